Context: an optimization exercise on an open-source flow, tuned for small area. The choices shown serve that exercise and are no tape-out recipe.
The RTL was checked by simulation tests, not by an equivalence proof against the original design.
Runs are listed by start time; runs that overlapped did not see each other's results, and the first one shown may already differ from the original design.
Some runs may be left out. An edit can pass the tests and still lose a function that they never use.

$ cat constraint.sdc
create_clock -name core_clock -period 10.0 [get_ports {clk}]
set_input_delay 2.0000 -clock core_clock [delete_from_list [all_inputs] [get_ports {clk}]]
set_output_delay 2.0000 -clock core_clock [all_outputs]
set_load 0.01 [all_outputs]
$ cat run.sh
#!/bin/bash
# synth_recipe.tcl (not shown) runs the flow's synth.tcl, then flattens the netlist and writes it again
# the make line also repeats each setting of config.mk as NAME=value (left out here)
make -C /OpenROAD-flow-scripts/flow DESIGN_CONFIG=/design/flow/config.mk WORK_HOME=/design/flow/orfs CLKGATE_MAP_FILE= SYNTH_SCRIPT=/design/flow/synth_recipe.tcl finish
$ cat config.mk
export PLATFORM = sky130hd
export DESIGN_NAME = debug_uart_top
export DESIGN_NICKNAME = debug_uart_top
export VERILOG_FILES = /design/flow/design.v
export SDC_FILE = /design/flow/constraint.sdc
export NUM_CORES = 4
export LEC_CHECK = 0
export CAP_MARGIN = 20
export CORE_MARGIN = 2
export CORE_UTILIZATION = 60
export CTS_BUF_LIST = sky130_fd_sc_hd__clkbuf_16
export CTS_CLUSTER_DIAMETER = 150
export CTS_CLUSTER_SIZE = 25
export SLEW_MARGIN = 20
export SYNTH_HIERARCHICAL = 1
$ cat design.v
`default_nettype none
package uart_pkg;
	localparam int uart_data_bits = 8;
	localparam int uart_stop_bits = 1;
endpackage
`default_nettype wire
`default_nettype none
package dbg_cmd_pkg;
	localparam logic [7:0] cmd_halt_cpu          = 8'h00;
	localparam logic [7:0] cmd_resume_cpu        = 8'h01;
	localparam logic [7:0] cmd_write_byte        = 8'h02;
	localparam logic [7:0] cmd_read_byte         = 8'h03;
	localparam logic [7:0] cmd_reset_cpu         = 8'h04;
	localparam logic [7:0] cmd_ping              = 8'h05;
	localparam logic [7:0] cmd_hold_cpu_reset    = 8'h06;
	localparam logic [7:0] cmd_release_cpu_reset = 8'h07;
	localparam logic [7:0] ack_byte = 8'h00;
	localparam int reset_pulse_bits = 9;
	localparam int addr_width = 16;
endpackage
`default_nettype wire
`default_nettype none
module ram_bit (
	input wire clk,
	input wire wl,
	input wire wln,
	input wire d,
	output logic q
);
	always_ff @(posedge clk)
		q <= (wln | d) & (wl | q);
endmodule
module ram_aoi222 (
	input wire a1,
	input wire a2,
	input wire b1,
	input wire b2,
	input wire c1,
	input wire c2,
	output wire y
);
	assign y = ~((a1 & a2) | (b1 & b2) | (c1 & c2));
endmodule
module ram_nand4 (
	input wire a,
	input wire b,
	input wire c,
	input wire d,
	output wire y
);
	assign y = ~(a & b & c & d);
endmodule
module ram_nor4 (
	input wire a,
	input wire b,
	input wire c,
	input wire d,
	output wire y
);
	assign y = ~(a | b | c | d);
endmodule
module ram_word (
	input wire clk,
	input wire rown,
	input wire rwn,
	input wire rw,
	input wire col,
	input wire coln,
	input wire [7:0] wdata,
	output wire sel,
	output wire [7:0] q
);
	wire wl;
	wire wln;
	assign sel = ~(rown | coln);
	assign wl = ~(rwn | coln);
	assign wln = ~(rw & col);
	genvar b;
	generate
		for (b = 0; b < 8; b = b + 1) begin : g_bit
			ram_bit u_bit (
				.clk(clk),
				.wl(wl),
				.wln(wln),
				.d(wdata[b]),
				.q(q[b])
			);
		end
	endgenerate
endmodule
module target_ram (
	input wire clk,
	input wire we,
	input wire re,
	input wire [7:0] addr,
	input wire [7:0] wdata,
	output logic [7:0] rdata
);
	logic [15:0] row;
	logic [15:0] col;
	wire [255:0] sel;
	wire [7:0] q [0:255];
	assign row = 16'b1 << addr[7:4];
	assign col = 16'b1 << addr[3:0];
	genvar gi, gb, gk;
	generate
		for (gi = 0; gi < 256; gi = gi + 1) begin : g_word
			ram_word u_word (
				.clk(clk),
				.rown(~row[gi / 16]),
				.rwn(~(row[gi / 16] & we)),
				.rw(row[gi / 16] & we),
				.col(col[gi % 16]),
				.coln(~col[gi % 16]),
				.wdata(wdata),
				.sel(sel[gi]),
				.q(q[gi])
			);
		end
		for (gb = 0; gb < 8; gb = gb + 1) begin : g_rd
			wire [85:0] y;
			wire [21:0] t1;
			wire [5:0] t2;
			for (gk = 0; gk < 85; gk = gk + 1) begin : g_aoi
				ram_aoi222 u_aoi (
					.a1(sel[3 * gk]), .a2(q[3 * gk][gb]),
					.b1(sel[3 * gk + 1]), .b2(q[3 * gk + 1][gb]),
					.c1(sel[3 * gk + 2]), .c2(q[3 * gk + 2][gb]),
					.y(y[gk])
				);
			end
			assign y[85] = ~(sel[255] & q[255][gb]);
			for (gk = 0; gk < 21; gk = gk + 1) begin : g_n4
				ram_nand4 u_n4 (.a(y[4 * gk]), .b(y[4 * gk + 1]), .c(y[4 * gk + 2]), .d(y[4 * gk + 3]), .y(t1[gk]));
			end
			assign t1[21] = ~(y[84] & y[85]);
			for (gk = 0; gk < 5; gk = gk + 1) begin : g_r4
				ram_nor4 u_r4 (.a(t1[4 * gk]), .b(t1[4 * gk + 1]), .c(t1[4 * gk + 2]), .d(t1[4 * gk + 3]), .y(t2[gk]));
			end
			assign t2[5] = ~(t1[20] | t1[21]);
			always_ff @(posedge clk) begin
				if (re)
					rdata[gb] <= ~&t2;
			end
		end
	endgenerate
endmodule
`default_nettype wire
`default_nettype none
module debug_uart_top #(
	parameter int clks_per_bit = 8
) (
	input wire clk,
	input wire rst,
	input wire uart_rx,
	output wire uart_tx,
	input wire [dbg_cmd_pkg::addr_width-1:0] cpu_addr,
	input wire [7:0] cpu_wdata,
	input wire cpu_we,
	input wire cpu_re,
	output wire [7:0] cpu_rdata,
	output wire cpu_halt,
	output wire cpu_rst,
	input wire cpu_is_halted,
	output wire bus_grant
);
	localparam int cnt_w = $clog2(clks_per_bit);
	localparam logic [cnt_w-1:0] bit_last = cnt_w'(clks_per_bit - 1);
	localparam logic [cnt_w-1:0] half_last = cnt_w'(clks_per_bit / 2 - 1);
	localparam logic [1:0] rx_idle  = 2'd0;
	localparam logic [1:0] rx_start = 2'd1;
	localparam logic [1:0] rx_data_st = 2'd2;
	logic [1:0] rx_sync;
	logic rx_s;
	logic [1:0] rx_state;
	logic [cnt_w-1:0] rx_cnt;
	logic [2:0] rx_idx;
	logic [7:0] rx_data;
	logic rx_valid;
	assign rx_s = rx_sync[1];
	always_ff @(posedge clk or negedge rst) begin
		if (!rst) begin
			rx_sync <= 2'b11;
			rx_state <= rx_idle;
			rx_cnt <= '0;
			rx_idx <= '0;
			rx_valid <= 1'b0;
		end else begin
			rx_sync <= {rx_sync[0], uart_rx};
			rx_valid <= 1'b0;
			case (rx_state)
				rx_idle: begin
					if (!rx_s) begin
						rx_state <= rx_start;
						rx_cnt <= '0;
					end
				end
				rx_start: begin
					if (rx_cnt == half_last) begin
						rx_cnt <= '0;
						if (!rx_s) begin
							rx_state <= rx_data_st;
							rx_idx <= '0;
						end else begin
							rx_state <= rx_idle;
						end
					end else begin
						rx_cnt <= rx_cnt + 1'b1;
					end
				end
				rx_data_st: begin
					if (rx_cnt == bit_last) begin
						rx_cnt <= '0;
						rx_idx <= rx_idx + 1'b1;
						if (rx_idx == 3'd7) begin
							rx_state <= 2'd3;
							rx_valid <= 1'b1;
						end
					end else begin
						rx_cnt <= rx_cnt + 1'b1;
					end
				end
				default: begin
					if (rx_cnt == bit_last) begin
						if (rx_s)
							rx_state <= rx_idle;
					end else begin
						rx_cnt <= rx_cnt + 1'b1;
					end
				end
			endcase
		end
	end
	always_ff @(posedge clk) begin
		if (rx_state == rx_data_st && rx_cnt == bit_last)
			rx_data <= {rx_s, rx_data[7:1]};
	end
	localparam logic [3:0] st_idle       = 4'd0;
	localparam logic [3:0] st_rd_hi      = 4'd1;
	localparam logic [3:0] st_rd_lo      = 4'd2;
	localparam logic [3:0] st_rd_wait    = 4'd3;
	localparam logic [3:0] st_rd_reply   = 4'd4;
	localparam logic [3:0] st_wr_hi      = 4'd5;
	localparam logic [3:0] st_wr_lo      = 4'd6;
	localparam logic [3:0] st_wr_data    = 4'd7;
	localparam logic [3:0] st_reset_hold = 4'd8;
	localparam logic [3:0] st_send_ack   = 4'd9;
	logic [3:0] state;
	logic [dbg_cmd_pkg::reset_pulse_bits-1:0] cnt;
	logic we_q;
	logic re_q;
	logic tx_start;
	logic halt_q;
	logic crst_q;
	logic [7:0] dbg_addr;
	logic tx_ready;
	logic tx_load;
	assign cpu_halt = halt_q;
	assign cpu_rst = crst_q;
	assign bus_grant = (halt_q && cpu_is_halted) || !crst_q;
	always_ff @(posedge clk or negedge rst) begin
		if (!rst) begin
			state <= st_idle;
			cnt <= '0;
			we_q <= 1'b0;
			re_q <= 1'b0;
			tx_start <= 1'b0;
			halt_q <= 1'b0;
			crst_q <= 1'b1;
		end else begin
			tx_start <= 1'b0;
			we_q <= 1'b0;
			re_q <= 1'b0;
			case (state)
				st_idle: begin
					cnt <= '0;
					if (rx_valid) begin
						case (rx_data)
							dbg_cmd_pkg::cmd_halt_cpu: begin
								halt_q <= 1'b1;
								state <= st_send_ack;
							end
							dbg_cmd_pkg::cmd_resume_cpu: begin
								halt_q <= 1'b0;
								state <= st_send_ack;
							end
							dbg_cmd_pkg::cmd_write_byte: state <= st_wr_hi;
							dbg_cmd_pkg::cmd_read_byte: state <= st_rd_hi;
							dbg_cmd_pkg::cmd_reset_cpu: begin
								crst_q <= 1'b0;
								state <= st_reset_hold;
							end
							dbg_cmd_pkg::cmd_ping: state <= st_send_ack;
							dbg_cmd_pkg::cmd_hold_cpu_reset: begin
								crst_q <= 1'b0;
								state <= st_send_ack;
							end
							dbg_cmd_pkg::cmd_release_cpu_reset: begin
								crst_q <= 1'b1;
								state <= st_send_ack;
							end
							default: begin
								halt_q <= 1'b0;
								crst_q <= 1'b1;
							end
						endcase
					end
				end
				st_rd_hi: if (rx_valid) state <= st_rd_lo;
				st_rd_lo: begin
					if (rx_valid) begin
						re_q <= 1'b1;
						state <= st_rd_wait;
					end
				end
				st_rd_wait: state <= st_rd_reply;
				st_rd_reply: begin
					if (tx_ready) begin
						tx_start <= 1'b1;
						state <= st_idle;
					end
				end
				st_wr_hi: if (rx_valid) state <= st_wr_lo;
				st_wr_lo: if (rx_valid) state <= st_wr_data;
				st_wr_data: begin
					if (rx_valid) begin
						we_q <= 1'b1;
						state <= st_send_ack;
					end
				end
				st_reset_hold: begin
					if (cnt[dbg_cmd_pkg::reset_pulse_bits-1]) begin
						crst_q <= 1'b1;
						state <= st_send_ack;
					end else begin
						cnt <= cnt + 1'b1;
					end
				end
				st_send_ack: begin
					if (tx_ready) begin
						tx_start <= 1'b1;
						state <= st_idle;
					end
				end
				default: begin
					state <= st_idle;
					cnt <= '0;
					halt_q <= 1'b0;
					crst_q <= 1'b1;
				end
			endcase
		end
	end
	always_ff @(posedge clk) begin
		if (rx_valid && (state == st_rd_lo || state == st_wr_lo))
			dbg_addr <= rx_data;
	end
	wire [7:0] ram_addr;
	wire [7:0] ram_wdata;
	wire ram_we;
	wire ram_re;
	wire [7:0] ram_rdata;
	assign ram_addr = bus_grant ? dbg_addr : cpu_addr[7:0];
	assign ram_wdata = bus_grant ? rx_data : cpu_wdata;
	assign ram_we = bus_grant ? we_q : cpu_we;
	assign ram_re = bus_grant ? re_q : cpu_re;
	assign cpu_rdata = ram_rdata;
	target_ram target_ram_inst (
		.clk(clk),
		.we(ram_we),
		.re(ram_re),
		.addr(ram_addr),
		.wdata(ram_wdata),
		.rdata(ram_rdata)
	);
	localparam logic [1:0] tx_idle  = 2'd0;
	localparam logic [1:0] tx_st_start = 2'd1;
	localparam logic [1:0] tx_st_data  = 2'd2;
	logic [1:0] tx_state;
	logic [cnt_w-1:0] tx_cnt;
	logic [2:0] tx_idx;
	logic [7:0] tx_shreg;
	logic tx_out;
	assign uart_tx = tx_out;
	assign tx_ready = (tx_state == tx_idle);
	assign tx_load = (state == st_rd_reply || state == st_send_ack) && tx_ready;
	always_ff @(posedge clk or negedge rst) begin
		if (!rst) begin
			tx_state <= tx_idle;
			tx_cnt <= '0;
			tx_idx <= '0;
			tx_out <= 1'b1;
		end else begin
			if (tx_state == tx_idle) begin
				if (tx_start) begin
					tx_state <= tx_st_start;
					tx_cnt <= '0;
					tx_out <= 1'b0;
				end
			end else if (tx_cnt != bit_last) begin
				tx_cnt <= tx_cnt + 1'b1;
			end else begin
				tx_cnt <= '0;
				case (tx_state)
					tx_st_start: begin
						tx_state <= tx_st_data;
						tx_idx <= '0;
						tx_out <= tx_shreg[0];
					end
					tx_st_data: begin
						tx_idx <= tx_idx + 1'b1;
						if (tx_idx == 3'd7) begin
							tx_state <= 2'd3;
							tx_out <= 1'b1;
						end else begin
							tx_out <= tx_shreg[1];
						end
					end
					default: tx_state <= tx_idle;
				endcase
			end
		end
	end
	always_ff @(posedge clk) begin
		if (tx_load)
			tx_shreg <= (state == st_rd_reply) ? ram_rdata : dbg_cmd_pkg::ack_byte;
		else if (tx_state == tx_st_data && tx_cnt == bit_last)
			tx_shreg <= {1'b0, tx_shreg[7:1]};
	end
endmodule
`default_nettype wire
==> reports/metrics.csv, run 1 <==
metric;value;unit
timing.rr.end;target_ram_inst.rdata[6];
cts_made_buffers;94;
ff_latch_area;42900;µm²
grt_overflow;0;
fin_setup_tns;0;ns
fin_crit_sh;72.7;%
drive_gt1_share;4.65;%
r2r_slack;3.82;ns
die_x;356;µm
synth_seq_cells;2118;
post_synth.cell_area_avg;12.0;µm²
wl;249000;µm
synth_compound_area_share;34.0;%
maxCapViolCount;0;
worstRegToRegCells;13;
drc;0;
worstSetupEndpointType;flop;
tightest_slew;1.26;ns
rsz0062_at_grt;false;
synth_area_leader_cell;dfxtp_1;
fin_nets;6420;
hp-class;flop to flop;
holdPathEnd;rx_sync[1];
synthMuxAreaShare;0.387;%
io_pins;42;
vias_per_cell;7.74;
synthXorXnorAreaFrac;0.0823;%
root_buffer;clkbuf_16;
yosysUniqueCellTypes;69;
grt_usage;37.5;%
drv_slew;0;
yosys_warnings;9;
cts.sinks;2118;
fill_cells;9878;
synth_edf_count;32;
status;finished clean;
synth_area_leaders;dfxtp_1, o22a_1, a222oi_1, nor2_1, nand2_1;
gp_congestion;0.968;
hpwl;156000;µm
hp-start;rx_sync[0];
initial_utilization;60.3;%
synth-simple-area-share;7.33;%
die_h;356;µm
multi_input_area;31600;µm²
startpoint_type;input port;
critPathKind;input port to flop;
fin_skew;0.0265;ns
hold_viol;0;
relSlewSlack;15.7;%
cts_hold_buf;0;
via_count;62162;
h-tree-depth;3;
fin_cells;8033;
final_cell_area;80300;µm²
setup_viol;0;
syn_area;74500;µm²
ant_nets;0;
async_flop_share;1.79;%
place_area;77700;µm²
crit_path_max_fanout;14;
die-area;127000;µm²
clockBufferDepth;3;
first_iter_violations;11607;
hold_depth;0;
area_growth_syn_to_layout;7.79;%
worst_slack;2.73;ns
first_pass_iters;14;
critPathLaunch;cpu_is_halted;
synth_cells;6194;
synth_top_area_share;55.1;%
ys_seq_area_share;57.6;%
preCtsSetupSlack;2.26;ns
core;123000;µm²
antenna_found_initial;8;
placedCellCount;7916;
synthAdderAreaFrac;0.252;%
core.rowCount;129;
routedWlPerCell;31.0;µm
synthesis.nets;6239;
synth_comb_area_leader;compound AO/OA/AOI/OAI gates;
port_buffers;33;
min_period;7.27;ns
cp.arrival;7.77;ns
grt_pass1_vias;57132;
synthTopCellsByCount;dfxtp_1, o22a_1, a222oi_1, nor2_1, nand2_1;
required;10.50;ns
grt_first_pass_wirelength;367000;µm
grt_max_degree;165;
cts_tree;built;
cts_resized;0;
fmax;138;MHz
clkLatencyLatePin;0.75;ns
post_cts_buffers;0;
synthFlopType;dfxtp_1;
r2r_start;crst_q;
clk_pin_slew;0.10;ns
-- cells by family after synthesis --
kind of cell,count (synthesis)
AND/OR/NAND/NOR,1175
adder cells (fa/ha/maj),15
multiplexers,26
flip-flops,2118
XOR/XNOR,7
buffers and inverters,44
AO/OA/AOI/OAI,2809
-- cells in the final DEF, fill, tap and decap left out, types with 5 or more instances in the layout --
cell type        synthesis  layout
nor4_2                  40      41
nor2_4                   0       8
dfrtp_1                 34      34
edfxtp_1                32      32
nor2_1                 559     550
diode_2                  0       6
a22o_1                  12      12
clkbuf_16                0      97
o22a_1                2048    2048
a211o_1                  9       9
inv_6                    0       5
nand4b_1                10      10
buf_4                    1      67
nand3_2                  0       5
mux2_2                  22      15
a21oi_1                 12      12
o21ai_0                 18      17
dfxtp_1               2048    2048
mux2_8                   0       7
nand4_1                170     170
inv_1                   16      23
nor2b_1                  6       6
ha_1                    15      15
clkdlybuf4s50_1          0      32
buf_12                   0      13
nand2b_1                 9       9
nand2_2                  0       8
xnor2_1                  5       5
nand3_1                 24      18
a222oi_1               680     680
nor3_2                   1      10
nand2_1                312     304
-- Yosys stat by module (local to each module, per instance) --
module,cells inside,flops+latches
ram_word,3,0
ram_aoi222,1,0
ram_nand4,1,0
ram_nor4,1,0
target_ram,154,8
ram_bit,2,1
debug_uart_top,288,62
-- flip-flops by register name (all words and copies together) (netlist names), 4 cells and up --
name                                         flops
cnt                                              9
dbg_addr                                         8
rx_data                                          8
state                                            4
target_ram_inst.g_word.u_word.g_bit.u_bit.q   2048
target_ram_inst.rdata                            8
tx_shreg                                         8
-- through the flow --
step,hold WS [ns],util [%]
2_1_floorplan,0.345,-
3_3_place_gp,0.350,63.0
3_5_place_dp,0.352,63.0
4_1_cts,0.363,65.0
5_1_grt,0.369,65.0
6_report,0.362,65.0
-- critical path, cell delays in order --
cell             delay (ns)
clkdlybuf4s50_1        0.41
a21boi_2               0.57
buf_4                  0.35
mux2_2                 0.52
nor2b_1                0.26
nand2_2                0.55
buf_4                  0.42
buf_4                  0.29
nor2_1                 0.17
a222oi_1               0.49
nand4_1                0.39
nor4_2                 0.64
nand4b_1               0.31
a211o_1                0.37
-- layer usage --
| metal | share of wire [%] | routed length [µm] | track usage (%) |
|---|---|---|---|
| met1 | 41 | 103000 | 52.8 |
| met2 | 42 | 105000 | 54.8 |
| met3 | 11 | 28500 | 8.94 |
| met4 | 4.9 | 12100 | 16.5 |
| met5 | 0.0092 | 23 | 0 |
-- worst max path at each step --
stage / endpoint / slack [ns]
2_1_floorplan: target_ram_inst.g_word[0].u_word.g_bit[2].u_bit.q / 2.25
3_3_place_gp: target_ram_inst.rdata[3] / 2.31
3_5_place_dp: target_ram_inst.rdata[0] / 2.26
4_1_cts: target_ram_inst.rdata[0] / 3.07
5_1_grt: target_ram_inst.rdata[2] / 2.69
6_report: target_ram_inst.rdata[6] / 2.73
-- layout make-up --
| class | instances | share of cell area (%) |
|---|---|---|
| flip-flops and latches | 2118 | 53.5 |
| multi-input cells | 4032 | 39.4 |
| clock buffers | 97 | 3.02 |
| well taps | 1637 | 2.55 |
| repair buffers | 113 | 1.36 |
| clock inverters | 14 | 0.0967 |
| inverters | 16 | 0.0748 |
| diodes | 6 | 0.0187 |
Power of run 1 is not shown: the default activity estimate is doubtful for this run.
==> run 2, diff against run 1 <==
--- a/config.mk
+++ b/config.mk
@@ -12,3 +12,3 @@
 export CTS_CLUSTER_DIAMETER = 150
-export CTS_CLUSTER_SIZE = 25
+export CTS_CLUSTER_SIZE = 30
 export SLEW_MARGIN = 20
==> reports/metrics.csv, run 2 <==
metric;value;unit;change
status;finished clean;;
preCtsSetupSlack;2.26;ns;unchanged
worstSetupEndpointType;flop;;
synth_cells;6194;;unchanged
timing.rr.end;target_ram_inst.rdata[4];;
critPathLaunch;cpu_is_halted;;
maxCapViolCount;0;;unchanged
post_synth.cell_area_avg;12.0;µm²;unchanged
vias_per_cell;7.74;;about the same
die_h;356;µm;unchanged
root_buffer;clkbuf_16;;
synth_seq_cells;2118;;unchanged
post_cts_buffers;0;;unchanged
required;10.49;ns;about the same
via_count;62061;;-0.16%
place_area;77700;µm²;unchanged
rsz0062_at_grt;false;;
setup_viol;0;;unchanged
synth_area_leader_cell;dfxtp_1;;
grt_max_degree;165;;unchanged
fin_crit_sh;72.9;%;+0.16 points
core;123000;µm²;unchanged
relSlewSlack;14.2;%;-1.6 points
yosysUniqueCellTypes;69;;unchanged
crit_path_max_fanout;16;;+2
startpoint_type;input port;;
hpwl;156000;µm;unchanged
tightest_slew;1.28;ns;+0.0238 ns
crit_end;target_ram_inst.rdata[4];;
die_x;356;µm;unchanged
async_flop_share;1.79;%;unchanged
r2r_slack;3.84;ns;+0.02 ns
synth_edf_count;32;;unchanged
grt_overflow;0;;unchanged
cts_tree;built;;
wl;249000;µm;about the same
synth_area_leaders;dfxtp_1, o22a_1, a222oi_1, nor2_1, nand2_1;;
grt_pass1_vias;56876;;-0.45%
fin_nets;6406;;-0.22%
first_pass_iters;14;;unchanged
largest_register_ffs;2048;;unchanged
synth_top_area_share;55.1;%;unchanged
final_core_util;64.7;%;-0.26 points
fin_setup_tns;0;ns;unchanged
worst_slack;2.71;ns;-0.0158 ns
hold_viol;0;;unchanged
cts_made_buffers;80;;-15%
ys_seq_area_share;57.6;%;unchanged
critical_path.max_stage_delay;0.85;ns;+0.21 ns
final_cell_area;79900;µm²;-0.40%
initial_utilization;60.3;%;unchanged
h-tree-depth;3;;unchanged
antenna_found_initial;10;;+2
synthesis.nets;6239;;unchanged
cts_hold_buf;0;;unchanged
routedWlPerCell;31.0;µm;+0.15%
die-area;127000;µm²;unchanged
first_iter_violations;12140;;+4.6%
final_cell_mix;o22a_1, dfxtp_1, a222oi_1;;
critPathKind;input port to flop;;
cp_cell_sequence;clkdlybuf4s50_1 > a21boi_2 > buf_4 > mux2_2 > and2_1 > nand2_1 > nor2_1 > a222oi_1 > nand4_1 > nor4_2 > nand3_1 > a211o_1;;
drv_slew;0;;unchanged
gp_congestion;0.968;;unchanged
hp-class;flop to flop;;
largest-register;target_ram_inst.g_word.u_word.g_bit.u_bit.q;;
clockBufferDepth;3;;unchanged
syn_area;74500;µm²;unchanged
min_period;7.29;ns;+0.0158 ns
grt_usage;37.4;%;-0.072 points
synthFlopType;dfxtp_1;;
r2r_start;crst_q;;
cts_resized;0;;unchanged
cp.arrival;7.78;ns;about the same
ant_nets;0;;unchanged
reg.largest.list;target_ram_inst.g_word.u_word.g_bit.u_bit.q (2048), cnt (9);;
drc;0;;unchanged
cp_slowest_cell;nor4_2;;
fin_skew;0.0320;ns;+0.00553 ns
fill_cells;9903;;+0.25%
clk_pin_slew;0.12;ns;+0.02 ns
yosys_warnings;9;;unchanged
drive_gt1_share;4.44;%;-0.21 points
fmax;137;MHz;-0.22%
port_buffers;33;;unchanged
synthTopCellsByCount;dfxtp_1, o22a_1, a222oi_1, nor2_1, nand2_1;;
core.rowCount;129;;unchanged
grt_first_pass_wirelength;366000;µm;-0.14%
cts.sinks;2118;;unchanged
clkLatencyLatePin;0.73;ns;-0.02 ns
io_pins;42;;unchanged
area_growth_syn_to_layout;7.35;%;
worstRegToRegCells;11;;-2
## run 2: cell counts after synthesis
Identical to the previous run, type by type.
## run 2: worst min-delay path by stage
stage / depth (start not counted) / slack (ns) / start / end
CTS: 0 / 0.37 / rx_sync[0] / rx_sync[1]
detailed placement: 0 / 0.35 / rx_sync[0] / rx_sync[1]
finish: 0 / 0.36 / rx_sync[0] / rx_sync[1]
floorplan: 0 / 0.35 / rx_sync[0] / rx_sync[1]
global placement: 0 / 0.35 / rx_sync[0] / rx_sync[1]
global route: 0 / 0.37 / rx_sync[0] / rx_sync[1]
## run 2: critical path, delay by kind of cell
kind | cells | cell delay, ns
simple gates | 6 | 2.96
compound gates | 3 | 1.52
buf+inv | 2 | 0.76
mux | 1 | 0.51
## run 2: per-module statistics from Yosys (local to each module, per instance)
module          flops+latches  cell area (µm²)  cells inside
ram_word                    0             11.3             3
ram_aoi222                  0             10.0             1
ram_nor4                    0             12.5             1
debug_uart_top             62             3260           288
ram_bit                     1             28.8             2
ram_nand4                   0             6.26             1
target_ram                  8             1010           154
## run 2: routing by layer
layer | track usage, % | vias to the layer above | routed length [µm]
li1 | - | 26767 | -
met1 | 52.9 | 30880 | 102000
met2 | 55.2 | 3782 | 106000
met3 | 8.73 | 626 | 29200
met4 | 15.3 | 6 | 11400
met5 | 0 | - | 37
## run 2: cell families (layout without fill, tap and decap cells)
group	after synthesis	in the layout	share of synthesized area [%]
muxes	26	26	0.387
xor gates and xnor gates	7	7	0.0823
buffers and inverters	44	225	0.284
and+or+nand+nor	1175	1175	7.33
AOI/OAI and AO/OA	2809	2809	34.0
adders and majority gates	15	15	0.252
other	0	3	0
DFF	2118	2118	57.6
## run 2: cell type report
cell class	instances	area (µm²)	share of cell area, %
timing repair buffer	113	1090	1.36
sequential	2118	42900	53.7
multi-input combinational	4032	31600	39.6
clock inverter	11	63.8	0.0798
clock buffer	85	2130	2.66
antenna	3	7.51	0.00939
inverter	16	60.1	0.0751
tap	1637	2050	2.56
## run 2: metrics by stage
step | cells | hold WS [ns]
6_report | 8015 | 0.363
3_5_place_dp | 7916 | 0.352
2_1_floorplan | 6194 | 0.345
3_3_place_gp | 7916 | 0.350
5_1_grt | 8012 | 0.371
4_1_cts | 8012 | 0.365
Power of run 2 is not shown: the default activity estimate is doubtful for this run.
==> run 3, diff against run 2 <==
--- a/design.v
+++ b/design.v
@@ -121,4 +121,3 @@
 			wire [85:0] y;
-			wire [21:0] t1;
-			wire [5:0] t2;
+			wire [0:0] t2;
 			for (gk = 0; gk < 85; gk = gk + 1) begin : g_aoi
@@ -132,13 +131,6 @@
 			assign y[85] = ~(sel[255] & q[255][gb]);
-			for (gk = 0; gk < 21; gk = gk + 1) begin : g_n4
-				ram_nand4 u_n4 (.a(y[4 * gk]), .b(y[4 * gk + 1]), .c(y[4 * gk + 2]), .d(y[4 * gk + 3]), .y(t1[gk]));
-			end
-			assign t1[21] = ~(y[84] & y[85]);
-			for (gk = 0; gk < 5; gk = gk + 1) begin : g_r4
-				ram_nor4 u_r4 (.a(t1[4 * gk]), .b(t1[4 * gk + 1]), .c(t1[4 * gk + 2]), .d(t1[4 * gk + 3]), .y(t2[gk]));
-			end
-			assign t2[5] = ~(t1[20] | t1[21]);
+			assign t2[0] = &y;
 			always_ff @(posedge clk) begin
 				if (re)
-					rdata[gb] <= ~&t2;
+					rdata[gb] <= ~t2[0];
 			end
@@ -180,2 +172,4 @@
 	assign rx_s = rx_sync[1];
+	wire rx_bit_end = (rx_cnt == bit_last);
+	wire rx_half = (rx_cnt == half_last);
 	always_ff @(posedge clk or negedge rst) begin
@@ -184,4 +178,2 @@
 			rx_state <= rx_idle;
-			rx_cnt <= '0;
-			rx_idx <= '0;
 			rx_valid <= 1'b0;
@@ -191,41 +183,11 @@
 			case (rx_state)
-				rx_idle: begin
-					if (!rx_s) begin
-						rx_state <= rx_start;
-						rx_cnt <= '0;
-					end
-				end
-				rx_start: begin
-					if (rx_cnt == half_last) begin
-						rx_cnt <= '0;
-						if (!rx_s) begin
-							rx_state <= rx_data_st;
-							rx_idx <= '0;
-						end else begin
-							rx_state <= rx_idle;
-						end
-					end else begin
-						rx_cnt <= rx_cnt + 1'b1;
-					end
-				end
+				rx_idle: if (!rx_s) rx_state <= rx_start;
+				rx_start: if (rx_half) rx_state <= rx_s ? rx_idle : rx_data_st;
 				rx_data_st: begin
-					if (rx_cnt == bit_last) begin
-						rx_cnt <= '0;
-						rx_idx <= rx_idx + 1'b1;
-						if (rx_idx == 3'd7) begin
-							rx_state <= 2'd3;
-							rx_valid <= 1'b1;
-						end
-					end else begin
-						rx_cnt <= rx_cnt + 1'b1;
-					end
-				end
-				default: begin
-					if (rx_cnt == bit_last) begin
-						if (rx_s)
-							rx_state <= rx_idle;
-					end else begin
-						rx_cnt <= rx_cnt + 1'b1;
+					if (rx_bit_end && rx_idx == 3'd7) begin
+						rx_state <= 2'd3;
+						rx_valid <= 1'b1;
 					end
 				end
+				default: if (rx_bit_end && rx_s) rx_state <= rx_idle;
 			endcase
@@ -234,2 +196,17 @@
 	always_ff @(posedge clk) begin
+		case (rx_state)
+			rx_idle: rx_cnt <= '0;
+			rx_start: begin
+				rx_cnt <= rx_half ? '0 : rx_cnt + 1'b1;
+				rx_idx <= '0;
+			end
+			rx_data_st: begin
+				rx_cnt <= rx_cnt + 1'b1;
+				if (rx_bit_end)
+					rx_idx <= rx_idx + 1'b1;
+			end
+			default: if (!rx_bit_end) rx_cnt <= rx_cnt + 1'b1;
+		endcase
+	end
+	always_ff @(posedge clk) begin
 		if (rx_state == rx_data_st && rx_cnt == bit_last)
@@ -263,3 +240,2 @@
 			state <= st_idle;
-			cnt <= '0;
 			we_q <= 1'b0;
@@ -275,3 +251,2 @@
 				st_idle: begin
-					cnt <= '0;
 					if (rx_valid) begin
@@ -334,4 +309,2 @@
 						state <= st_send_ack;
-					end else begin
-						cnt <= cnt + 1'b1;
 					end
@@ -346,3 +319,2 @@
 					state <= st_idle;
-					cnt <= '0;
 					halt_q <= 1'b0;
@@ -354,2 +326,8 @@
 	always_ff @(posedge clk) begin
+		if (state == st_idle)
+			cnt <= '0;
+		else if (state == st_reset_hold && !cnt[dbg_cmd_pkg::reset_pulse_bits-1])
+			cnt <= cnt + 1'b1;
+	end
+	always_ff @(posedge clk) begin
 		if (rx_valid && (state == st_rd_lo || state == st_wr_lo))
@@ -386,2 +364,3 @@
 	assign tx_load = (state == st_rd_reply || state == st_send_ack) && tx_ready;
+	wire tx_bit_end = (tx_cnt == bit_last);
 	always_ff @(posedge clk or negedge rst) begin
@@ -389,24 +368,19 @@
 			tx_state <= tx_idle;
-			tx_cnt <= '0;
-			tx_idx <= '0;
 			tx_out <= 1'b1;
 		end else begin
-			if (tx_state == tx_idle) begin
-				if (tx_start) begin
-					tx_state <= tx_st_start;
-					tx_cnt <= '0;
-					tx_out <= 1'b0;
-				end
-			end else if (tx_cnt != bit_last) begin
-				tx_cnt <= tx_cnt + 1'b1;
-			end else begin
-				tx_cnt <= '0;
-				case (tx_state)
-					tx_st_start: begin
+			case (tx_state)
+				tx_idle: begin
+					if (tx_start) begin
+						tx_state <= tx_st_start;
+						tx_out <= 1'b0;
+					end
+				end
+				tx_st_start: begin
+					if (tx_bit_end) begin
 						tx_state <= tx_st_data;
-						tx_idx <= '0;
 						tx_out <= tx_shreg[0];
 					end
-					tx_st_data: begin
-						tx_idx <= tx_idx + 1'b1;
+				end
+				tx_st_data: begin
+					if (tx_bit_end) begin
 						if (tx_idx == 3'd7) begin
@@ -418,7 +392,17 @@
 					end
-					default: tx_state <= tx_idle;
-				endcase
-			end
+				end
+				default: if (tx_bit_end) tx_state <= tx_idle;
+			endcase
 		end
 	end
+	always_ff @(posedge clk) begin
+		if (tx_state == tx_idle)
+			tx_cnt <= '0;
+		else
+			tx_cnt <= tx_cnt + 1'b1;
+		if (tx_state != tx_st_data)
+			tx_idx <= '0;
+		else if (tx_bit_end)
+			tx_idx <= tx_idx + 1'b1;
+	end
 	always_ff @(posedge clk) begin
--- a/config.mk
+++ b/config.mk
@@ -12,3 +12,3 @@
 export CTS_CLUSTER_DIAMETER = 150
-export CTS_CLUSTER_SIZE = 30
+export CTS_CLUSTER_SIZE = 25
 export SLEW_MARGIN = 20
==> reports/metrics.csv, run 3 <==
metric;value;unit;change
crit_path_max_fanout;16;;unchanged
yosysUniqueCellTypes;52;;-25%
grt_overflow;0;;unchanged
largest_register_ffs;2048;;unchanged
fin_skew;0.0304;ns;-0.00165 ns
largest-register;target_ram_inst.g_word.u_word.g_bit.u_bit.q;;
startpoint_type;input port;;
fin_crit_sh;72.4;%;-0.44 points
final_core_util;65.2;%;+0.50 points
fill_cells;9716;;-1.9%
maxCapViolCount;0;;unchanged
critPathKind;input port to flop;;
grt_first_pass_wirelength;364000;µm;-0.49%
die-area;126000;µm²;-0.80%
antenna_found_initial;9;;-1
synth_top_area_share;55.9;%;+0.85 points
initial_utilization;60.5;%;+0.22 points
synthesis.nets;6201;;-0.61%
min_period;7.24;ns;-0.0440 ns
synth_edf_count;38;;+19%
grt_usage;37.5;%;+0.15 points
worstSetupEndpointType;flop;;
ys_seq_area_share;58.0;%;+0.41 points
drc;0;;unchanged
clkLatencyLatePin;0.75;ns;+0.02 ns
reg.largest.list;target_ram_inst.g_word.u_word.g_bit.u_bit.q (2048), cnt (9);;
fin_nets;6397;;-0.14%
yosysMostFrequentCell;dfxtp_1;;
place_area;77100;µm²;-0.82%
die_h;355;µm;-0.40%
first_iter_violations;12642;;+4.1%
synthTopCellsByCount;dfxtp_1, o22a_1, a222oi_1, nor2_1, nand2_1;;
post_synth.cell_area_avg;12.0;µm²;-0.19%
tightest_slew;1.34;ns;+0.0603 ns
r2r_slack;3.90;ns;+0.06 ns
root_buffer;clkbuf_16;;
rsz0062_at_grt;false;;
yosys_warnings;9;;unchanged
final_cell_mix;dfxtp_1, o22a_1, a222oi_1;;
h-tree-depth;3;;unchanged
cp.arrival;7.69;ns;-0.09 ns
syn_area;73900;µm²;-0.80%
holdPathEnd;rx_sync[1];;
via_count;61448;;-0.99%
layout_commonest_cell;dfxtp_1;;
r2r_start;crst_q;;
relSlewSlack;10.6;%;-3.6 points
required;10.44;ns;-0.05 ns
async_flop_share;0.803;%;-0.99 points
port_buffers;33;;unchanged
clk_pin_slew;0.10;ns;-0.02 ns
hp-start;rx_sync[0];;
gp_congestion;0.993;;+2.6%
core.rowCount;128;;-0.78%
post_cts_buffers;0;;unchanged
synthFlopType;dfxtp_1;;
synth_cells;6156;;-0.61%
synth_area_leaders;dfxtp_1, o22a_1, a222oi_1, nor2_1, nand2_1;;
final_cell_area;79600;µm²;-0.40%
crit_top_cell;nand4_1;;
hpwl;158000;µm;+1.0%
drv_slew;0;;unchanged
cts.sinks;2118;;unchanged
cp_cell_sequence;clkdlybuf4s50_1 > a21oi_2 > mux2_2 > nor2b_1 > nand2_1 > nor2_1 > a222oi_1 > nand4_1 > or4_1 > a2111oi_1 > nand4_1;;
synth_seq_cells;2118;;unchanged
cts_made_buffers;94;;+18%
area_growth_syn_to_layout;7.79;%;
setup_viol;0;;unchanged
grt_max_degree;159;;-3.6%
cts_tree;built;;
cp_slowest_cell;a2111oi_1;;
fin_setup_tns;0;ns;unchanged
clockBufferDepth;3;;unchanged
die_x;355;µm;-0.40%
fmax;138;MHz;+0.61%
io_pins;42;;unchanged
core;122000;µm²;-1.2%
critical_path.max_stage_delay;1.01;ns;+0.16 ns
wl;247000;µm;-0.53%
hold_depth;0;;unchanged
ant_nets;0;;unchanged
vias_per_cell;7.69;;-0.70%
drive_gt1_share;3.80;%;-0.64 points
cts_resized;0;;unchanged
grt_pass1_vias;56137;;-1.3%
status;finished clean;;
synth_area_leader_cell;dfxtp_1;;
hold_viol;0;;unchanged
first_pass_iters;12;;-2
hp-class;flop to flop;;
routedWlPerCell;31.0;µm;-0.25%
timing.rr.end;target_ram_inst.rdata[7];;
worstRegToRegCells;11;;unchanged
cts_hold_buf;0;;unchanged
[run 3: cell types whose count changed in the layout (fill, tap and decap cells not counted), sizes merged, moves of 8 or more]
| cell | change |
|---|---|
| nand4b | -9 |
| inv | +28 |
| nand2b | -8 |
| and4 | +8 |
| nor2 | -28 |
| clkbuf | +12 |
| dfxtp | +15 |
| or4 | +17 |
| a211o | -10 |
| dfrtp | -21 |
| nor2b | +15 |
| nor4 | -15 |
| nand2 | +9 |
[run 3: worst max-delay path by stage]
stage / from / end / cells after the start
6_report: cpu_is_halted / target_ram_inst.rdata[7] / 11
5_1_grt: cpu_is_halted / target_ram_inst.rdata[3] / 11
4_1_cts: cpu_is_halted / target_ram_inst.rdata[3] / 11
3_5_place_dp: cpu_is_halted / target_ram_inst.rdata[3] / 11
3_3_place_gp: cpu_is_halted / target_ram_inst.rdata[4] / 11
2_1_floorplan: cpu_is_halted / target_ram_inst.g_word[0].u_word.g_bit[2].u_bit.q / 4
[run 3: layout make-up]
class                           count  area (µm²)  area share (%)
Sequential cell                  2118       42900            53.9
Multi-Input combinational cell   3975       30900            38.9
Clock buffer                       97        2430            3.05
Tap cell                         1625        2030            2.55
Timing Repair Buffer              117        1090            1.36
Inverter                           46         173           0.217
Clock inverter                     12        70.1          0.0880
Antenna cell                        2        5.00         0.00629
[run 3: metal layers]
metal / global-route usage (%) / up-vias / share of wire [%]
met5: 0 / - / 0.050
met4: 16.5 / 18 / 5.0
met3: 6.90 / 630 / 10
met2: 56.2 / 3617 / 43
met1: 53.2 / 30547 / 41
li1: - / 26636 / -
[run 3: cells by family after synthesis]
family / Yosys count / synth area share [%]
AOI/OAI and AO/OA: 2786 / 34.1
xor gates and xnor gates: 5 / 0.0593
adders and majority gates: 15 / 0.254
buffers and inverters: 63 / 0.332
DFF: 2118 / 58.0
muxes: 24 / 0.359
and+or+nand+nor: 1145 / 6.87
[run 3: worst max-delay path: cells and delay by family]
family	cells	cell delay (ns)
AO/OA/AOI/OAI	3	2.25
AND/OR/NAND/NOR	6	2.48
buffers and inverters	1	0.41
multiplexers	1	0.51
[run 3: Yosys stat by module (local to each module, per instance)]
module / area (µm²) / flip-flops and latches / cells / times used
target_ram: 2160 / 8 / 340 / 1
ram_aoi222: 10.0 / 0 / 1 / 680
ram_bit: 28.8 / 1 / 2 / 2048
debug_uart_top: 3060 / 62 / 272 / 1
ram_word: 11.3 / 0 / 3 / 256
[run 3: stage by stage]
step / hold slack, ns / setup slack, ns / cells
5_1_grt: 0.370 / 2.74 / 7990
2_1_floorplan: 0.345 / 2.29 / 6156
4_1_cts: 0.363 / 3.10 / 7990
6_report: 0.363 / 2.76 / 7992
3_5_place_dp: 0.348 / 2.33 / 7881
3_3_place_gp: 0.346 / 2.33 / 7881
Power of run 3 is not shown: the default activity estimate is doubtful for this run.
==> run 4, diff against run 3 <==
--- a/design.v
+++ b/design.v
@@ -25,4 +25,4 @@
 	input wire wl,
-	input wire wln,
-	input wire d,
+	input wire wa,
+	input wire xd,
 	output logic q
@@ -30,3 +30,3 @@
 	always_ff @(posedge clk)
-		q <= (wln | d) & (wl | q);
+		q <= (wa | xd) & (wl | q);
 endmodule
@@ -43,19 +43,8 @@
 endmodule
-module ram_nand4 (
+module ram_nand2 (
 	input wire a,
 	input wire b,
-	input wire c,
-	input wire d,
 	output wire y
 );
-	assign y = ~(a & b & c & d);
-endmodule
-module ram_nor4 (
-	input wire a,
-	input wire b,
-	input wire c,
-	input wire d,
-	output wire y
-);
-	assign y = ~(a | b | c | d);
+	assign y = ~(a & b);
 endmodule
@@ -65,6 +54,4 @@
 	input wire rwn,
-	input wire rw,
-	input wire col,
 	input wire coln,
-	input wire [7:0] wdata,
+	input wire [7:0] xd,
 	output wire sel,
@@ -73,6 +60,4 @@
 	wire wl;
-	wire wln;
 	assign sel = ~(rown | coln);
 	assign wl = ~(rwn | coln);
-	assign wln = ~(rw & col);
 	genvar b;
@@ -83,4 +68,4 @@
 				.wl(wl),
-				.wln(wln),
-				.d(wdata[b]),
+				.wa(coln),
+				.xd(xd[b]),
 				.q(q[b])
@@ -101,2 +86,3 @@
 	wire [255:0] sel;
+	wire [7:0] xd [0:15];
 	wire [7:0] q [0:255];
@@ -104,4 +90,11 @@
 	assign col = 16'b1 << addr[3:0];
+	wire [15:0] rw;
+	wire [7:0] wdn;
+	assign rw = row & {16{we}};
+	assign wdn = ~wdata;
 	genvar gi, gb, gk;
 	generate
+		for (gi = 0; gi < 128; gi = gi + 1) begin : g_xd
+			ram_nand2 u_xd (.a(rw[gi / 8]), .b(wdn[gi % 8]), .y(xd[gi / 8][gi % 8]));
+		end
 		for (gi = 0; gi < 256; gi = gi + 1) begin : g_word
@@ -111,6 +104,4 @@
 				.rwn(~(row[gi / 16] & we)),
-				.rw(row[gi / 16] & we),
-				.col(col[gi % 16]),
 				.coln(~col[gi % 16]),
-				.wdata(wdata),
+				.xd(xd[gi / 16]),
 				.sel(sel[gi]),
==> reports/metrics.csv, run 4 <==
metric;value;unit;change
die_x;354;µm;-0.34%
fin_crit_sh;74.8;%;+2.3 points
gp_congestion;0.938;;-5.6%
synth_area_leaders;dfxtp_1, o22a_1, a222oi_1, nor2_1, edfxtp_1;;
busiest_layer;met2;;
required;10.42;ns;-0.02 ns
area_growth_syn_to_layout;8.01;%;
grt_first_pass_wirelength;356000;µm;-2.2%
post_synth.cell_area_avg;12.2;µm²;+1.6%
grt_usage;36.6;%;-0.98 points
crit_family;simple AND/OR/NAND/NOR gates;;
maxCapViolCount;0;;unchanged
root_buffer;clkbuf_16;;
crit_top_cell;nand4_1;;
cts.sinks;2118;;unchanged
cp_cell_sequence;clkdlybuf4s50_1 > a21oi_4 > mux2_2 > and2_1 > nand3_1 > nor2_1 > a222oi_1 > nand4_1 > or4_1 > nor4_1 > nand4_1;;
fill_cells;9472;;-2.5%
critPathKind;input port to flop;;
crit_path_max_fanout;20;;+4
initial_utilization;60.3;%;-0.18 points
multi_input_area;30500;µm²;-1.6%
port_buffers;33;;unchanged
via_count;60628;;-1.3%
reg.largest.list;target_ram_inst.g_word.u_word.g_bit.u_bit.q (2048), cnt (9);;
synthesis.nets;6065;;-2.2%
path_buf_inv;1;;unchanged
hp-class;flop to flop;;
yosys_warnings;9;;unchanged
cts_tree;built;;
grt_max_degree;70;;-56%
ys_seq_area_share;58.5;%;+0.40 points
fin_nets;6277;;-1.9%
syn_area;73300;µm²;-0.69%
layout_commonest_cell;dfxtp_1;;
die-area;125000;µm²;-0.68%
synth_seq_cells;2118;;unchanged
startpoint_type;input port;;
synth_area_leader_cell;dfxtp_1;;
synth_cells;6020;;-2.2%
clk_pin_slew;0.10;ns;about the same
clkLatencyLatePin;0.75;ns;about the same
fmax;134;MHz;-3.1%
cts_made_buffers;94;;unchanged
fin_skew;0.0356;ns;+0.00528 ns
tightest_slew;1.28;ns;-0.0591 ns
final_cell_mix;dfxtp_1, o22a_1, a222oi_1;;
post_cts_buffers;0;;unchanged
ant_nets;0;;unchanged
vias_per_cell;7.69;;about the same
synth_edf_count;38;;unchanged
status;finished clean;;
hpwl;157000;µm;-0.90%
h-tree-depth;3;;unchanged
clockBufferDepth;3;;unchanged
synth_top_area_share;56.3;%;+0.39 points
gr-usage-met3;6.41;%;-0.49 points
ff_latch_area;42900;µm²;unchanged
grt_pass1_vias;56124;;-0.023%
worst_hold_slack;0.365;ns;+0.00204 ns
met2_usage;55.9;%;-0.25 points
async_flop_share;0.803;%;unchanged
hold_viol;0;;unchanged
cts_resized;0;;unchanged
first_pass_iters;8;;-4
worstSetupEndpointType;flop;;
routedWlPerCell;30.4;µm;-1.7%
die_h;354;µm;-0.34%
core.rowCount;128;;unchanged
critical_path.max_stage_delay;1.10;ns;+0.09 ns
yosysMostFrequentCell;dfxtp_1;;
largest-register;target_ram_inst.g_word.u_word.g_bit.u_bit.q;;
min_period;7.48;ns;+0.234 ns
cp.arrival;7.89;ns;+0.20 ns
relSlewSlack;13.8;%;+3.2 points
synthTopCellsByCount;dfxtp_1, o22a_1, a222oi_1, nor2_1, nand2_1;;
drc;0;;unchanged
rsz0062_at_grt;false;;
antenna_found_initial;8;;-1
cts_hold_buf;0;;unchanged
setup_viol;0;;unchanged
io_pins;42;;unchanged
drv_slew;0;;unchanged
yosysUniqueCellTypes;52;;unchanged
cp_slowest_cell;nor4_1;;
core;122000;µm²;-0.39%
first_iter_violations;10692;;-15%
largest_register_ffs;2048;;unchanged
grt_overflow;0;;unchanged
synthFlopType;dfxtp_1;;
fin_setup_tns;0;ns;unchanged
final_core_util;65.2;%;about the same
wl;240000;µm;-3.1%
use_met1;51.0;%;-2.2 points
drive_gt1_share;4.08;%;+0.28 points
run 4: cell types whose count changed in the layout (fill, tap and decap cells not counted), sizes merged:
cell    delta
nand2    -128
buf       +16
diode      +8
clkinv     -5
inv        -2
run 4: area by class of cell:
type | count | area share, %
inverters | 38 | 0.180
clock buffers | 97 | 3.06
clock inverters | 13 | 0.0932
diodes | 10 | 0.0316
well taps | 1625 | 2.57
multi-input cells | 3847 | 38.5
flip-flops and latches | 2118 | 54.1
repair buffers | 133 | 1.50
run 4: stage by stage:
| stage | worst slack (ns) | instance area, µm² | instances |
|---|---|---|---|
| floorplan | 1.60 | 73300 | 6020 |
| finish | 2.52 | 79200 | 7881 |
| global route | 2.43 | 79200 | 7871 |
| CTS | 2.53 | 79200 | 7868 |
| global placement | 1.64 | 76600 | 7758 |
| detailed placement | 1.76 | 76700 | 7758 |
run 4: modules after synthesis, one instance, submodules excluded:
module	flip-flops and latches	times used	area [µm²]	cells inside
ram_word	0	256	7.51	2
ram_bit	1	2048	28.8	2
ram_nand2	0	128	3.75	1
target_ram	8	1	2130	332
debug_uart_top	62	1	3060	272
ram_aoi222	0	680	10.0	1
run 4: final timing paths:
path	slack, ns	cells past startpoint	start	to
worst max register to register	3.67	11	crst_q	target_ram_inst.rdata[0]
min in group asynchronous	1.74	1	rst	we_q
worst min-delay path	0.36	0	rx_sync[0]	rx_sync[1]
max in group asynchronous	7.76	1	rst	rx_valid
worst max-delay path	2.52	11	cpu_is_halted	target_ram_inst.rdata[0]
worst min register to register	0.36	0	rx_sync[0]	rx_sync[1]
run 4: worst register-to-register path: stages (launching register included):
cell and delay [ns]:
dfstp_2 0.54, inv_1 0.07, a21oi_4 0.51, mux2_2 0.46
and2_1 0.50, nand3_1 0.87, nor2_1 0.37, a222oi_1 0.61
nand4_1 0.20, or4_1 0.64, nor4_1 1.10, nand4_1 0.15
run 4: logic make-up (layout without fill, tap and decap cells):
logic type | count (synthesis) | in the layout | share of synthesized area [%]
AND/OR/NAND/NOR | 1017 | 1017 | 6.26
adder cells (fa/ha/maj) | 15 | 15 | 0.256
multiplexers | 24 | 24 | 0.362
buffers and inverters | 55 | 281 | 0.293
flip-flops | 2118 | 2118 | 58.5
AO/OA/AOI/OAI | 2786 | 2786 | 34.3
XOR/XNOR | 5 | 5 | 0.0597
other | 0 | 10 | 0
run 4: routing by layer:
metal	part of all wire (%)	vias up
li1	-	26303
met5	0.031	-
met4	4.5	10
met1	41	30452
met2	44	3380
met3	9.6	483
Power of run 4 is not shown: the default activity estimate is doubtful for this run.
==> run 5, diff against run 4 <==
--- a/design.v
+++ b/design.v
@@ -217,2 +217,3 @@
 	logic [dbg_cmd_pkg::reset_pulse_bits-1:0] cnt;
+	wire pulse_done;
 	logic we_q;
@@ -297,3 +298,3 @@
 				st_reset_hold: begin
-					if (cnt[dbg_cmd_pkg::reset_pulse_bits-1]) begin
+					if (pulse_done) begin
 						crst_q <= 1'b1;
@@ -319,5 +320,6 @@
 			cnt <= '0;
-		else if (state == st_reset_hold && !cnt[dbg_cmd_pkg::reset_pulse_bits-1])
-			cnt <= cnt + 1'b1;
+		else
+			cnt <= {cnt[7:0], ~(cnt[8] ^ cnt[4])};
 	end
+	assign pulse_done = (cnt == 9'h19f);
 	always_ff @(posedge clk) begin
==> flow/run.sh (new file) <==
#!/bin/bash
# The standard layout (standard.sh, standard synthesis included) with two
# settings changed through ORFS's own variables:
#  - the port buffers that global placement inserts use the smallest buffer,
#    sky130_fd_sc_hd__buf_1 (every input and output port is still buffered);
#  - clock tree synthesis uses clkbuf_16 with sink clusters of at most 25
#    flip-flops within 150 um, and inserts no dummy loads.
# Every tool's full output is in ORFS's logs under orfs/logs; make's output
# is in standard.log in this folder.
set -euo pipefail
export BUFFER_PORTS_ARGS="-buffer_cell sky130_fd_sc_hd__buf_1"
export CTS_ARGS="-sink_clustering_enable -repair_clock_nets -sink_clustering_size 25 -sink_clustering_max_diameter 150 -buf_list sky130_fd_sc_hd__clkbuf_16 -dont_use_dummy_load"
bash standard.sh > standard.log 2>&1
==> standard.sh (new file) <==
#!/bin/bash
# synth_recipe.tcl (not shown) runs the flow's synth.tcl, then flattens the netlist and writes it again
# the make line also repeats each setting of config.mk as NAME=value (left out here)
make -C /OpenROAD-flow-scripts/flow DESIGN_CONFIG=/design/flow/config.mk WORK_HOME=/design/flow/orfs CLKGATE_MAP_FILE= SYNTH_SCRIPT=/design/flow/synth_recipe.tcl "${@:-finish}"
removed: run.sh
==> reports/metrics.csv, run 5 <==
metric;value;unit;change
status;finished clean;;
cts_tree;built;;
timing.rr.end;target_ram_inst.rdata[5];;
synth_area_leader_cell;dfxtp_1;;
layout_commonest_cell;dfxtp_1;;
synth_edf_count;38;;unchanged
antenna_found_initial;11;;+3
hp-start;rx_sync[0];;
port_buffers;33;;unchanged
io_pins;42;;unchanged
synthFlopType;dfxtp_1;;
synthesis.nets;6040;;-0.41%
grt_pass1_vias;55304;;-1.5%
core.rowCount;128;;unchanged
crit_path_max_fanout;20;;unchanged
fin_skew;0.0351;ns;-0.000510 ns
clk_pin_slew;0.09;ns;about the same
post_cts_buffers;0;;unchanged
post_synth.cell_area_avg;12.2;µm²;+0.20%
required;10.42;ns;about the same
async_flop_share;0.803;%;unchanged
synth_cells;5996;;-0.40%
hp-class;flop to flop;;
setup_viol;0;;unchanged
initial_utilization;60.3;%;about the same
clkLatencyLatePin;0.73;ns;-0.02 ns
synthAdderAreaFrac;0.239;%;-0.017 points
worstSetupEndpointType;flop;;
vias_per_cell;7.67;;-0.34%
fin_nets;6241;;-0.57%
r2r_start;crst_q;;
root_buffer;clkbuf_16;;
holdPathEnd;rx_sync[1];;
hpwl;155000;µm;-0.74%
synth_comb_area_leader;compound AO/OA/AOI/OAI gates;;
cts_resized;0;;unchanged
cts_made_buffers;94;;unchanged
ant_nets;0;;unchanged
cts_hold_buf;0;;unchanged
largest_register_ffs;2048;;unchanged
yosysUniqueCellTypes;52;;unchanged
startpoint_type;input port;;
critical_path.max_stage_delay;1.00;ns;-0.10 ns
cp_slowest_cell;a2111oi_2;;
die_x;353;µm;-0.10%
synth_area_leaders;dfxtp_1, o22a_1, a222oi_1, nor2_1, edfxtp_1;;
r2r_slack;3.49;ns;-0.18 ns
routedWlPerCell;30.6;µm;+0.47%
worstRegToRegCells;10;;-1
ys_seq_area_share;58.6;%;+0.12 points
via_count;59975;;-1.1%
crit_family;simple AND/OR/NAND/NOR gates;;
maxCapViolCount;0;;unchanged
gp_congestion;0.888;;-5.3%
relSlewSlack;27.4;%;+14 points
critPathKind;input port to flop;;
min_period;7.37;ns;-0.110 ns
hold_depth;0;;unchanged
drive_gt1_share;3.68;%;-0.40 points
hold_viol;0;;unchanged
drc;0;;unchanged
die_h;353;µm;-0.10%
first_iter_violations;10135;;-5.2%
cts.sinks;2118;;unchanged
syn_area;73200;µm²;-0.20%
tightest_slew;1.09;ns;-0.195 ns
path_buf_inv;1;;unchanged
synth_seq_cells;2118;;unchanged
wl;239000;µm;-0.27%
cp_cell_sequence;buf_1 > a21boi_2 > mux2_2 > nor2_1 > nand2_1 > nor2_1 > a222oi_1 > nand4_1 > or4_1 > a2111oi_2 > nand4_1;;
grt_usage;36.5;%;about the same
synth_compound_area_share;34.3;%;about the same
synthMuxAreaShare;0.391;%;+0.030 points
cp.arrival;7.79;ns;-0.10 ns
grt_overflow;0;;unchanged
yosys_warnings;9;;unchanged
largest-register;target_ram_inst.g_word.u_word.g_bit.u_bit.q;;
h-tree-depth;3;;unchanged
grt_first_pass_wirelength;354000;µm;-0.64%
synthTopCellsByCount;dfxtp_1, o22a_1, a222oi_1, nor2_1, nand2_1;;
fmax;136;MHz;+1.5%
yosysMostFrequentCell;dfxtp_1;;
clockBufferDepth;3;;unchanged
synthXorXnorAreaFrac;0.0239;%;-0.036 points
rsz0062_at_grt;false;;
fin_crit_sh;73.7;%;-1.1 points
area_growth_syn_to_layout;7.36;%;
fin_setup_tns;0;ns;unchanged
first_pass_iters;9;;+1
drv_slew;0;;unchanged
synth-simple-area-share;6.20;%;-0.068 points
reg.largest.list;target_ram_inst.g_word.u_word.g_bit.u_bit.q (2048), cnt (9);;
die-area;125000;µm²;-0.20%
grt_max_degree;76;;+8.6%
synth_top_area_share;56.4;%;+0.11 points
final_cell_mix;dfxtp_1, o22a_1, a222oi_1;;
core;121000;µm²;-0.13%
[run 5: changes by cell type in the layout (fill, tap and decap cells not counted), sizes merged, moves of 5 or more]
| cell | previous run | this run |
|---|---|---|
| nand2b | 1 | 6 |
| diode | 10 | 3 |
| o21ai | 12 | 17 |
| buf | 100 | 120 |
| nor3 | 6 | 0 |
| inv | 51 | 34 |
| clkdlybuf4s50 | 33 | 0 |
| nand2 | 193 | 187 |
[run 5: area by class of cell]
type,instances,area [µm²]
tap,1625,2030
sequential,2118,42900
multi-input combinational,3827,30300
inverter,36,135
fill,9765,42800
timing repair buffer,120,906
clock buffer,94,2350
antenna,3,7.51
[run 5: Yosys stat by module, one instance, submodules excluded]
module	cells	times used	cell area, µm²	flops+latches
ram_nand2	1	128	3.75	0
target_ram	332	1	2130	8
debug_uart_top	248	1	2920	62
ram_aoi222	1	680	10.0	0
ram_word	2	256	7.51	0
ram_bit	2	2048	28.8	1
[run 5: per-stage QoR]
stage | setup slack, ns | area (µm²) | utilization [%] | hold slack, ns | instances
2_1_floorplan | 1.55 | 73200 | - | 0.345 | 5996
3_3_place_gp | 2.26 | 76200 | 62.8 | 0.346 | 7725
3_5_place_dp | 2.24 | 76200 | 62.8 | 0.348 | 7725
4_1_cts | 2.99 | 78600 | 64.7 | 0.364 | 7819
5_1_grt | 2.55 | 78600 | 64.7 | 0.366 | 7820
6_report | 2.63 | 78600 | 64.7 | 0.362 | 7823
[run 5: cells by family (layout without fill, tap and decap cells)]
family          count (synthesis)  in the layout
fa+ha+maj                      14             14
simple gates                 1005           1005
xor+xnor                        2              2
flops                        2118           2118
compound gates               2780           2780
buf+inv                        51            250
mux                            26             26
other cells                     0              3
[run 5: metal layers]
| metal | GRT usage (%) | share of wire (%) | up-vias |
|---|---|---|---|
| met4 | 15.2 | 4.6 | 12 |
| met1 | 52.2 | 41 | 30100 |
| met5 | 0 | 0.031 | - |
| met3 | 6.21 | 9.9 | 493 |
| li1 | - | - | 26151 |
| met2 | 54.9 | 44 | 3219 |
[run 5: worst reg2reg max path, delay by kind of cell (launching register included)]
kind            cells  cell delay, ns
flops               1            0.55
mux                 1            0.65
compound gates      3            2.40
simple gates        6            2.63
[run 5: worst max path at each step]
stage / from / endpoint / cells after the start
floorplan: cpu_is_halted / target_ram_inst.rdata[0] / 10
global placement: cpu_is_halted / target_ram_inst.rdata[5] / 11
detailed placement: cpu_is_halted / target_ram_inst.rdata[5] / 11
CTS: cpu_is_halted / target_ram_inst.rdata[5] / 11
global route: cpu_is_halted / target_ram_inst.rdata[5] / 11
finish: cpu_is_halted / target_ram_inst.rdata[5] / 11
Power of run 5 is not shown: the default activity estimate is doubtful for this run.
==> run 6, diff against run 5 <==
==> run.sh (new file) <==
#!/bin/bash
# synth_recipe.tcl (not shown) runs the flow's synth.tcl, then flattens the netlist and writes it again
# the make line also repeats each setting of config.mk as NAME=value (left out here)
make -C /OpenROAD-flow-scripts/flow DESIGN_CONFIG=/design/flow/config.mk WORK_HOME=/design/flow/orfs CLKGATE_MAP_FILE= SYNTH_SCRIPT=/design/flow/synth_recipe.tcl finish
removed: flow/run.sh
removed: standard.sh
==> reports/metrics.csv, run 6 <==
metric;value;unit;change
vias_per_cell;7.68;;+0.15%
cts_made_buffers;94;;unchanged
root_buffer;clkbuf_16;;
grt_max_degree;88;;+16%
first_iter_violations;10230;;+0.94%
reg.largest.list;target_ram_inst.g_word.u_word.g_bit.u_bit.q (2048), cnt (9);;
post_synth.cell_area_avg;12.2;µm²;unchanged
fin_nets;6252;;+0.18%
maxCapViolCount;0;;unchanged
grt_pass1_vias;55980;;+1.2%
relSlewSlack;11.0;%;-16 points
min_period;7.21;ns;-0.155 ns
core;121000;µm²;unchanged
post_cts_buffers;0;;unchanged
hold_viol;0;;unchanged
grt_usage;36.7;%;+0.18 points
cp_slowest_cell;nor4_1;;
cp_cell_sequence;clkdlybuf4s50_1 > a21boi_2 > buf_4 > mux2_2 > nor2b_1 > buf_4 > nand2_1 > nor2_1 > a222oi_1 > nand4_1 > or4_1 > nor4_1 > nand4_1;;
synthesis.nets;6040;;unchanged
clkLatencyLatePin;0.72;ns;about the same
critPathKind;input port to flop;;
die-area;125000;µm²;unchanged
fill_cells;9738;;-0.28%
yosysUniqueCellTypes;52;;unchanged
port_buffers;33;;unchanged
yosys_warnings;9;;unchanged
largest-register;target_ram_inst.g_word.u_word.g_bit.u_bit.q;;
synth_area_leader_cell;dfxtp_1;;
cts_tree;built;;
via_count;60234;;+0.43%
status;finished clean;;
fin_skew;0.0211;ns;-0.0141 ns
h-tree-depth;3;;unchanged
wl;241000;µm;+0.58%
die_h;353;µm;unchanged
yosysMostFrequentCell;dfxtp_1;;
synth_area_leaders;dfxtp_1, o22a_1, a222oi_1, nor2_1, edfxtp_1;;
cts_hold_buf;0;;unchanged
syn_area;73200;µm²;unchanged
crit_path_max_fanout;20;;unchanged
gp_congestion;0.893;;+0.59%
tightest_slew;1.32;ns;+0.236 ns
critical_path.max_stage_delay;0.97;ns;-0.03 ns
synth_cells;5996;;unchanged
drive_gt1_share;3.89;%;+0.21 points
fin_crit_sh;72.1;%;-1.5 points
startpoint_type;input port;;
antenna_found_initial;2;;-9
hpwl;158000;µm;+1.3%
ant_nets;0;;unchanged
synth_top_area_share;56.4;%;unchanged
grt_first_pass_wirelength;356000;µm;+0.64%
final_core_util;65.1;%;+0.33 points
rsz0062_at_grt;false;;
grt_overflow;0;;unchanged
drv_slew;0;;unchanged
required;10.38;ns;-0.04 ns
final_cell_mix;dfxtp_1, o22a_1, a222oi_1;;
cp.arrival;7.59;ns;-0.20 ns
drc;0;;unchanged
first_pass_iters;9;;unchanged
clk_pin_slew;0.10;ns;about the same
layout_commonest_cell;dfxtp_1;;
synthTopCellsByCount;dfxtp_1, o22a_1, a222oi_1, nor2_1, nand2_1;;
synth_seq_cells;2118;;unchanged
cts_resized;0;;unchanged
worstSetupEndpointType;flop;;
routedWlPerCell;30.7;µm;+0.30%
synthFlopType;dfxtp_1;;
fin_setup_tns;0;ns;unchanged
die_x;353;µm;unchanged
clockBufferDepth;3;;unchanged
synth_edf_count;38;;unchanged
fmax;139;MHz;+2.1%
setup_viol;0;;unchanged
hp-class;flop to flop;;
async_flop_share;0.803;%;unchanged
cts.sinks;2118;;unchanged
core.rowCount;128;;unchanged
largest_register_ffs;2048;;unchanged
io_pins;42;;unchanged
area_growth_syn_to_layout;7.90;%;
ys_seq_area_share;58.6;%;unchanged
initial_utilization;60.3;%;unchanged
==> run 6: cell types whose count changed in the layout (fill, tap and decap cells not counted), moves of 3 or more <==
cell,change
clkbuf_16,+3
buf_1,-33
inv_1,+3
clkdlybuf4s50_1,+33
clkinv_1,+4
buf_4,+12
==> run 6: layout make-up <==
class                      instances  area [µm²]  area share [%]
antenna                            3        7.51         0.00950
clock inverter                     8        35.0          0.0444
multi-input combinational       3827       30300            38.3
inverter                          36         135           0.171
sequential                      2118       42900            54.3
tap                             1625        2030            2.57
timing repair buffer             131        1190            1.51
clock buffer                      97        2430            3.07
==> run 6: final timing paths <==
| path | from | endpoint | slack [ns] | cells past startpoint |
|---|---|---|---|---|
| max | cpu_is_halted | target_ram_inst.rdata[6] | 2.79 | 13 |
| min | rx_sync[0] | rx_sync[1] | 0.36 | 0 |
| max reg2reg | crst_q | target_ram_inst.rdata[6] | 3.92 | 12 |
| min reg2reg | rx_sync[0] | rx_sync[1] | 0.36 | 0 |
| max in group asynchronous | rst | rx_state[0] | 7.77 | 1 |
| min in group asynchronous | rst | we_q | 1.73 | 1 |
==> run 6: logic make-up (layout without fill, tap and decap cells) <==
logic type	count (synthesis)	in the layout	synth area share (%)
AO/OA/AOI/OAI	2780	2780	34.3
flip-flops	2118	2118	58.6
AND/OR/NAND/NOR	1005	1005	6.20
buffers and inverters	51	272	0.272
multiplexers	26	26	0.391
adder cells (fa/ha/maj)	14	14	0.239
XOR/XNOR	2	2	0.0239
other	0	3	0
==> run 6: per-module statistics from Yosys, one instance, submodules excluded <==
module,copies in the design,flip-flops and latches,cell area [µm²]
debug_uart_top,1,62,2920
target_ram,1,8,2130
ram_bit,2048,1,28.8
ram_aoi222,680,0,10.0
ram_word,256,0,7.51
ram_nand2,128,0,3.75
==> run 6: layer usage <==
layer	global-route usage, %	part of all wire [%]	wire (µm)	vias up
met2	56.1	44	106000	3248
li1	-	-	-	26166
met5	0	0	0	-
met3	5.49	9.3	22500	490
met1	51.8	42	100000	30330
met4	16.2	4.9	11700	0
==> run 6: critical path, delay by kind of cell <==
family | cells | cell delay, ns
mux | 1 | 0.45
simple gates | 7 | 3.50
compound gates | 2 | 0.71
buf+inv | 3 | 0.92
==> run 6: metrics by stage <==
stage	area (µm²)	hold WS, ns	worst slack (ns)	std cells
floorplan	73200	0.345	1.55	5996
global placement	76500	0.346	2.46	7737
detailed placement	76500	0.348	2.44	7737
CTS	79000	0.362	3.19	7842
global route	79000	0.371	2.89	7842
finish	79000	0.361	2.79	7845
Power of run 6 is not shown: the default activity estimate is doubtful for this run.
==> run 7, diff against run 6 <==
==> flow/run.sh (new file) <==
#!/bin/bash
# The standard layout (standard.sh, standard synthesis included) with two
# settings changed through ORFS's own variables:
#  - the port buffers that global placement inserts use the smallest buffer,
#    sky130_fd_sc_hd__buf_1 (every input and output port is still buffered);
#  - clock tree synthesis uses clkbuf_8 with sink clusters of at most 16
#    flip-flops within 100 um, and inserts no dummy loads.
# Every tool's full output is in ORFS's logs under orfs/logs; make's output
# is in standard.log in this folder.
set -euo pipefail
export BUFFER_PORTS_ARGS="-buffer_cell sky130_fd_sc_hd__buf_1"
export CTS_ARGS="-sink_clustering_enable -repair_clock_nets -sink_clustering_size 16 -sink_clustering_max_diameter 100 -buf_list sky130_fd_sc_hd__clkbuf_8 -dont_use_dummy_load"
bash standard.sh > standard.log 2>&1
==> standard.sh (new file) <==
#!/bin/bash
# synth_recipe.tcl (not shown) runs the flow's synth.tcl, then flattens the netlist and writes it again
# the make line also repeats each setting of config.mk as NAME=value (left out here)
make -C /OpenROAD-flow-scripts/flow DESIGN_CONFIG=/design/flow/config.mk WORK_HOME=/design/flow/orfs CLKGATE_MAP_FILE= SYNTH_SCRIPT=/design/flow/synth_recipe.tcl "${@:-finish}"
--- a/config.mk
+++ b/config.mk
@@ -10,5 +10,2 @@
 export CORE_UTILIZATION = 60
-export CTS_BUF_LIST = sky130_fd_sc_hd__clkbuf_16
-export CTS_CLUSTER_DIAMETER = 150
-export CTS_CLUSTER_SIZE = 25
 export SLEW_MARGIN = 20
removed: run.sh
==> reports/metrics.csv, run 7 <==
metric;value;unit;change
yosysMostFrequentCell;dfxtp_1;;
cts.sinks;2118;;unchanged
h-tree-depth;4;;+1
synth_edf_count;38;;unchanged
synth_cells;5996;;unchanged
synth_top_area_share;56.4;%;unchanged
vias_per_cell;7.66;;-0.25%
area_growth_syn_to_layout;6.98;%;
final_cell_mix;dfxtp_1, o22a_1, a222oi_1;;
via_count;60369;;+0.22%
post_synth.cell_area_avg;12.2;µm²;unchanged
synthesis.nets;6040;;unchanged
routedWlPerCell;30.5;µm;-0.52%
async_flop_share;0.803;%;unchanged
initial_utilization;60.3;%;unchanged
antenna_found_initial;7;;+5
ys_seq_area_share;58.6;%;unchanged
port_buffers;33;;unchanged
die-area;125000;µm²;unchanged
syn_area;73200;µm²;unchanged
grt_pass1_vias;55788;;-0.34%
fin_setup_tns;0;ns;unchanged
drive_gt1_share;4.53;%;+0.64 points
worstSetupEndpointType;flop;;
drc;0;;unchanged
die_x;353;µm;unchanged
required;10.63;ns;+0.25 ns
final_core_util;64.5;%;-0.56 points
cp.arrival;7.83;ns;+0.24 ns
largest-register;target_ram_inst.g_word.u_word.g_bit.u_bit.q;;
wl;240000;µm;about the same
synthTopCellsByCount;dfxtp_1, o22a_1, a222oi_1, nor2_1, nand2_1;;
fin_nets;6296;;+0.70%
min_period;7.20;ns;-0.0158 ns
grt_usage;36.8;%;+0.13 points
hp-class;flop to flop;;
grt_overflow;0;;unchanged
synthFlopType;dfxtp_1;;
first_iter_violations;10073;;-1.5%
gp_congestion;0.888;;-0.58%
synth_seq_cells;2118;;unchanged
core.rowCount;128;;unchanged
hold_viol;0;;unchanged
fin_skew;0.0641;ns;+0.0431 ns
worst_slack;2.80;ns;+0.0158 ns
status;finished clean;;
preCtsSetupSlack;2.24;ns;-0.193 ns
clockBufferDepth;3;;unchanged
crit_path_max_fanout;20;;unchanged
largest_register_ffs;2048;;unchanged
setup_viol;0;;unchanged
root_buffer;clkbuf_8;;
fmax;139;MHz;+0.22%
cts_made_buffers;150;;+60%
reg.largest.list;target_ram_inst.g_word.u_word.g_bit.u_bit.q (2048), cnt (9);;
drv_slew;0;;unchanged
critPathKind;input port to flop;;
synth_area_leaders;dfxtp_1, o22a_1, a222oi_1, nor2_1, edfxtp_1;;
worst_hold_slack;0.360;ns;-0.00130 ns
startpoint_type;input port;;
fin_crit_sh;72.0;%;-0.16 points
first_pass_iters;9;;unchanged
die_h;353;µm;unchanged
ant_nets;0;;unchanged
maxCapViolCount;0;;unchanged
grt_first_pass_wirelength;355000;µm;-0.25%
relSlewSlack;28.5;%;+17 points
grt_max_degree;76;;-14%
cts_resized;0;;unchanged
rsz0062_at_grt;false;;
yosysUniqueCellTypes;52;;unchanged
layout_commonest_cell;dfxtp_1;;
io_pins;42;;unchanged
cp_cell_sequence;buf_1 > a21boi_2 > mux2_2 > nor2_1 > nand2_1 > nor2_1 > a222oi_1 > nand4_1 > or4_1 > a2111oi_2 > nand4_1;;
cp_slowest_cell;a2111oi_2;;
core;121000;µm²;unchanged
critical_path.max_stage_delay;0.97;ns;about the same
yosys_warnings;9;;unchanged
tightest_slew;1.07;ns;-0.253 ns
synth_area_leader_cell;dfxtp_1;;
cts_hold_buf;0;;unchanged
hpwl;155000;µm;-1.3%
clkLatencyLatePin;0.95;ns;+0.23 ns
clk_pin_slew;0.10;ns;about the same
cts_tree;built;;
post_cts_buffers;0;;unchanged
## run 7: cell counts after synthesis
Identical to the previous run, type by type.
## run 7: kinds of logic after synthesis
logic type	share of synthesized area [%]
DFF	58.6
muxes	0.391
AOI/OAI and AO/OA	34.3
xor gates and xnor gates	0.0239
and+or+nand+nor	6.20
adders and majority gates	0.239
buffers and inverters	0.272
## run 7: worst paths after layout
path | endpoint | startpoint | slack (ns) | depth (start not counted)
max | target_ram_inst.rdata[5] | cpu_is_halted | 2.80 | 11
min | rx_sync[1] | rx_sync[0] | 0.36 | 0
max reg2reg | target_ram_inst.rdata[5] | crst_q | 3.45 | 10
min reg2reg | rx_sync[1] | rx_sync[0] | 0.36 | 0
max in group asynchronous | rx_state[1] | rst | 8.23 | 1
min in group asynchronous | we_q | rst | 1.21 | 1
## run 7: cell type report
cell class	instances	area (µm²)
repair buffers	119	895
clock buffers	150	2060
diodes	7	17.5
inverters	36	135
multi-input cells	3827	30300
flip-flops and latches	2118	42900
fillers	9833	43100
well taps	1625	2030
## run 7: Yosys stat by module (local to each module, per instance)
module	cells inside	copies in the design	area [µm²]
ram_word	2	256	7.51
ram_bit	2	2048	28.8
target_ram	332	1	2130
ram_nand2	1	128	3.75
ram_aoi222	1	680	10.0
debug_uart_top	248	1	2920
## run 7: metrics by stage
stage / area, µm² / instances
2_1_floorplan: 73200 / 5996
3_3_place_gp: 76200 / 7725
3_5_place_dp: 76200 / 7725
4_1_cts: 78300 / 7875
5_1_grt: 78300 / 7876
6_report: 78300 / 7882
## run 7: worst max-delay path, delay by kind of cell
family                 cells  cell delay [ns]
AND/OR/NAND/NOR            6             2.65
AO/OA/AOI/OAI              3             2.43
buffers and inverters      1             0.09
multiplexers               1             0.63
## run 7: layer usage
layer	routed length, µm	part of all wire, %	track usage (%)
met3	24000	10	7.03
met5	39	0.016	0
met2	106000	44	55.3
met4	10000	4.2	15.3
met1	100000	42	52.2
Power of run 7 is not shown: the default activity estimate is doubtful for this run.
==> run 8, diff against run 7 <==
--- a/design.v
+++ b/design.v
@@ -223,3 +223,5 @@
 	logic crst_q;
-	logic [7:0] dbg_addr;
+	wire [7:0] dbg_addr;
+	logic [7:0] tx_shreg;
+	wire addr_load;
 	logic tx_ready;
@@ -324,6 +326,4 @@
 	assign pulse_done = (cnt == 9'h19f);
-	always_ff @(posedge clk) begin
-		if (rx_valid && (state == st_rd_lo || state == st_wr_lo))
-			dbg_addr <= rx_data;
-	end
+	assign addr_load = rx_valid && (state == st_rd_lo || state == st_wr_lo);
+	assign dbg_addr = tx_shreg;
 	wire [7:0] ram_addr;
@@ -352,3 +352,2 @@
 	logic [2:0] tx_idx;
-	logic [7:0] tx_shreg;
 	logic tx_out;
@@ -403,2 +402,4 @@
 			tx_shreg <= (state == st_rd_reply) ? ram_rdata : dbg_cmd_pkg::ack_byte;
+		else if (addr_load)
+			tx_shreg <= rx_data;
 		else if (tx_state == tx_st_data && tx_cnt == bit_last)
==> reports/metrics.csv, run 8 <==
metric;value;unit;change
largest-register;target_ram_inst.g_word.u_word.g_bit.u_bit.q;;
antenna_found_initial;4;;-3
crit_path_max_fanout;50;;+150%
grt_usage;37.2;%;+0.38 points
core.rowCount;128;;unchanged
ff_latch_area;42600;µm²;-0.56%
h-tree-depth;4;;unchanged
area_growth_syn_to_layout;7.02;%;about the same
via_count;60844;;+0.79%
gp_congestion;0.908;;+2.2%
synthFlopType;dfxtp_1;;
yosysMostFrequentCell;dfxtp_1;;
yosysUniqueCellTypes;51;;-1.9%
root_buffer;clkbuf_8;;
initial_utilization;60.2;%;about the same
routedWlPerCell;30.8;µm;+0.88%
setup_viol;0;;unchanged
core;121000;µm²;-0.13%
drv_slew;0;;unchanged
async_flop_share;0.806;%;+0.0030 points
first_pass_iters;10;;+1
hp-class;flop to flop;;
cts_hold_buf;0;;unchanged
hpwl;159000;µm;+2.5%
fin_nets;6304;;+0.13%
fin_skew;0.0525;ns;-0.0117 ns
worstSetupEndpointType;flop;;
post_cts_buffers;0;;unchanged
synth_area_leader_cell;dfxtp_1;;
synth_seq_cells;2110;;-0.38%
ant_nets;0;;unchanged
die_h;353;µm;-0.11%
rsz0062_at_grt;false;;
clkLatencyLatePin;0.95;ns;about the same
maxCapViolCount;0;;unchanged
reg.largest.list;target_ram_inst.g_word.u_word.g_bit.u_bit.q (2048), cnt (9);;
grt_max_degree;72;;-5.3%
worst_slack;3.36;ns;+0.553 ns
vias_per_cell;7.72;;+0.74%
preCtsSetupSlack;2.59;ns;+0.345 ns
startpoint_type;input port;;
syn_area;73000;µm²;-0.22%
clk_pin_slew;0.10;ns;about the same
tightest_slew;1.15;ns;+0.0784 ns
layout_commonest_cell;dfxtp_1;;
fmax;150;MHz;+8.3%
yosys_warnings;9;;unchanged
status;finished clean;;
final_cell_mix;dfxtp_1, o22a_1, a222oi_1;;
die_x;353;µm;-0.11%
grt_pass1_vias;56322;;+0.96%
fin_setup_tns;0;ns;unchanged
min_period;6.64;ns;-0.553 ns
synth_cells;5999;;+0.050%
final_core_util;64.5;%;about the same
synth_area_leaders;dfxtp_1, o22a_1, a222oi_1, nor2_1, nand4_1;;
cts_resized;0;;unchanged
synth_edf_count;30;;-21%
clockBufferDepth;3;;unchanged
cts.sinks;2110;;-0.38%
fin_crit_sh;66.4;%;-5.5 points
drc;0;;unchanged
fill_cells;9724;;-1.1%
drive_gt1_share;4.68;%;+0.15 points
largest_register_ffs;2048;;unchanged
relSlewSlack;22.7;%;-5.7 points
ys_seq_area_share;58.4;%;-0.20 points
wl;243000;µm;+0.93%
io_pins;42;;unchanged
synth_top_area_share;56.5;%;+0.12 points
die-area;125000;µm²;-0.21%
hold_depth;0;;unchanged
synthTopCellsByCount;dfxtp_1, o22a_1, a222oi_1, nor2_1, nand2_1;;
cts_tree;built;;
cp.arrival;7.26;ns;-0.57 ns
worstRegToRegCells;12;;+2
port_buffers;33;;unchanged
grt_first_pass_wirelength;358000;µm;+0.83%
grt_overflow;0;;unchanged
first_iter_violations;10595;;+5.2%
hold_viol;0;;unchanged
required;10.62;ns;about the same
synthesis.nets;6043;;+0.050%
post_synth.cell_area_avg;12.2;µm²;-0.27%
critPathKind;input port to flop;;
multi_input_area;30400;µm²;+0.26%
cts_made_buffers;149;;-0.67%
## run 8: area by class of cell
class / count / share of cell area (%)
inverter: 37 / 0.178
sequential: 2110 / 54.5
clock buffer: 149 / 2.62
tap: 1625 / 2.60
timing repair buffer: 125 / 1.19
multi-input combinational: 3837 / 38.9
antenna: 3 / 0.00960
## run 8: through the flow
| step | hold WS (ns) | instances | instance area, µm² |
|---|---|---|---|
| floorplan | 0.345 | 5999 | 73000 |
| global placement | 0.350 | 7733 | 76100 |
| finish | 0.367 | 7886 | 78200 |
| CTS | 0.370 | 7883 | 78100 |
| global route | 0.372 | 7884 | 78200 |
| detailed placement | 0.353 | 7734 | 76100 |
## run 8: per-layer routing
layer  wire length [µm]  vias to the layer above  GRT usage, %
li1                   -                    26229             -
met1             100000                    30702          51.4
met2             106000                     3377          56.1
met3              25300                      534          8.49
met4              10800                        2          16.3
met5                 13                        -             0
## run 8: worst max-delay path: stages
cell and delay, ns:
buf_1 0.09, a21boi_2 0.11, buf_4 0.27, mux2_2 0.48, nor2b_1 0.30, nand2_4 0.65
buf_4 0.57, nor2_1 0.27, a222oi_1 0.56, nand4_1 0.23, or4_1 0.44, nor4_1 0.91
nand4_1 0.30
## run 8: per-module statistics from Yosys, one instance, submodules excluded
| module | cells | flops+latches | area [µm²] |
|---|---|---|---|
| ram_nand2 | 1 | 0 | 3.75 |
| target_ram | 332 | 8 | 2130 |
| ram_bit | 2 | 1 | 28.8 |
| ram_aoi222 | 1 | 0 | 10.0 |
| debug_uart_top | 251 | 54 | 2760 |
| ram_word | 2 | 0 | 7.51 |
## run 8: final timing paths
| kind | startpoint | end | slack (ns) |
|---|---|---|---|
| setup / recovery | cpu_is_halted | target_ram_inst.rdata[5] | 3.36 |
| hold / removal | rx_sync[0] | rx_sync[1] | 0.37 |
| setup reg to reg | crst_q | target_ram_inst.rdata[5] | 3.94 |
| hold reg to reg | rx_sync[0] | rx_sync[1] | 0.37 |
| max in group asynchronous | rst | tx_out | 8.63 |
| min in group asynchronous | rst | state[3] | 1.01 |
## run 8: logic make-up (layout without fill, tap and decap cells)
group | Yosys count | after routing | synth area share [%]
AO/OA/AOI/OAI | 2782 | 2782 | 34.4
flip-flops | 2110 | 2110 | 58.4
AND/OR/NAND/NOR | 1007 | 1007 | 6.21
buffers and inverters | 52 | 311 | 0.295
multiplexers | 32 | 32 | 0.473
adder cells (fa/ha/maj) | 14 | 14 | 0.240
XOR/XNOR | 2 | 2 | 0.0240
other | 0 | 3 | 0
Power of run 8 is not shown: the default activity estimate is doubtful for this run.
==> run 9, diff against run 8 <==
--- a/flow/run.sh
+++ b/flow/run.sh
@@ -5,3 +5,3 @@
 #    sky130_fd_sc_hd__buf_1 (every input and output port is still buffered);
-#  - clock tree synthesis uses clkbuf_8 with sink clusters of at most 16
+#  - clock tree synthesis uses clkbuf_8 with sink clusters of at most 17
 #    flip-flops within 100 um, and inserts no dummy loads.
@@ -11,3 +11,3 @@
 export BUFFER_PORTS_ARGS="-buffer_cell sky130_fd_sc_hd__buf_1"
-export CTS_ARGS="-sink_clustering_enable -repair_clock_nets -sink_clustering_size 16 -sink_clustering_max_diameter 100 -buf_list sky130_fd_sc_hd__clkbuf_8 -dont_use_dummy_load"
+export CTS_ARGS="-sink_clustering_enable -repair_clock_nets -sink_clustering_size 17 -sink_clustering_max_diameter 100 -buf_list sky130_fd_sc_hd__clkbuf_8 -dont_use_dummy_load"
 bash standard.sh > standard.log 2>&1
==> reports/metrics.csv, run 9 <==
metric;value;unit;change
status;finished clean;;
reg.largest.list;target_ram_inst.g_word.u_word.g_bit.u_bit.q (2048), cnt (9);;
r2r_slack;3.84;ns;-0.10 ns
fill_cells;9720;;-0.041%
gp_congestion;0.908;;unchanged
die_x;353;µm;unchanged
critPathLaunch;cpu_is_halted;;
synth_edf_count;30;;unchanged
wl;242000;µm;-0.19%
maxCapViolCount;0;;unchanged
hpwl;159000;µm;unchanged
critPathKind;input port to flop;;
startpoint_type;input port;;
yosysMostFrequentCell;dfxtp_1;;
yosysUniqueCellTypes;51;;unchanged
setup_viol;0;;unchanged
routedWlPerCell;30.8;µm;about the same
worst_hold_slack;0.369;ns;+0.00171 ns
grt_pass1_vias;56108;;-0.38%
syn_area;73000;µm²;unchanged
critical_path.max_stage_delay;0.96;ns;+0.05 ns
clkLatencyLatePin;0.91;ns;-0.04 ns
synth-simple-area-share;6.21;%;unchanged
synthesis.nets;6043;;unchanged
synth_area_leader_cell;dfxtp_1;;
final_core_util;64.4;%;-0.084 points
grt_usage;37.2;%;about the same
core;121000;µm²;unchanged
yosys_warnings;9;;unchanged
synthXorXnorAreaFrac;0.0240;%;unchanged
port_buffers;33;;unchanged
fmax;148;MHz;-1.6%
cp_num_cells;13;;unchanged
cp_slowest_cell;nor4_1;;
required;10.58;ns;-0.04 ns
largest_register_ffs;2048;;unchanged
multi_input_area;30400;µm²;unchanged
post_synth.cell_area_avg;12.2;µm²;unchanged
cts_made_buffers;142;;-4.7%
synthMuxAreaShare;0.473;%;unchanged
hold_viol;0;;unchanged
drc;0;;unchanged
cp_cell_sequence;buf_1 > a21boi_2 > buf_4 > mux2_2 > nor2b_1 > nand2_4 > buf_4 > nor2_1 > a222oi_1 > nand4_1 > or4_1 > nor4_1 > nand4_1;;
synth_top_area_share;56.5;%;unchanged
drive_gt1_share;4.58;%;-0.11 points
cp.arrival;7.33;ns;+0.07 ns
min_period;6.75;ns;+0.106 ns
synthTopCellsByCount;dfxtp_1, o22a_1, a222oi_1, nor2_1, nand2_1;;
ant_nets;0;;unchanged
initial_utilization;60.2;%;unchanged
cts_tree;built;;
root_buffer;clkbuf_8;;
r2r_start;crst_q;;
antenna_found_initial;3;;-1
fin_crit_sh;67.5;%;+1.1 points
synth_area_leaders;dfxtp_1, o22a_1, a222oi_1, nor2_1, nand4_1;;
async_flop_share;0.806;%;unchanged
first_iter_violations;10499;;-0.91%
rsz0062_at_grt;false;;
io_pins;42;;unchanged
hp-start;rx_sync[0];;
hp-class;flop to flop;;
worstRegToRegCells;12;;unchanged
synth_compound_area_share;34.4;%;unchanged
tightest_slew;1.19;ns;+0.0368 ns
clockBufferDepth;3;;unchanged
preCtsSetupSlack;2.59;ns;unchanged
grt_max_degree;72;;unchanged
fin_setup_tns;0;ns;unchanged
die-area;125000;µm²;unchanged
post_cts_buffers;0;;unchanged
cts_hold_buf;0;;unchanged
clk_pin_slew;0.10;ns;about the same
fin_nets;6297;;-0.11%
cts_resized;0;;unchanged
drv_slew;0;;unchanged
grt_overflow;0;;unchanged
path_buf_inv;3;;unchanged
largest-register;target_ram_inst.g_word.u_word.g_bit.u_bit.q;;
layout_commonest_cell;dfxtp_1;;
ff_latch_area;42600;µm²;unchanged
worst_slack;3.25;ns;-0.106 ns
synthAdderAreaFrac;0.240;%;unchanged
synth_cells;5999;;unchanged
relSlewSlack;20.3;%;-2.5 points
worstSetupEndpointType;flop;;
timing.rr.end;target_ram_inst.rdata[5];;
synth_seq_cells;2110;;unchanged
vias_per_cell;7.68;;-0.51%
synthFlopType;dfxtp_1;;
ys_seq_area_share;58.4;%;unchanged
h-tree-depth;4;;unchanged
fin_skew;0.0523;ns;-0.000197 ns
crit_path_max_fanout;50;;unchanged
die_h;353;µm;unchanged
via_count;60467;;-0.62%
grt_first_pass_wirelength;358000;µm;-0.14%
crit_end;target_ram_inst.rdata[5];;
area_growth_syn_to_layout;6.88;%;
synth_comb_area_leader;compound AO/OA/AOI/OAI gates;;
final_cell_mix;dfxtp_1, o22a_1, a222oi_1;;
core.rowCount;128;;unchanged
crit_family;simple AND/OR/NAND/NOR gates;;
cts.sinks;2110;;unchanged
first_pass_iters;10;;unchanged
[run 9: cell counts after synthesis]
No cell type changed its count.
[run 9: layout make-up]
cell class	count	share of cell area (%)
Clock buffer	142	2.50
Antenna cell	1	0.00321
Timing Repair Buffer	125	1.19
Sequential cell	2110	54.6
Inverter	37	0.178
Multi-Input combinational cell	3837	38.9
Tap cell	1625	2.60
[run 9: routing by layer]
layer	track usage, %	vias to the layer above	share of wire (%)	routed length [µm]
li1	-	26213	-	-
met2	55.9	3400	44	106000
met4	16.4	0	4.4	10600
met1	51.4	30343	41	99500
met3	8.44	511	11	26100
met5	0	-	0	0
[run 9: metrics by stage]
step	cell area (µm²)	std cells
2_1_floorplan	73000	5999
3_3_place_gp	76100	7733
3_5_place_dp	76100	7734
4_1_cts	78000	7876
5_1_grt	78100	7877
6_report	78100	7877
[run 9: cell families (layout without fill, tap and decap cells)]
kind of cell / Yosys count / count (layout)
compound gates: 2782 / 2782
xor+xnor: 2 / 2
fa+ha+maj: 14 / 14
buf+inv: 52 / 304
flops: 2110 / 2110
mux: 32 / 32
other cells: 0 / 1
simple gates: 1007 / 1007
[run 9: worst reg2reg max path, delay by kind of cell, from the launching register on]
kind,cells,cell delay [ns]
AO/OA/AOI/OAI,2,0.72
multiplexers,1,0.49
AND/OR/NAND/NOR,7,3.17
buffers and inverters,2,0.89
flip-flops,1,0.56
[run 9: modules after synthesis, one instance, submodules excluded]
module	copies in the design	cell area (µm²)	flops+latches
ram_word	256	7.51	0
debug_uart_top	1	2760	54
ram_nand2	128	3.75	0
ram_bit	2048	28.8	1
target_ram	1	2130	8
ram_aoi222	680	10.0	0
[run 9: how the worst min path moves through the flow]
stage	end	slack (ns)	cells after the start
after floorplan	rx_sync[1]	0.35	0
final	rx_sync[1]	0.37	0
after detailed placement	rx_sync[1]	0.35	0
after global routing	rx_sync[1]	0.37	0
after global placement	rx_sync[1]	0.35	0
after CTS	rx_sync[1]	0.37	0
Power of run 9 is not shown: the default activity estimate is doubtful for this run.

port drivers added, routing unchanged:
In the flow no input, the clock included, has a driving cell. The finished layouts below were timed again as built, in two steps. Step 1 sets driving cells, clkbuf_16 on the clock port and buf_2 on the other inputs (assumed; they add their load-dependent delay and slew). Step 2, shift: input delay + t, output delay - t, t = (earliest + latest rising clock arrival at the registers) / 2. This alone moves slack from input paths to output paths. a / b / c = ideal ports / drivers / drivers and shift; a / b = the first two.
| run | shift t [ns] | setup slack, ns | worst setup path after step 2 | cell pins on the clock port's net |
|---|---|---|---|---|
| run 1 | 0.824 | 2.728 / 2.788 / 1.964 | input to register | 1 |
| run 2 | 0.801 | 2.712 / 2.772 / 1.971 | input to register | 1 |
| run 3 | 0.807 | 2.756 / 2.811 / 2.004 | input to register | 1 |
| run 4 | 0.804 | 2.522 / 2.571 / 1.767 | input to register | 1 |
| run 5 | 0.797 | 2.631 / 2.695 / 1.898 | input to register | 1 |
| run 6 | 0.789 | 2.786 / 2.830 / 2.041 | input to register | 1 |
| run 7 | 0.984 | 2.802 / 2.851 / 1.866 | input to register | 1 |
| run 8 | 0.998 | 3.355 / 3.398 / 2.400 | input to register | 1 |
| run 9 | 0.976 | 3.250 / 3.292 / 2.317 | input to register | 1 |
After both steps every run listed still meets setup and hold. For run 8, which loses most, drivers alone change the setup slack by +0.043 ns; drivers and shift together by -0.955 ns.
